What follows belongs to an exercise in optimizing a design on an open flow for small area; a production flow would make more cautious choices. RTL that was checked went through simulation tests only; none was proved equivalent to the original. Order is by start time. A run may have started before the one above it ended, and the first run may already hold edits. Not every run is shown, and edits may drop behaviour that the tests do not exercise. Only the layout flow was run in runs 2 and 3; the RTL was not checked for function there. No driver is modelled on the clock port, so clocking that relies on it looks cheaper here than on a real chip. Power figures rest on the tool's default switching activity, not on a simulated workload.

==> flow/design.v <==
package regfile_pkg;
  localparam int DEFAULT_DATA_W = 32;
  localparam int DEFAULT_ADDR_W = 5;
  localparam int REG_ZERO       = 0;
endpackage
module regfile_scoreboard
#(
  parameter int ADDR_W = regfile_pkg::DEFAULT_ADDR_W
) (
  input  logic                 clock,
  input  logic                 reset,
  input  logic                 set_en,
  input  logic [ADDR_W-1:0]    set_addr,
  input  logic                 clr_en,
  input  logic [ADDR_W-1:0]    clr_addr,
  output logic [2**ADDR_W-1:0] busy
);
  localparam int                DEPTH     = 2**ADDR_W;
  localparam logic [ADDR_W-1:0] ZERO_ADDR = ADDR_W'(regfile_pkg::REG_ZERO);
  logic [DEPTH-1:0] busy_r;
  logic [DEPTH-1:0] busy_nxt_s;
  always_comb begin
    busy_nxt_s = busy_r;
    if (clr_en) begin
      busy_nxt_s[clr_addr] = 1'b0;
    end else begin
      busy_nxt_s[clr_addr] = busy_r[clr_addr];
    end
    if (set_en && (set_addr != ZERO_ADDR)) begin
      busy_nxt_s[set_addr] = 1'b1;
    end else begin
      busy_nxt_s[set_addr] = busy_nxt_s[set_addr];
    end
    busy_nxt_s[regfile_pkg::REG_ZERO] = 1'b0;
  end
  always_ff @(posedge clock) begin
    if (reset) begin
      busy_r <= {DEPTH{1'b0}};
    end else begin
      busy_r <= busy_nxt_s;
    end
  end
  assign busy = busy_r;
endmodule
module regfile_sb
#(
  parameter int DATA_W = regfile_pkg::DEFAULT_DATA_W,
  parameter int ADDR_W = regfile_pkg::DEFAULT_ADDR_W,
  parameter int NREAD  = 2
) (
  input  logic                    clock,
  input  logic                    reset,
  input  logic                    we,
  input  logic [ADDR_W-1:0]       waddr,
  input  logic [DATA_W-1:0]       wdata,
  input  logic [NREAD*ADDR_W-1:0] raddr,
  output logic [NREAD*DATA_W-1:0] rdata,
  input  logic                    busy_set,
  input  logic [ADDR_W-1:0]       busy_addr,
  output logic [NREAD-1:0]        pending,
  output logic                    stall
);
  localparam int                DEPTH     = 2**ADDR_W;
  localparam logic [ADDR_W-1:0] ZERO_ADDR = ADDR_W'(regfile_pkg::REG_ZERO);
  logic [DATA_W-1:0] mem_r [DEPTH];
  logic [DEPTH-1:0]  busy_s;
  logic [ADDR_W-1:0] port_addr_s [NREAD];
  logic [NREAD-1:0]  bypass_hit_s;
  regfile_scoreboard #(
    .ADDR_W (ADDR_W)
  ) u_scoreboard (
    .clock    (clock),
    .reset    (reset),
    .set_en   (busy_set),
    .set_addr (busy_addr),
    .clr_en   (we),
    .clr_addr (waddr),
    .busy     (busy_s)
  );
  always_ff @(posedge clock) begin
    if (reset) begin
      for (int i = 0; i < DEPTH; i++) begin
        mem_r[i] <= {DATA_W{1'b0}};
      end
    end else if (we && (waddr != ZERO_ADDR)) begin
      mem_r[waddr] <= wdata;
    end
  end
  always_comb begin
    rdata   = {(NREAD*DATA_W){1'b0}};
    pending = {NREAD{1'b0}};
    for (int i = 0; i < NREAD; i++) begin
      port_addr_s[i] = raddr[i*ADDR_W +: ADDR_W];
      bypass_hit_s[i] = 1'b0;
      if (bypass_hit_s[i]) begin
        rdata[i*DATA_W +: DATA_W] = wdata;
        pending[i]                = 1'b0;
      end else if (port_addr_s[i] == ZERO_ADDR) begin
        rdata[i*DATA_W +: DATA_W] = {DATA_W{1'b0}};
        pending[i]                = 1'b0;
      end else begin
        rdata[i*DATA_W +: DATA_W] = mem_r[port_addr_s[i]];
        pending[i]                = busy_s[port_addr_s[i]];
      end
    end
  end
  assign stall = |pending;
endmodule
==> flow/run.sh <==
#!/bin/bash
# synth_recipe.tcl (not shown) runs the flow's synth.tcl, then flattens the netlist and writes it again
# the make line also repeats each setting of config.mk as NAME=value (left out here)
make -C /OpenROAD-flow-scripts/flow DESIGN_CONFIG=/design/flow/config.mk WORK_HOME=/design/flow/orfs CLKGATE_MAP_FILE= SYNTH_SCRIPT=/design/flow/synth_recipe.tcl finish
==> flow/config.mk <==
export PLATFORM = sky130hd
export DESIGN_NAME = regfile_sb
export DESIGN_NICKNAME = regfile_sb
export VERILOG_FILES = /design/flow/design.v
export SDC_FILE = /design/flow/constraint.sdc
export NUM_CORES = 8
export LEC_CHECK = 0
export CAP_MARGIN = 20
export CORE_MARGIN = 2
export CORE_UTILIZATION = 40
export SLEW_MARGIN = 20
==> flow/constraint.sdc <==
create_clock -name core_clock -period 7.0 [get_ports {clock}]
set_input_delay 1.4000 -clock core_clock [delete_from_list [all_inputs] [get_ports {clock}]]
set_output_delay 1.4000 -clock core_clock [all_outputs]
set_load 0.01 [all_outputs]
==> results of run 1 <==
==> registers in the layout, summed over array words and instances (netlist names) <==
name and flops:
mem_r 1024, u_scoreboard.busy_r 31
==> worst min path at each step <==
stage | startpoint | end | slack, ns | depth (start not counted)
6_report | u_scoreboard.busy_r[16] | u_scoreboard.busy_r[16] | 0.79 | 4
5_1_grt | u_scoreboard.busy_r[16] | u_scoreboard.busy_r[16] | 0.82 | 4
4_1_cts | u_scoreboard.busy_r[16] | u_scoreboard.busy_r[16] | 0.77 | 4
3_5_place_dp | u_scoreboard.busy_r[20] | u_scoreboard.busy_r[20] | 0.77 | 4
3_3_place_gp | u_scoreboard.busy_r[16] | u_scoreboard.busy_r[16] | 0.76 | 4
2_1_floorplan | u_scoreboard.busy_r[6] | u_scoreboard.busy_r[6] | 0.57 | 2
==> cells by family after synthesis <==
group,Yosys count
and+or+nand+nor,1334
buffers and inverters,415
adders and majority gates,9
muxes,747
DFF,1055
AOI/OAI and AO/OA,173
xor gates and xnor gates,4
==> placed cells by master (no fill, tap or decap), types with 23 or more instances in the layout <==
| cell | count |
|---|---|
| sky130_fd_sc_hd__buf_12 | 40 |
| sky130_fd_sc_hd__nand3_1 | 23 |
| sky130_fd_sc_hd__nor2_1 | 91 |
| sky130_fd_sc_hd__clkbuf_16 | 117 |
| sky130_fd_sc_hd__nand2_1 | 46 |
| sky130_fd_sc_hd__or2_2 | 35 |
| sky130_fd_sc_hd__nor2_4 | 34 |
| sky130_fd_sc_hd__mux2i_1 | 82 |
| sky130_fd_sc_hd__o21ai_0 | 24 |
| sky130_fd_sc_hd__clkdlybuf4s50_1 | 109 |
| sky130_fd_sc_hd__edfxtp_1 | 1024 |
| sky130_fd_sc_hd__dfxtp_1 | 31 |
| sky130_fd_sc_hd__and2_1 | 1027 |
| sky130_fd_sc_hd__buf_4 | 108 |
| sky130_fd_sc_hd__clkinv_2 | 31 |
| sky130_fd_sc_hd__mux4_2 | 658 |
==> power breakdown <==
part	leakage [nW]	switching, mW	internal, mW	total, mW
clock	1.87	2.72	3.51	6.24
sequential	9.99	0.166	7.26	7.42
combinational	10.1	1.16	0.987	2.15
==> routing by layer <==
layer	routed length (microns)	up-vias	share of wire, %
li1	-	14499	-
met1	76500	19163	38
met4	9210	4	4.5
met2	96300	2269	47
met3	21600	448	11
met5	22	-	0.011
==> worst max-delay path: stages <==
cell and delay (ns):
sky130_fd_sc_hd__buf_8 0.59, sky130_fd_sc_hd__buf_12 0.45, sky130_fd_sc_hd__mux4_2 0.56, sky130_fd_sc_hd__mux4_2 0.49, sky130_fd_sc_hd__mux2i_1 0.22, sky130_fd_sc_hd__nor2_1 0.13, sky130_fd_sc_hd__clkdlybuf4s50_1 0.56
==> stage by stage <==
step,std cells,worst slack [ns],hold slack (ns)
global route,5719,0.824,0.824
finish,5725,0.966,0.794
detailed placement,5504,0.923,0.769
floorplan,3737,1.65,0.566
CTS,5718,0.927,0.772
global placement,5504,0.954,0.755
==> final cells by class <==
class                           count  area [sq um]
Antenna cell                        7          17.5
Clock buffer                      135          3000
Clock inverter                     79           801
Fill cell                       12272         78100
Inverter                           13          48.8
Multi-Input combinational cell   2267         25400
Sequential cell                  1055         31400
Tap cell                         1903          2380
Timing Repair Buffer              266          2800
==> run_results.csv, run 1 <==
group,metric,value,unit
run_status,run_status,"finished clean",
detailed_routing,finalWirelength,204000,microns
floorplanning,die_area,148000,sq um
critical_path,worst-setup-path-type,"in2out",
synthesis,synth.yosys.seq_area_share,54.0,%
clock_tree,cts-buffers-inserted,116,
clock_tree,cts-root-buf,"sky130_fd_sc_hd__clkbuf_16",
clock_tree,ctsLongestPathBuffers,3,
flow_run,maxCapViolCount,0,
clock_tree,htree_num_levels,3,
grt,grt_pass1_wl,286000,microns
grt,grt_use_met2,44.0,%
detailed_routing,via_to_cell_ratio,6.36,
critical_path,critical_path.reg2reg.startpoint,"u_scoreboard.busy_r[20]",
grt,pin_count_of_the_biggest_net_entering_global_routing,81,
synthesis,post_synth_instance_area,58100,sq um
synthesis,post_synth.cell_area_avg,15.5,sq um
synthesis,netlist.area_leader.share,53.0,%
synthesis,synth_seq_cells,1055,
critical_path,crit_fanout,65,
grt,number_of_antenna_violations_at_the_first_check_in_global_routing,18,
placed_design,placedInstanceArea,62000,sq um
grt,globalRoute.busiestLayer,"met2",
timing,final_period_minus_worst_setup_slack,6.03,ns
synthesis,synth.largest_area_cell,"sky130_fd_sc_hd__edfxtp_1",
detailed_routing,drcViolationCount,0,
cells_and_area,drive_gt1_share,28.5,%
floorplanning,floorplan.io_pins,123,
cells_and_area,flow.area_growth_from_synthesis,13.3,%
timing,slew_violations,0,
detailed_routing,detail_route.iter0.violations,5643,
timing,clock.fmax,166,MHz
timing,timing_worst_slew_pin_value,1.15,ns
power,worst_ir_drop_vdd,0.211,mV
timing,finalHoldViolations,0,
grt,grtUsageMet3,5.57,%
worst_hold_path,type_of_the_most_critical_hold_path,"reg2reg",
timing,tns,0,ns
critical_path,end_kind,"output pin",
clock_tree,cts_resized,0,
power,fin_total_pwr,15.8,mW
critical_path,arrival,4.63,ns
synthesis,async_reset_ff_share,0,%
synthesis,synth_comb_area_leader,"multiplexers",
grt,met1_usage,37.6,%
synthesis,synth-compound-area-share,2.28,%
synthesis,synth-edff-count,1024,
detailed_routing,wl_per_cell,35.6,microns
placed_design,dp.final_hpwl,114000,microns
floorplanning,initial_utilization,40.4,%
clock_tree,cts_setup_buffers,0,
synthesis,post_synthesis_simple_gate_area_fraction,13.6,%
synthesis,synth-warning-count,3,
cells_and_area,final_nets,3784,
floorplanning,fp-row-count,139,
critical_path,worstReg2RegEnd,"u_scoreboard.busy_r[15]",
timing,slew_headroom,23.4,%
timing,finClkSkew,0.00908,ns
power,leakagePower,22.0,nW
clock_tree,worst_skew_pair.late_latency,0.78,ns
clock_tree,clk_transition_reported_paths,0.06,ns
power,pwrdens,240,nW/um^2
critical_path,worstPathRequired,5.60,ns
floorplanning,core_area,144000,sq um
detailed_routing,vias,36383,
critical_path,setup.reg_to_reg.worst_slack,3.53,ns
synthesis,leading_cell_type_by_number_of_instances_after_synthesis,"sky130_fd_sc_hd__and2_1",
grt,global_route.overflow_total,0,
timing,report.final.setup_viol,0,
floorplanning,die_w,385,microns
grt,vias_in_the_first_global_route,36570,
detailed_routing,post_drt_antenna_nets,0,
timing,grt_setup_unrepaired,"false",
detailed_routing,drt_pass1_iterations,6,
synthesis,post_synth_main_area_contributors,"sky130_fd_sc_hd__edfxtp_1, sky130_fd_sc_hd__mux4_2, sky130_fd_sc_hd__and2_1",
placed_design,routability_driven_placement_congestion_ratio,0.950,
synthesis,yosys-top-cells-count,"sky130_fd_sc_hd__and2_1, sky130_fd_sc_hd__edfxtp_1, sky130_fd_sc_hd__mux4_2, sky130_fd_sc_hd__clkbuf_1, sky130_fd_sc_hd__nor2_1",
floorplanning,die-height,385,microns
clock_tree,cts_tree,"done",
synthesis,arithmetic_cell_share_of_the_synthesized_area_counting_full_adders_half_adders_and_majority_gates,0.194,%
critical_path,r2r.worst_path.cells,12,
synthesis,synth.lib_cells_used.distinct,81,
synthesis,ys_dominant_reg_cell,"sky130_fd_sc_hd__edfxtp_1",
cells_and_area,final_design_area_no_fill,65800,sq um
timing,post-route-period-util,86.2,%
synthesis,synthesis.instances,3737,
critical_path,setup.worst_path.start,"raddr[0]",
cells_and_area,finalCoreUtilization,45.7,%
grt,grt_use_total,27.7,%
critical_path,setup.worst_path.start_class,"primary input",
placed_design,place.port_buffers,122,
clock_tree,cts.sink_count,1055,
synthesis,synth.mux.area_fraction,27.1,%
synthesis,yosys.area_share.xor_xnor,0.0604,%
critical_path,crit_end,"rdata[17]",
clock_tree,cts_hold_buffers_added,0,
==> run 2, diff against run 1 <==
==> flow/design.v (replaced) <==
package regfile_pkg;
  localparam int DEFAULT_DATA_W = 32;
  localparam int DEFAULT_ADDR_W = 5;
  localparam int REG_ZERO       = 0;
endpackage
module regfile_scoreboard
#(
  parameter int DEPTH = 32
) (
  input  logic             clock,
  input  logic             reset,
  input  logic [DEPTH-1:1] set_oh,
  input  logic [DEPTH-1:1] clr_oh,
  output logic [DEPTH-1:0] busy
);
  logic [DEPTH-1:1] busy_r;
  always_ff @(posedge clock) begin
    if (reset) begin
      busy_r <= '0;
    end else begin
      busy_r <= set_oh | (busy_r & ~clr_oh);
    end
  end
  assign busy = {busy_r, 1'b0};
endmodule
module regfile_sb
#(
  parameter int DATA_W = regfile_pkg::DEFAULT_DATA_W,
  parameter int ADDR_W = regfile_pkg::DEFAULT_ADDR_W,
  parameter int NREAD  = 2
) (
  input  logic                    clock,
  input  logic                    reset,
  input  logic                    we,
  input  logic [ADDR_W-1:0]       waddr,
  input  logic [DATA_W-1:0]       wdata,
  input  logic [NREAD*ADDR_W-1:0] raddr,
  output logic [NREAD*DATA_W-1:0] rdata,
  input  logic                    busy_set,
  input  logic [ADDR_W-1:0]       busy_addr,
  output logic [NREAD-1:0]        pending,
  output logic                    stall
);
  localparam int DEPTH = 2**ADDR_W;
  logic [DATA_W-1:0] mem_r [DEPTH-1:1];
  logic [DEPTH-1:0]  busy_s;
  logic [DEPTH-1:1]  wr_oh;
  logic [DEPTH-1:1]  set_oh;
  logic [DATA_W-1:0] wdata_s;
  always_comb begin
    for (int i = 1; i < DEPTH; i++) begin
      wr_oh[i]  = we && (waddr == ADDR_W'(i));
      set_oh[i] = busy_set && (busy_addr == ADDR_W'(i));
    end
  end
  assign wdata_s = reset ? '0 : wdata;
  always_ff @(posedge clock) begin
    for (int i = 1; i < DEPTH; i++) begin
      if (reset || wr_oh[i]) begin
        mem_r[i] <= wdata_s;
      end
    end
  end
  regfile_scoreboard #(
    .DEPTH (DEPTH)
  ) u_scoreboard (
    .clock  (clock),
    .reset  (reset),
    .set_oh (set_oh),
    .clr_oh (wr_oh),
    .busy   (busy_s)
  );
  for (genvar p = 0; p < NREAD; p++) begin : g_port
    logic [DEPTH-1:1] sel;
    rf_decode #(.ADDR_W(ADDR_W)) u_dec (
      .addr (raddr[p*ADDR_W +: ADDR_W]),
      .sel  (sel)
    );
    for (genvar b = 0; b <= DATA_W; b++) begin : g_bit
      logic [DEPTH-1:1] col;
      logic             out;
      for (genvar i = 1; i < DEPTH; i++) begin : g_col
        if (b < DATA_W) begin : g_d
          assign col[i] = mem_r[i][b];
        end else begin : g_p
          assign col[i] = busy_s[i];
        end
      end
      rf_read_bit #(.DEPTH(DEPTH)) u_rd (
        .sel (sel),
        .col (col),
        .out (out)
      );
      if (b < DATA_W) begin : g_od
        assign rdata[p*DATA_W + b] = out;
      end else begin : g_op
        assign pending[p] = out;
      end
    end
  end
  assign stall = |pending;
endmodule
module rf_decode
#(
  parameter int ADDR_W = 5
) (
  input  logic [ADDR_W-1:0]       addr,
  output logic [2**ADDR_W-1:1]    sel
);
  always_comb begin
    for (int i = 1; i < 2**ADDR_W; i++) begin
      sel[i] = (addr == ADDR_W'(i));
    end
  end
endmodule
module rf_aoi3 (
  input  logic [2:0] s,
  input  logic [2:0] d,
  output logic       y_n
);
  assign y_n = ~|(s & d);
endmodule
module rf_read_bit
#(
  parameter int DEPTH = 32
) (
  input  logic [DEPTH-1:1] sel,
  input  logic [DEPTH-1:1] col,
  output logic             out
);
  localparam int NG = (DEPTH - 1) / 3;
  localparam int NR = (DEPTH - 1) - 3*NG;
  logic [NG+NR-1:0] grp_n;
  for (genvar g = 0; g < NG; g++) begin : g_grp
    rf_aoi3 u_aoi (
      .s   (sel[3*g+1 +: 3]),
      .d   (col[3*g+1 +: 3]),
      .y_n (grp_n[g])
    );
  end
  for (genvar r = 0; r < NR; r++) begin : g_rem
    assign grp_n[NG+r] = ~(sel[3*NG+1+r] & col[3*NG+1+r]);
  end
  assign out = ~&grp_n;
endmodule
--- a/flow/config.mk
+++ b/flow/config.mk
@@ -7,5 +7,9 @@
 export LEC_CHECK = 0
 export CAP_MARGIN = 20
 export CORE_MARGIN = 2
-export CORE_UTILIZATION = 40
+export CORE_UTILIZATION = 60
+export CTS_CLUSTER_DIAMETER = 100
+export CTS_CLUSTER_SIZE = 30
 export SLEW_MARGIN = 20
+export SYNTH_HIERARCHICAL = 1
+export SYNTH_MINIMUM_KEEP_SIZE = 0
==> run_results.csv, run 2 <==
group,metric,value,unit
run_status,run_status,"finished clean",
timing,slew_headroom,16.6,%
power,worst_ir_drop_vdd,0.315,mV
cells_and_area,final_design_area_no_fill,46200,sq um
worst_hold_path,type_of_the_most_critical_hold_path,"reg2reg",
floorplanning,die_w,266,microns
grt,grt_pass1_wl,208000,microns
cells_and_area,flow.area_growth_from_synthesis,12.0,%
worst_hold_path,worst_hold_startpoint,"u_scoreboard.busy_r[4]",
critical_path,worst-setup-path-type,"in2out",
clock_tree,cts_resized,0,
timing,report.final.setup_viol,0,
clock_tree,clk_transition_reported_paths,0.11,ns
synthesis,post_synth_instance_area,41300,sq um
power,pwrdens,252,nW/um^2
cells_and_area,layout.cells.most_common_list,"sky130_fd_sc_hd__edfxtp_1, sky130_fd_sc_hd__a222oi_1, sky130_fd_sc_hd__nand4_1, sky130_fd_sc_hd__clkdlybuf4s50_1, sky130_fd_sc_hd__buf_4",
cells_and_area,layout_commonest_cell,"sky130_fd_sc_hd__edfxtp_1",
critical_path,setup.worst_path.start_class,"primary input",
detailed_routing,finalWirelength,151000,microns
grt,global_route.overflow_total,0,
clock_tree,cts-buffers-inserted,40,
timing,finClkSkew,0,ns
clock_tree,cts_hold_buffers_added,0,
cells_and_area,largest_register_ffs,992,
grt,number_of_antenna_violations_at_the_first_check_in_global_routing,14,
timing,grt_setup_unrepaired,"false",
detailed_routing,post_drt_antenna_nets,0,
clock_tree,cts_tree,"done",
grt,grt_use_total,41.7,%
synthesis,synthesis.instances,2375,
critical_path,worstPathRequired,5.60,ns
timing,clock.fmax,152,MHz
cells_and_area,layout.filler_cells,4530,
power,sw_power,2.87,mW
clock_tree,cts_setup_buffers,0,
critical_path,arrival,5.17,ns
placed_design,place.port_buffers,122,
power,share_clk_of_total_power,24.9,%
power,fin_total_pwr,11.7,mW
power,power.sequential.fraction,64.7,%
worst_hold_path,hold_path_depth,2,
placed_design,placedInstanceArea,45000,sq um
synthesis,synth-warning-count,10,
cells_and_area,final_nets,2622,
cells_and_area,finalCoreUtilization,67.6,%
detailed_routing,vias,30284,
timing,tns,0,ns
power,leakagePower,14.7,nW
critical_path,setup.reg_to_reg.worst_slack,6.30,ns
grt,pin_count_of_the_biggest_net_entering_global_routing,56,
clock_tree,cts-root-buf,"sky130_fd_sc_hd__clkbuf_16",
timing,finalHoldViolations,0,
critical_path,critical_path.reg2reg.startpoint,"u_scoreboard.busy_r[1]",
timing,slew_violations,0,
timing,post-route-period-util,93.8,%
clock_tree,ctsLongestPathBuffers,3,
floorplanning,initial_utilization,60.4,%
critical_path,r2r.worst_path.cells,2,
timing,timing_worst_slew_pin_value,1.25,ns
timing,fin_hold_ws,0.504,ns
clock_tree,cts.sink_count,1023,
clock_tree,htree_num_levels,2,
worst_hold_path,holdPathEnd,"u_scoreboard.busy_r[4]",
power,internal_power,8.78,mW
synthesis,post_synth.cell_area_avg,17.4,sq um
floorplanning,core_area,68300,sq um
detailed_routing,via_to_cell_ratio,8.73,
critical_path,crit_fanout,16,
power,switching_share,24.6,%
power,power.combinational.fraction,10.4,%
floorplanning,die-height,266,microns
placed_design,routability_driven_placement_congestion_ratio,0.969,
flow_run,maxCapViolCount,0,
detailed_routing,drt_pass1_iterations,11,
clock_tree,worst_skew_pair.late_latency,0.63,ns
cells_and_area,largest_register,"mem_r",
cells_and_area,drive_gt1_share,11.9,%
floorplanning,die_area,70900,sq um
cells_and_area,reg.largest.list,"mem_r (992), u_scoreboard.busy_r (31)",
critical_path,end_kind,"output pin",
critical_path,worstReg2RegEnd,"u_scoreboard.busy_r[1]",
floorplanning,floorplan.io_pins,123,
detailed_routing,detail_route.iter0.violations,8488,
timing,final_period_minus_worst_setup_slack,6.57,ns
detailed_routing,drcViolationCount,0,
placed_design,dp.final_hpwl,88600,microns
floorplanning,fp-row-count,96,
detailed_routing,wl_per_cell,43.6,microns
grt,vias_in_the_first_global_route,28770,
-- run 2: worst max path at each step --
| stage | cells past startpoint | from | endpoint | slack, ns |
|---|---|---|---|---|
| after CTS | 9 | raddr[3] | rdata[11] | 0.59 |
| after global placement | 9 | raddr[3] | rdata[11] | 0.73 |
| after global routing | 9 | raddr[3] | rdata[11] | 0.40 |
| after detailed placement | 9 | raddr[3] | rdata[11] | 0.59 |
| final | 8 | raddr[3] | rdata[6] | 0.43 |
| after floorplan | 6 | raddr[7] | stall | 2.10 |
-- run 2: area by class of cell --
type | instances | area, sq um | share of cell area [%]
multi-input combinational | 1222 | 11000 | 23.9
tap | 882 | 1100 | 2.39
timing repair buffer | 248 | 2440 | 5.28
clock inverter | 4 | 36.3 | 0.0785
antenna | 6 | 15.0 | 0.0325
clock buffer | 52 | 1070 | 2.31
sequential | 1023 | 30400 | 65.8
inverter | 31 | 116 | 0.252
-- run 2: through the flow --
stage | cells | setup WS [ns]
after floorplan | 2375 | 2.10
after global placement | 3400 | 0.735
after detailed placement | 3405 | 0.595
after CTS | 3461 | 0.588
after global routing | 3465 | 0.395
final | 3468 | 0.433
-- run 2: power by group through the flow --
stage | registers [mW] | clock network (mW) | logic, mW
2_1_floorplan | 7.60 | 0 | 0.586
5_1_grt | 7.59 | 3.07 | 1.22
4_1_cts | 7.53 | 2.89 | 1.16
3_3_place_gp | 7.62 | 0 | 1.13
3_5_place_dp | 7.67 | 0 | 1.15
6_report | 7.54 | 2.90 | 1.21
-- run 2: routing by layer --
metal  up-vias  wire, microns  global-route usage [%]
met3       497          28200                    15.7
met1     14971          50700                    57.7
met2      3148          65200                    60.6
met4         8           7160                    15.6
li1      11660              -                       -
met5         -             61                       0
-- run 2: worst max-delay path, stage by stage --
cell	delay, ns
sky130_fd_sc_hd__clkdlybuf4s50_1	0.61
sky130_fd_sc_hd__nand2b_1	0.61
sky130_fd_sc_hd__nor2_4	0.21
sky130_fd_sc_hd__buf_4	0.28
sky130_fd_sc_hd__a222oi_1	0.54
sky130_fd_sc_hd__nand4_1	0.54
sky130_fd_sc_hd__a2111o_1	0.47
sky130_fd_sc_hd__clkdlybuf4s50_1	0.49
==> run 3, diff against run 2 <==
--- a/flow/design.v
+++ b/flow/design.v
@@ -42,23 +42,39 @@
   output logic                    stall
 );
   localparam int DEPTH = 2**ADDR_W;
-  logic [DATA_W-1:0] mem_r [DEPTH-1:1];
+  logic              phase_r;
+  logic [DATA_W-1:0] mem_r   [DEPTH-1:1];
+  logic [DATA_W-1:0] mem_nxt [DEPTH-1:1];
   logic [DEPTH-1:0]  busy_s;
   logic [DEPTH-1:1]  wr_oh;
+  logic [DEPTH-1:1]  ld;
+  logic [DEPTH-1:1]  ld_n;
   logic [DEPTH-1:1]  set_oh;
-  logic [DATA_W-1:0] wdata_s;
+  logic [DATA_W-1:0] wbus;
   always_comb begin
     for (int i = 1; i < DEPTH; i++) begin
       wr_oh[i]  = we && (waddr == ADDR_W'(i));
       set_oh[i] = busy_set && (busy_addr == ADDR_W'(i));
+      ld[i]     = reset || wr_oh[i];
+      ld_n[i]   = !(reset || wr_oh[i]);
     end
   end
-  assign wdata_s = reset ? '0 : wdata;
+  assign wbus = reset ? '1 : (wdata ^ {DATA_W{phase_r}});
+  always_ff @(posedge clock) begin
+    phase_r <= !(phase_r || reset);
+  end
+  for (genvar i = 1; i < DEPTH; i++) begin : g_word
+    rf_word_next #(.W(DATA_W)) u_nxt (
+      .q    (mem_r[i]),
+      .ld   (ld[i]),
+      .ld_n (ld_n[i]),
+      .wbus (wbus),
+      .d    (mem_nxt[i])
+    );
+  end
   always_ff @(posedge clock) begin
     for (int i = 1; i < DEPTH; i++) begin
-      if (reset || wr_oh[i]) begin
-        mem_r[i] <= wdata_s;
-      end
+      mem_r[i] <= mem_nxt[i];
     end
   end
   regfile_scoreboard #(
@@ -72,10 +88,12 @@
   );
   for (genvar p = 0; p < NREAD; p++) begin : g_port
     logic [DEPTH-1:1] sel;
+    logic             flip;
     rf_decode #(.ADDR_W(ADDR_W)) u_dec (
       .addr (raddr[p*ADDR_W +: ADDR_W]),
       .sel  (sel)
     );
+    assign flip = phase_r && (raddr[p*ADDR_W +: ADDR_W] != '0);
     for (genvar b = 0; b <= DATA_W; b++) begin : g_bit
       logic [DEPTH-1:1] col;
       logic             out;
@@ -86,26 +104,45 @@
           assign col[i] = busy_s[i];
         end
       end
-      rf_read_bit #(.DEPTH(DEPTH)) u_rd (
-        .sel (sel),
-        .col (col),
-        .out (out)
-      );
       if (b < DATA_W) begin : g_od
+        rf_read_bit #(.DEPTH(DEPTH)) u_rd (
+          .sel  (sel),
+          .col  (col),
+          .flip (flip),
+          .out  (out)
+        );
         assign rdata[p*DATA_W + b] = out;
       end else begin : g_op
+        rf_read_bit #(.DEPTH(DEPTH)) u_rd (
+          .sel  (sel),
+          .col  (col),
+          .flip (1'b0),
+          .out  (out)
+        );
         assign pending[p] = out;
       end
     end
   end
   assign stall = |pending;
 endmodule
+module rf_word_next
+#(
+  parameter int W = 32
+) (
+  input  logic [W-1:0] q,
+  input  logic         ld,
+  input  logic         ld_n,
+  input  logic [W-1:0] wbus,
+  output logic [W-1:0] d
+);
+  assign d = ~((q | {W{ld}}) & (wbus | {W{ld_n}}));
+endmodule
 module rf_decode
 #(
   parameter int ADDR_W = 5
 ) (
-  input  logic [ADDR_W-1:0]       addr,
-  output logic [2**ADDR_W-1:1]    sel
+  input  logic [ADDR_W-1:0]    addr,
+  output logic [2**ADDR_W-1:1] sel
 );
   always_comb begin
     for (int i = 1; i < 2**ADDR_W; i++) begin
@@ -126,6 +163,7 @@
 ) (
   input  logic [DEPTH-1:1] sel,
   input  logic [DEPTH-1:1] col,
+  input  logic             flip,
   output logic             out
 );
   localparam int NG = (DEPTH - 1) / 3;
@@ -141,5 +179,5 @@
   for (genvar r = 0; r < NR; r++) begin : g_rem
     assign grp_n[NG+r] = ~(sel[3*NG+1+r] & col[3*NG+1+r]);
   end
-  assign out = ~&grp_n;
+  assign out = (~&grp_n) ^ flip;
 endmodule
--- a/flow/config.mk
+++ b/flow/config.mk
@@ -9,7 +9,7 @@
 export CORE_MARGIN = 2
 export CORE_UTILIZATION = 60
 export CTS_CLUSTER_DIAMETER = 100
-export CTS_CLUSTER_SIZE = 30
+export CTS_CLUSTER_SIZE = 24
 export SLEW_MARGIN = 20
 export SYNTH_HIERARCHICAL = 1
 export SYNTH_MINIMUM_KEEP_SIZE = 0
==> run_results.csv, run 3 <==
group,metric,value,unit
cells_and_area,largest_register_ffs,992,
worst_hold_path,holdPathEnd,"mem_r[29][28]",
floorplanning,fp-row-count,95,
detailed_routing,drcViolationCount,0,
cells_and_area,reg.largest.list,"mem_r (992), u_scoreboard.busy_r (31), phase_r (1)",
critical_path,r2r.worst_path.cells,5,
placed_design,pre_cts_ws,0.505,ns
worst_hold_path,worst_hold_startpoint,"mem_r[29][28]",
detailed_routing,met1_length,59000,microns
cells_and_area,layout.cells.most_common_list,"sky130_fd_sc_hd__dfxtp_1, sky130_fd_sc_hd__o22ai_1, sky130_fd_sc_hd__a222oi_1, sky130_fd_sc_hd__buf_4, sky130_fd_sc_hd__nand4_1",
clock_tree,cts_resized,0,
cells_and_area,final_nets,3844,
detailed_routing,highest_layer,"met5",
detailed_routing,post_drt_antenna_nets,0,
timing,slew_violations,0,
run_status,violatedChecks,"negative setup slack",
cells_and_area,flow.area_growth_from_synthesis,9.57,%
clock_tree,cts-root-buf,"sky130_fd_sc_hd__clkbuf_16",
floorplanning,die-height,264,microns
cells_and_area,final_design_area_no_fill,44500,sq um
power,pwrdens,285,nW/um^2
power,power.combinational.fraction,17.8,%
timing,grt_setup_unrepaired,"false",
placed_design,dp.final_hpwl,107000,microns
detailed_routing,dr_wl_met3,30600,microns
critical_path,end_kind,"output pin",
timing,post-route-period-util,100,%
grt,global_route.overflow_total,0,
floorplanning,die_w,264,microns
detailed_routing,detail_route.iter0.violations,9524,
worst_hold_path,type_of_the_most_critical_hold_path,"reg2reg",
power,switching_share,30.4,%
run_status,run_status,"finished with violations",
detailed_routing,met2WireLength,71100,microns
placed_design,placedInstanceArea,43000,sq um
synthesis,synthesis.instances,3715,
grt,number_of_antenna_violations_at_the_first_check_in_global_routing,3,
grt,vias_in_the_first_global_route,39957,
timing,timing_worst_slew_pin_value,1.27,ns
power,share_clk_of_total_power,25.8,%
detailed_routing,via_to_cell_ratio,8.89,
power,internal_power,8.82,mW
power,worst_ir_drop_vdd,0.240,mV
timing,finalHoldViolations,0,
detailed_routing,drt_pass1_iterations,13,
critical_path,crit_fanout,33,
cells_and_area,drive_gt1_share,11.8,%
power,power.sequential.fraction,56.3,%
clock_tree,ctsLongestPathBuffers,3,
clock_tree,htree_num_levels,2,
grt,pin_count_of_the_biggest_net_entering_global_routing,73,
floorplanning,core_area,67000,sq um
critical_path,arrival,5.60,ns
critical_path,critical_path.reg2reg.startpoint,"phase_r",
placed_design,routability_driven_placement_congestion_ratio,0.993,
grt,grt_pass1_wl,255000,microns
synthesis,synth-warning-count,12,
critical_path,setup.worst_path.start_class,"primary input",
cells_and_area,finish.cell_count_without_fillers,4668,
clock_tree,cts_setup_buffers,0,
power,sw_power,3.86,mW
power,fin_total_pwr,12.7,mW
floorplanning,initial_utilization,60.6,%
synthesis,post_synth.cell_area_avg,10.9,sq um
detailed_routing,wl_per_cell,38.2,microns
critical_path,setup.reg_to_reg.worst_slack,4.61,ns
clock_tree,cts_tree,"done",
timing,setup_ws,-0.00318,ns
power,leakagePower,15.3,nW
critical_path,worstReg2RegEnd,"mem_r[23][0]",
detailed_routing,finalWirelength,178000,microns
critical_path,worstPathRequired,5.60,ns
clock_tree,cts_hold_buffers_added,0,
synthesis,post_synth_instance_area,40600,sq um
clock_tree,worst_skew_pair.late_latency,0.68,ns
clock_tree,cts-buffers-inserted,49,
clock_tree,cts.sink_count,1024,
worst_hold_path,hold_path_depth,1,
placed_design,dpl.cell_count,4607,
flow_run,maxCapViolCount,0,
timing,slew_headroom,15.3,%
critical_path,worst-setup-path-type,"in2out",
detailed_routing,vias,41482,
floorplanning,floorplan.io_pins,123,
timing,report.final.setup_viol,1,
cells_and_area,layout_commonest_cell,"sky130_fd_sc_hd__dfxtp_1",
timing,clock.fmax,143,MHz
cells_and_area,largest_register,"mem_r",
timing,final_period_minus_worst_setup_slack,7.00,ns
timing,finClkSkew,0.0134,ns
cells_and_area,layout.filler_cells,5252,
grt,grt_use_total,48.4,%
floorplanning,die_area,69800,sq um
placed_design,place.port_buffers,122,
clock_tree,clk_transition_reported_paths,0.09,ns
[run 3: layer usage]
metal	GRT usage (%)	vias to the layer above
met2	67.6	4247
met5	0.139	-
met3	16.4	1082
met1	60.0	19730
li1	-	16421
met4	40.6	2
[run 3: critical path: stages]
cell and delay (ns):
sky130_fd_sc_hd__clkdlybuf4s50_1 0.61, sky130_fd_sc_hd__nand3b_1 0.48, sky130_fd_sc_hd__nor2_4 1.00, sky130_fd_sc_hd__a222oi_1 0.29, sky130_fd_sc_hd__nand4_1 0.58, sky130_fd_sc_hd__a2111oi_2 0.09
sky130_fd_sc_hd__xnor2_1 0.47, sky130_fd_sc_hd__clkdlybuf4s50_1 0.64
[run 3: power by group through the flow]
stage / registers (mW) / logic [mW] / clock network, mW
2_1_floorplan: 7.09 / 1.43 / 0
3_3_place_gp: 7.18 / 2.07 / 0
3_5_place_dp: 7.24 / 2.13 / 0
4_1_cts: 7.11 / 2.14 / 3.25
5_1_grt: 7.22 / 2.31 / 3.46
6_report: 7.14 / 2.26 / 3.27
[run 3: stage by stage]
| step | setup TNS (ns) | util [%] | hold WS (ns) |
|---|---|---|---|
| after floorplan | 0 | - | 0.442 |
| after global placement | 0 | 64.1 | 0.449 |
| after detailed placement | 0 | 64.2 | 0.460 |
| after CTS | 0 | 66.2 | 0.473 |
| after global routing | 0 | 66.4 | 0.484 |
| final | -0.00318 | 66.4 | 0.474 |
[run 3: area by class of cell]
type | instances | area (sq um) | area share (%)
inverters | 31 | 116 | 0.262
clock inverters | 5 | 71.3 | 0.160
diodes | 1 | 2.50 | 0.00562
repair buffers | 320 | 2950 | 6.62
flip-flops and latches | 1024 | 20500 | 46.1
well taps | 873 | 1090 | 2.46
clock buffers | 52 | 1290 | 2.90
multi-input cells | 2362 | 18500 | 41.5
[run 3: how the worst max path moves through the flow]
stage	from	end	depth (start not counted)
after floorplan	raddr[8]	stall	5
after global placement	raddr[1]	rdata[31]	8
after detailed placement	raddr[1]	rdata[31]	8
after CTS	raddr[1]	rdata[31]	8
after global routing	raddr[9]	rdata[63]	9
final	raddr[1]	rdata[31]	8
==> run 4, diff against run 3 <==
--- a/flow/design.v
+++ b/flow/design.v
@@ -8,18 +8,13 @@
   parameter int DEPTH = 32
 ) (
   input  logic             clock,
-  input  logic             reset,
   input  logic [DEPTH-1:1] set_oh,
-  input  logic [DEPTH-1:1] clr_oh,
+  input  logic [DEPTH-1:1] ld,
   output logic [DEPTH-1:0] busy
 );
   logic [DEPTH-1:1] busy_r;
   always_ff @(posedge clock) begin
-    if (reset) begin
-      busy_r <= '0;
-    end else begin
-      busy_r <= set_oh | (busy_r & ~clr_oh);
-    end
+    busy_r <= set_oh | (busy_r & ~ld);
   end
   assign busy = {busy_r, 1'b0};
 endmodule
@@ -54,12 +49,12 @@
   always_comb begin
     for (int i = 1; i < DEPTH; i++) begin
       wr_oh[i]  = we && (waddr == ADDR_W'(i));
-      set_oh[i] = busy_set && (busy_addr == ADDR_W'(i));
+      set_oh[i] = busy_set && !reset && (busy_addr == ADDR_W'(i));
       ld[i]     = reset || wr_oh[i];
-      ld_n[i]   = !(reset || wr_oh[i]);
-    end
-  end
-  assign wbus = reset ? '1 : (wdata ^ {DATA_W{phase_r}});
+      ld_n[i]   = reset || !wr_oh[i];
+    end
+  end
+  assign wbus = wdata ^ {DATA_W{phase_r}};
   always_ff @(posedge clock) begin
     phase_r <= !(phase_r || reset);
   end
@@ -81,9 +76,8 @@
     .DEPTH (DEPTH)
   ) u_scoreboard (
     .clock  (clock),
-    .reset  (reset),
     .set_oh (set_oh),
-    .clr_oh (wr_oh),
+    .ld     (ld),
     .busy   (busy_s)
   );
   for (genvar p = 0; p < NREAD; p++) begin : g_port
@@ -159,25 +153,58 @@
 endmodule
 module rf_read_bit
 #(
-  parameter int DEPTH = 32
+  parameter int DEPTH = 32   
 ) (
   input  logic [DEPTH-1:1] sel,
   input  logic [DEPTH-1:1] col,
   input  logic             flip,
   output logic             out
 );
-  localparam int NG = (DEPTH - 1) / 3;
-  localparam int NR = (DEPTH - 1) - 3*NG;
-  logic [NG+NR-1:0] grp_n;
-  for (genvar g = 0; g < NG; g++) begin : g_grp
+  logic [10:0] grp_n;
+  logic [2:0]  part;
+  logic        raw;
+  for (genvar g = 0; g < 10; g++) begin : g_grp
     rf_aoi3 u_aoi (
       .s   (sel[3*g+1 +: 3]),
       .d   (col[3*g+1 +: 3]),
       .y_n (grp_n[g])
     );
   end
-  for (genvar r = 0; r < NR; r++) begin : g_rem
-    assign grp_n[NG+r] = ~(sel[3*NG+1+r] & col[3*NG+1+r]);
-  end
-  assign out = (~&grp_n) ^ flip;
-endmodule
+  rf_nand2 u_lone (.a ({sel[31], col[31]}), .y (grp_n[10]));
+  rf_nand4 u_p0 (.a (grp_n[3:0]), .y (part[0]));
+  rf_nand4 u_p1 (.a (grp_n[7:4]), .y (part[1]));
+  rf_nand3 u_p2 (.a (grp_n[10:8]), .y (part[2]));
+  rf_or3   u_fin (.a (part), .y (raw));
+  rf_xor2  u_flip (.a (raw), .b (flip), .y (out));
+endmodule
+module rf_nand4 (
+  input  logic [3:0] a,
+  output logic       y
+);
+  assign y = ~&a;
+endmodule
+module rf_nand2 (
+  input  logic [1:0] a,
+  output logic       y
+);
+  assign y = ~&a;
+endmodule
+module rf_nand3 (
+  input  logic [2:0] a,
+  output logic       y
+);
+  assign y = ~&a;
+endmodule
+module rf_or3 (
+  input  logic [2:0] a,
+  output logic       y
+);
+  assign y = |a;
+endmodule
+module rf_xor2 (
+  input  logic a,
+  input  logic b,
+  output logic y
+);
+  assign y = a ^ b;
+endmodule
==> flow/flow/run.sh (new file) <==
#!/bin/bash
# Layout flow: the standard flow (standard.sh, unchanged synthesis,
# floorplan, power grid, placement, CTS and routing), except that the
# input and output port buffers are the library's smallest buffer (buf_1)
# rather than the delay buffer the resizer picks by default.
# Runs in the standard flow's work folder; make's full output goes to standard_flow.log,
# and ORFS keeps each step's log under orfs/logs/.
set -euo pipefail
bash standard.sh "BUFFER_PORTS_ARGS=-buffer_cell sky130_fd_sc_hd__buf_1" finish > standard_flow.log 2>&1
test -s out/final.def
==> flow/standard.sh (new file) <==
#!/bin/bash
# synth_recipe.tcl (not shown) runs the flow's synth.tcl, then flattens the netlist and writes it again
# the make line also repeats each setting of config.mk as NAME=value (left out here)
make -C /OpenROAD-flow-scripts/flow DESIGN_CONFIG=/design/flow/config.mk WORK_HOME=/design/flow/orfs CLKGATE_MAP_FILE= SYNTH_SCRIPT=/design/flow/synth_recipe.tcl "${@:-finish}"
--- a/flow/config.mk
+++ b/flow/config.mk
@@ -7,7 +7,7 @@
 export LEC_CHECK = 0
 export CAP_MARGIN = 20
 export CORE_MARGIN = 2
-export CORE_UTILIZATION = 60
+export CORE_UTILIZATION = 45
 export CTS_CLUSTER_DIAMETER = 100
 export CTS_CLUSTER_SIZE = 24
 export SLEW_MARGIN = 20
removed: flow/run.sh
==> run_results.csv, run 4 <==
group,metric,value,unit
run_status,run_status,"finished clean",
detailed_routing,wl_per_cell,35.9,microns
timing,report.final.setup_viol,0,
timing,slew_violations,0,
detailed_routing,drcViolationCount,0,
floorplanning,die_w,302,microns
timing,finClkSkew,0.0215,ns
detailed_routing,via_to_cell_ratio,8.09,
cells_and_area,layout_commonest_cell,"sky130_fd_sc_hd__dfxtp_1",
flow_run,maxCapViolCount,0,
grt,global_route.overflow_total,0,
clock_tree,cts_resized,0,
timing,grt_setup_unrepaired,"false",
clock_tree,cts_hold_buffers_added,0,
cells_and_area,layout.cells.most_common_list,"sky130_fd_sc_hd__dfxtp_1, sky130_fd_sc_hd__o22ai_1, sky130_fd_sc_hd__a222oi_1, sky130_fd_sc_hd__buf_4, sky130_fd_sc_hd__nand4_1",
synthesis,post_synth.cell_area_avg,10.9,sq um
critical_path,end_kind,"output pin",
grt,vias_in_the_first_global_route,36364,
power,leakagePower,15.2,nW
floorplanning,die_area,91200,sq um
synthesis,synth-warning-count,12,
clock_tree,ctsLongestPathBuffers,3,
floorplanning,fp-row-count,109,
critical_path,worst-setup-path-type,"in2out",
placed_design,routability_driven_placement_congestion_ratio,0.968,
grt,pin_count_of_the_biggest_net_entering_global_routing,39,
cells_and_area,flow.area_growth_from_synthesis,7.94,%
clock_tree,clk_transition_reported_paths,0.10,ns
worst_hold_path,type_of_the_most_critical_hold_path,"reg2reg",
detailed_routing,finalWirelength,175000,microns
power,pwrdens,267,nW/um^2
cells_and_area,reg.largest.list,"mem_r (992), u_scoreboard.busy_r (31), phase_r (1)",
clock_tree,cts-root-buf,"sky130_fd_sc_hd__clkbuf_16",
synthesis,post_synth_instance_area,40000,sq um
detailed_routing,dr_wl_met3,27000,microns
detailed_routing,post_drt_antenna_nets,0,
placed_design,placedInstanceArea,41600,sq um
power,worst_ir_drop_vdd,0.187,mV
cells_and_area,largest_register_ffs,992,
timing,final_period_minus_worst_setup_slack,6.11,ns
grt,number_of_antenna_violations_at_the_first_check_in_global_routing,3,
timing,fin_hold_ws,0.473,ns
clock_tree,cts_tree,"done",
detailed_routing,drt_pass1_iterations,14,
cells_and_area,drive_gt1_share,9.96,%
floorplanning,floorplan.io_pins,123,
power,fin_total_pwr,11.5,mW
timing,timing_worst_slew_pin_value,1.27,ns
timing,tns,0,ns
detailed_routing,met1_length,65500,microns
clock_tree,worst_skew_pair.late_latency,0.67,ns
timing,clock.fmax,164,MHz
placed_design,dp.final_hpwl,105000,microns
cells_and_area,finish.cell_count_without_fillers,4881,
critical_path,arrival,4.71,ns
cells_and_area,final_nets,3766,
timing,post-route-period-util,87.3,%
grt,grt_use_total,36.7,%
cells_and_area,final_design_area_no_fill,43100,sq um
placed_design,place.port_buffers,122,
cells_and_area,largest_register,"mem_r",
placed_design,dpl.cell_count,4817,
detailed_routing,vias,39470,
timing,finalHoldViolations,0,
detailed_routing,highest_layer,"met4",
clock_tree,htree_num_levels,2,
detailed_routing,detail_route.iter0.violations,9774,
floorplanning,core_area,88200,sq um
detailed_routing,met2WireLength,70300,microns
synthesis,synthesis.instances,3676,
floorplanning,die-height,302,microns
critical_path,worstPathRequired,5.60,ns
timing,slew_headroom,15.1,%
clock_tree,cts.sink_count,1024,
critical_path,crit_fanout,33,
grt,grt_pass1_wl,250000,microns
critical_path,setup.worst_path.start_class,"primary input",
floorplanning,initial_utilization,45.3,%
clock_tree,cts-buffers-inserted,48,
clock_tree,cts_setup_buffers,0,
==> run 4: power breakdown <==
part	switching (mW)	total (mW)	leakage [nW]	internal [mW]
sequential	0.365	6.66	8.58	6.29
clock	1.93	3.19	0.620	1.27
combinational	1.11	1.67	6.00	0.554
==> run 4: per-stage QoR <==
stage	setup WS (ns)	util, %
3_5_place_dp	1.12	47.2
3_3_place_gp	1.12	47.1
5_1_grt	0.878	48.9
2_1_floorplan	1.89	-
6_report	0.892	48.9
4_1_cts	1.11	48.6
==> run 4: final timing paths <==
| check | startpoint | endpoint | slack [ns] | depth (start not counted) |
|---|---|---|---|---|
| max | raddr[9] | rdata[45] | 0.89 | 9 |
| min | mem_r[31][18] | mem_r[31][18] | 0.47 | 1 |
| max reg2reg | phase_r | mem_r[8][12] | 4.62 | 4 |
| min reg2reg | mem_r[31][18] | mem_r[31][18] | 0.47 | 1 |
==> run 4: critical path, cell delays in order <==
cell and delay [ns]:
sky130_fd_sc_hd__buf_1 0.29, sky130_fd_sc_hd__nand2b_1 0.47, sky130_fd_sc_hd__buf_4 0.32, sky130_fd_sc_hd__nor2_4 0.84, sky130_fd_sc_hd__a222oi_1 0.29, sky130_fd_sc_hd__nand4_1 0.22, sky130_fd_sc_hd__or3_1 0.17, sky130_fd_sc_hd__xor2_1 0.44
sky130_fd_sc_hd__buf_1 0.21
==> run 4: cell type report <==
cell class              count  area, sq um
well taps                1165         1460
clock buffers              51         1230
flip-flops and latches   1024        20500
inverters                  31          116
repair buffers            272         1770
fillers                  8189        45100
diodes                      2         5.00
multi-input cells        2333        18000
clock inverters             3         26.3
==> run 4: routing by layer <==
metal | track usage (%) | up-vias
met4 | 21.3 | 0
met2 | 52.0 | 3568
met5 | 0 | -
li1 | - | 16148
met1 | 49.2 | 19050
met3 | 11.3 | 704
==> run 5, diff against run 4 <==
==> flow/run.sh (new file) <==
#!/bin/bash
# synth_recipe.tcl (not shown) runs the flow's synth.tcl, then flattens the netlist and writes it again
# the make line also repeats each setting of config.mk as NAME=value (left out here)
make -C /OpenROAD-flow-scripts/flow DESIGN_CONFIG=/design/flow/config.mk WORK_HOME=/design/flow/orfs CLKGATE_MAP_FILE= SYNTH_SCRIPT=/design/flow/synth_recipe.tcl finish
--- a/flow/config.mk
+++ b/flow/config.mk
@@ -10,6 +10,7 @@
 export CORE_UTILIZATION = 45
 export CTS_CLUSTER_DIAMETER = 100
 export CTS_CLUSTER_SIZE = 24
+export SETUP_SLACK_MARGIN = 0.15
 export SLEW_MARGIN = 20
 export SYNTH_HIERARCHICAL = 1
 export SYNTH_MINIMUM_KEEP_SIZE = 0
removed: flow/flow/run.sh
removed: flow/standard.sh
==> run_results.csv, run 5 <==
group,metric,value,unit
synthesis,post_synth_instance_area,40000,sq um
grt,grt_pass1_wl,250000,microns
timing,slew_headroom,14.5,%
worst_hold_path,type_of_the_most_critical_hold_path,"reg2reg",
clock_tree,cts-root-buf,"sky130_fd_sc_hd__clkbuf_16",
cells_and_area,multi_input_area,18000,sq um
timing,tns,0,ns
grt,number_of_antenna_violations_at_the_first_check_in_global_routing,9,
detailed_routing,wl_per_cell,35.6,microns
power,pwrdens,263,nW/um^2
clock_tree,clk_transition_reported_paths,0.09,ns
placed_design,dp.final_hpwl,108000,microns
critical_path,setup.worst_path.start_class,"primary input",
cells_and_area,largest_register,"mem_r",
timing,finClkSkew,0.0186,ns
clock_tree,cts-buffers-inserted,49,
cells_and_area,finalCoreUtilization,50.2,%
clock_tree,cts_hold_buffers_added,0,
synthesis,synth-warning-count,12,
floorplanning,die_w,302,microns
grt,grt_use_total,36.5,%
clock_tree,worst_skew_pair.late_latency,0.65,ns
power,leakagePower,15.7,nW
cells_and_area,layout.filler_cells,8004,
synthesis,post_synth.cell_area_avg,10.9,sq um
clock_tree,ctsLongestPathBuffers,3,
detailed_routing,vias,39234,
timing,finalHoldViolations,0,
detailed_routing,post_drt_antenna_nets,0,
timing,report.final.setup_viol,0,
power,internal_power,8.26,mW
critical_path,critical_path.reg2reg.startpoint,"phase_r",
cells_and_area,reg.largest.list,"mem_r (992), u_scoreboard.busy_r (31), phase_r (1)",
critical_path,end_kind,"output pin",
power,share_clk_of_total_power,27.4,%
detailed_routing,via_to_cell_ratio,7.99,
detailed_routing,finalWirelength,175000,microns
critical_path,arrival,5.46,ns
detailed_routing,detail_route.iter0.violations,8661,
worst_hold_path,worst_hold_startpoint,"mem_r[17][1]",
clock_tree,cts_setup_buffers,0,
placed_design,dpl.cell_count,4841,
cells_and_area,largest_register_ffs,992,
run_status,run_status,"finished clean",
clock_tree,htree_num_levels,2,
placed_design,routability_driven_placement_congestion_ratio,0.954,
critical_path,setup.worst_path.start,"raddr[2]",
power,worst_ir_drop_vdd,0.188,mV
detailed_routing,drcViolationCount,0,
floorplanning,die_area,91200,sq um
power,power.sequential.fraction,57.1,%
cells_and_area,layout_commonest_cell,"sky130_fd_sc_hd__dfxtp_1",
detailed_routing,drt_pass1_iterations,13,
timing,fin_hold_ws,0.472,ns
critical_path,worstPathRequired,5.60,ns
grt,vias_in_the_first_global_route,36545,
cells_and_area,layout.cells.most_common_list,"sky130_fd_sc_hd__dfxtp_1, sky130_fd_sc_hd__o22ai_1, sky130_fd_sc_hd__a222oi_1, sky130_fd_sc_hd__buf_4, sky130_fd_sc_hd__nand4_1",
floorplanning,initial_utilization,45.3,%
timing,slew_violations,0,
clock_tree,cts_resized,0,
power,fin_total_pwr,11.7,mW
flow_run,maxCapViolCount,0,
critical_path,worst-setup-path-type,"in2out",
timing,timing_worst_slew_pin_value,1.28,ns
grt,pin_count_of_the_biggest_net_entering_global_routing,38,
cells_and_area,final_nets,3790,
cells_and_area,flow.area_growth_from_synthesis,10.9,%
cells_and_area,drive_gt1_share,10.6,%
timing,clock.fmax,146,MHz
floorplanning,core_area,88200,sq um
synthesis,synthesis.instances,3676,
power,switching_share,29.2,%
power,power.combinational.fraction,15.5,%
timing,grt_setup_unrepaired,"false",
power,sw_power,3.41,mW
floorplanning,fp-row-count,109,
grt,global_route.overflow_total,0,
placed_design,place.port_buffers,122,
floorplanning,die-height,302,microns
timing,post-route-period-util,98.0,%
clock_tree,cts.sink_count,1024,
floorplanning,floorplan.io_pins,123,
cells_and_area,finish.cell_count_without_fillers,4909,
critical_path,crit_fanout,33,
cells_and_area,area.sequential,20500,sq um
timing,final_period_minus_worst_setup_slack,6.86,ns
clock_tree,cts_tree,"done",
==> run 5: cell type report <==
class | instances | area share (%)
Timing Repair Buffer | 295 | 6.64
Sequential cell | 1024 | 46.3
Antenna cell | 5 | 0.0282
Tap cell | 1165 | 3.29
Clock buffer | 50 | 2.78
Inverter | 31 | 0.263
Clock inverter | 6 | 0.130
Multi-Input combinational cell | 2333 | 40.6
==> run 5: worst paths after layout <==
| path | endpoint | slack, ns | cells after the start |
|---|---|---|---|
| worst max-delay path | rdata[19] | 0.14 | 8 |
| worst min-delay path | mem_r[17][1] | 0.47 | 1 |
| worst max register to register | mem_r[22][8] | 4.55 | 4 |
| worst min register to register | mem_r[17][1] | 0.47 | 1 |
==> run 5: per-layer routing <==
layer | global-route usage [%] | part of all wire (%) | vias up | wire (microns)
li1 | - | - | 16209 | -
met4 | 20.6 | 6.4 | 8 | 11200
met3 | 12.2 | 15 | 644 | 25500
met5 | 0.466 | 0.055 | - | 97
met2 | 53.5 | 41 | 3327 | 72500
met1 | 47.2 | 38 | 19046 | 65600
==> run 5: power by group through the flow <==
stage	clock, mW	combinational, mW	sequential, mW
2_1_floorplan	0	1.11	6.68
3_3_place_gp	0	1.71	6.76
3_5_place_dp	0	1.74	6.77
4_1_cts	3.22	1.74	6.64
5_1_grt	3.40	1.86	6.71
6_report	3.20	1.81	6.66
==> run 5: worst max-delay path: stages <==
cell                              delay [ns]
sky130_fd_sc_hd__clkdlybuf4s50_1        0.62
sky130_fd_sc_hd__or3_1                  0.60
sky130_fd_sc_hd__nor2_4                 0.98
sky130_fd_sc_hd__a222oi_1               0.23
sky130_fd_sc_hd__nand4_1                0.35
sky130_fd_sc_hd__or3_1                  0.26
sky130_fd_sc_hd__xor2_1                 0.34
sky130_fd_sc_hd__clkdlybuf4s50_1        0.62
==> run 5: stage by stage <==
stage	setup slack, ns	area [sq um]
finish	0.137	44300
global route	0.205	44300
CTS	0.418	44100
detailed placement	0.436	42800
global placement	0.448	42700
floorplan	1.89	40000
==> run 6, diff against run 5 <==
==> flow/flow/run.sh (new file) <==
#!/bin/bash
# Layout flow: the standard flow (standard.sh: unchanged synthesis,
# floorplan, power grid, placement, CTS and routing) with three changes:
#  - the input and output port buffers are the library's smallest buffer
#    (buf_1) rather than the delay buffer the resizer picks by default;
#  - CTS builds the same clustered tree (24 sinks, 100 um) without dummy
#    loads;
#  - after CTS, post_cts.tcl downsizes cells on paths with timing slack.
# Runs in the standard flow's work folder; make's full output goes to standard_flow.log,
# and ORFS keeps each step's log under orfs/logs/.
set -euo pipefail
here=$(pwd)
bash standard.sh \
  "BUFFER_PORTS_ARGS=-buffer_cell sky130_fd_sc_hd__buf_1" \
  "CTS_ARGS=-sink_clustering_enable -repair_clock_nets -sink_clustering_size 24 -sink_clustering_max_diameter 100 -dont_use_dummy_load" \
  "POST_CTS_TCL=$here/flow/post_cts.tcl" \
  finish > standard_flow.log 2>&1
test -s out/final.def
==> flow/flow/post_cts.tcl (new file) <==
# Area recovery after CTS: downsize cells on paths with timing slack
# (repair_timing's power recovery), then legalize the placement again.
estimate_parasitics -placement
repair_timing -recover_power 100 -setup_margin 0.3 -verbose
detailed_placement
check_placement -verbose
estimate_parasitics -placement
report_design_area
==> flow/standard.sh (new file) <==
#!/bin/bash
# synth_recipe.tcl (not shown) runs the flow's synth.tcl, then flattens the netlist and writes it again
# the make line also repeats each setting of config.mk as NAME=value (left out here)
make -C /OpenROAD-flow-scripts/flow DESIGN_CONFIG=/design/flow/config.mk WORK_HOME=/design/flow/orfs CLKGATE_MAP_FILE= SYNTH_SCRIPT=/design/flow/synth_recipe.tcl "${@:-finish}"
--- a/flow/config.mk
+++ b/flow/config.mk
@@ -10,7 +10,6 @@
 export CORE_UTILIZATION = 45
 export CTS_CLUSTER_DIAMETER = 100
 export CTS_CLUSTER_SIZE = 24
-export SETUP_SLACK_MARGIN = 0.15
 export SLEW_MARGIN = 20
 export SYNTH_HIERARCHICAL = 1
 export SYNTH_MINIMUM_KEEP_SIZE = 0
removed: flow/run.sh
==> run_results.csv, run 6 <==
group,metric,value,unit
cells_and_area,largest_register,"mem_r",
floorplanning,die_area,91200,sq um
timing,clock.fmax,162,MHz
clock_tree,cts.sink_count,1024,
cells_and_area,reg.largest.list,"mem_r (992), u_scoreboard.busy_r (31), phase_r (1)",
critical_path,critical_path_buf_inv_count,5,
power,switching_share,29.4,%
critical_path,worstPathRequired,5.60,ns
power,pwrdens,263,nW/um^2
placed_design,routability_driven_placement_congestion_ratio,0.968,
floorplanning,die_w,302,microns
run_status,run_status,"finished clean",
grt,vias_in_the_first_global_route,36403,
detailed_routing,detail_route.iter0.violations,9316,
cells_and_area,drive_gt1_share,10.6,%
cells_and_area,flow.area_growth_from_synthesis,9.61,%
synthesis,post_synth.cell_area_avg,10.9,sq um
detailed_routing,vias,39600,
clock_tree,clk_transition_reported_paths,0.10,ns
cells_and_area,layout.cells.most_common_list,"sky130_fd_sc_hd__dfxtp_1, sky130_fd_sc_hd__o22ai_1, sky130_fd_sc_hd__a222oi_1, sky130_fd_sc_hd__nand4_1, sky130_fd_sc_hd__buf_1",
placed_design,place.port_buffers,122,
placed_design,placedInstanceArea,41600,sq um
power,sw_power,3.39,mW
timing,finClkSkew,0.0325,ns
critical_path,setup.worst_path.start_class,"primary input",
cells_and_area,layout.filler_cells,8123,
floorplanning,initial_utilization,45.3,%
cells_and_area,layout_commonest_cell,"sky130_fd_sc_hd__dfxtp_1",
timing,final_period_minus_worst_setup_slack,6.17,ns
detailed_routing,post_drt_antenna_nets,0,
timing,grt_setup_unrepaired,"false",
synthesis,synthesis.instances,3676,
critical_path,cp_cell_sequence,"buf_1, nand2b_1, clkbuf_1, nor2_4, buf_12, clkbuf_1, a222oi_1, nand4_1, or3_1, xor2_1, buf_1",
power,share_clk_of_total_power,27.1,%
timing,finalHoldViolations,0,
floorplanning,core_area,88200,sq um
critical_path,end_kind,"output pin",
cells_and_area,largest_register_ffs,992,
timing,tns,0,ns
power,leakagePower,15.6,nW
power,worst_ir_drop_vdd,0.184,mV
clock_tree,cts_tree,"done",
timing,slew_headroom,15.2,%
power,fin_total_pwr,11.5,mW
critical_path,slowest_delay,0.56,ns
timing,timing_worst_slew_pin_value,1.27,ns
detailed_routing,drt_pass1_iterations,15,
grt,grt_use_total,36.7,%
synthesis,synth-warning-count,12,
floorplanning,floorplan.io_pins,123,
floorplanning,fp-row-count,109,
timing,slew_violations,0,
grt,pin_count_of_the_biggest_net_entering_global_routing,39,
critical_path,worst-setup-path-type,"in2out",
critical_path,cell_family_contributing_the_most_delay_on_the_critical_path,"simple AND/OR/NAND/NOR gates",
floorplanning,die-height,302,microns
grt,number_of_antenna_violations_at_the_first_check_in_global_routing,4,
cells_and_area,final_nets,3808,
power,power.combinational.fraction,15.1,%
cells_and_area,final_design_area_no_fill,43800,sq um
detailed_routing,drcViolationCount,0,
timing,post-route-period-util,88.2,%
worst_hold_path,type_of_the_most_critical_hold_path,"reg2reg",
critical_path,crit_fanout,25,
flow_run,maxCapViolCount,0,
clock_tree,worst_skew_pair.late_latency,0.66,ns
critical_path,arrival,4.77,ns
power,internal_power,8.13,mW
synthesis,post_synth_instance_area,40000,sq um
detailed_routing,via_to_cell_ratio,8.05,
grt,grt_pass1_wl,250000,microns
placed_design,dp.final_hpwl,105000,microns
power,power.sequential.fraction,57.8,%
grt,global_route.overflow_total,0,
timing,report.final.setup_viol,0,
detailed_routing,finalWirelength,176000,microns
detailed_routing,wl_per_cell,35.8,microns
critical_path,critical_path.slowest_cell,"sky130_fd_sc_hd__nand2b_1",
-- run 6: layout make-up --
cell class / instances / area (sq um) / area share, %
Clock buffer: 48 / 1200 / 2.74
Multi-Input combinational cell: 2333 / 18000 / 41.1
Tap cell: 1165 / 1460 / 3.33
Timing Repair Buffer: 314 / 2530 / 5.77
Antenna cell: 3 / 7.51 / 0.0171
Sequential cell: 1024 / 20500 / 46.8
Inverter: 31 / 116 / 0.266
-- run 6: worst paths after layout --
kind / slack (ns) / cells after the start / endpoint / from
hold reg to reg: 0.47 / 1 / mem_r[31][7] / mem_r[31][7]
setup / recovery: 0.83 / 11 / rdata[22] / raddr[4]
hold / removal: 0.47 / 1 / mem_r[31][7] / mem_r[31][7]
setup reg to reg: 4.02 / 5 / mem_r[4][0] / phase_r
-- run 6: layer usage --
layer	vias to the layer above	global-route usage [%]	wire length, microns
li1	16225	-	-
met1	19136	49.2	66000
met2	3514	51.4	69900
met3	725	11.4	26900
met4	0	22.3	13100
met5	-	0	0
-- run 6: power groups by stage --
| stage | sequential, mW | clock [mW] | combinational (mW) |
|---|---|---|---|
| 2_1_floorplan | 6.68 | 0 | 1.11 |
| 3_3_place_gp | 6.76 | 0 | 1.56 |
| 3_5_place_dp | 6.77 | 0 | 1.58 |
| 5_1_grt | 6.71 | 3.33 | 1.79 |
| 6_report | 6.66 | 3.13 | 1.74 |
-- run 6: worst register-to-register path: cells and delay by family, from the launching register on --
family | cells | cell delay (ns)
buf+inv | 3 | 1.64
flops | 1 | 0.79
xor+xnor | 1 | 0.17
compound gates | 1 | 0.23
-- run 6: through the flow --
step           std cells  setup slack (ns)  hold WS, ns  utilization [%]
6_report            4918             0.828        0.472             49.6
5_1_grt             4917             0.719        0.489             49.6
3_5_place_dp        4817              1.12        0.459             47.2
3_3_place_gp        4814              1.12        0.450             47.1
2_1_floorplan       3677              1.89        0.442                -
==> run 7, diff against run 6 <==
==> flow/design.v (replaced) <==
package regfile_pkg;
  localparam int DEFAULT_DATA_W = 32;
  localparam int DEFAULT_ADDR_W = 5;
  localparam int REG_ZERO       = 0;
endpackage
module regfile_scoreboard
#(
  parameter int DEPTH = 32   
) (
  input  logic        clock,
  input  logic        set_en,
  input  logic [4:0]  set_addr,
  input  logic [31:1] keep,
  output logic [31:0] busy
);
  logic [31:1] busy_r;
  logic [31:1] busy_nxt;
  logic [3:0]  lo_n;
  logic [7:0]  hi_n;
  rf_predec #(.N(2)) u_lo (.en (1'b1),   .addr (set_addr[1:0]), .dec_n (lo_n));
  rf_predec #(.N(3)) u_hi (.en (set_en), .addr (set_addr[4:2]), .dec_n (hi_n));
  for (genvar i = 1; i < 32; i++) begin : g_reg
    logic set;
    rf_nor2 u_set (.a (lo_n[i%4]), .b (hi_n[i/4]), .y (set));
    rf_busy_next u_nxt (
      .q    (busy_r[i]),
      .keep (keep[i]),
      .set  (set),
      .d    (busy_nxt[i])
    );
  end
  always_ff @(posedge clock) begin
    busy_r <= busy_nxt;
  end
  assign busy = {busy_r, 1'b0};
endmodule
module rf_busy_next (
  input  logic q,
  input  logic keep,
  input  logic set,
  output logic d
);
  assign d = set | (q & keep);
endmodule
module regfile_sb
#(
  parameter int DATA_W = regfile_pkg::DEFAULT_DATA_W,   
  parameter int ADDR_W = regfile_pkg::DEFAULT_ADDR_W,   
  parameter int NREAD  = 2
) (
  input  logic                    clock,
  input  logic                    reset,
  input  logic                    we,
  input  logic [ADDR_W-1:0]       waddr,
  input  logic [DATA_W-1:0]       wdata,
  input  logic [NREAD*ADDR_W-1:0] raddr,
  output logic [NREAD*DATA_W-1:0] rdata,
  input  logic                    busy_set,
  input  logic [ADDR_W-1:0]       busy_addr,
  output logic [NREAD-1:0]        pending,
  output logic                    stall
);
  localparam int DEPTH = 2**ADDR_W;
  logic              phase_r;
  logic [DATA_W-1:0] mem_r   [DEPTH-1:1];
  logic [DATA_W-1:0] mem_nxt [DEPTH-1:1];
  logic [DEPTH-1:0]  busy_s;
  logic [DEPTH-1:1]  ld;
  logic [DEPTH-1:1]  ld_n;
  logic [DEPTH-1:1]  keep;
  logic [DATA_W-1:0] wbus;
  logic              wr_en;
  logic              set_en;
  assign wr_en = we & ~reset;
  rf_onehot_dec u_wdec (
    .en   (wr_en),
    .addr (waddr),
    .reset(reset),
    .ld   (ld),
    .ld_n (ld_n),
    .keep (keep)
  );
  for (genvar b = 0; b < DATA_W; b++) begin : g_wbus
    logic wbus_n;
    rf_xnor2 u_x   (.a (wdata[b]), .b (phase_r), .y (wbus_n));
    rf_inv   u_drv (.a (wbus_n), .y (wbus[b]));
  end
  always_ff @(posedge clock) begin
    phase_r <= ~(phase_r | reset);
  end
  for (genvar i = 1; i < DEPTH; i++) begin : g_word
    for (genvar b = 0; b < DATA_W; b++) begin : g_bit
      rf_bit_next u_nxt (
        .q    (mem_r[i][b]),
        .ld   (ld[i]),
        .ld_n (ld_n[i]),
        .wbus (wbus[b]),
        .d    (mem_nxt[i][b])
      );
    end
  end
  always_ff @(posedge clock) begin
    for (int i = 1; i < DEPTH; i++) begin
      mem_r[i] <= mem_nxt[i];
    end
  end
  assign set_en = busy_set & ~reset;
  regfile_scoreboard #(
    .DEPTH (DEPTH)
  ) u_scoreboard (
    .clock    (clock),
    .set_en   (set_en),
    .set_addr (busy_addr),
    .keep     (keep),
    .busy     (busy_s)
  );
  for (genvar p = 0; p < NREAD; p++) begin : g_port
    logic [DEPTH-1:1] sel;
    logic             flip;
    rf_read_dec u_dec (
      .addr  (raddr[p*ADDR_W +: ADDR_W]),
      .phase (phase_r),
      .sel   (sel),
      .flip  (flip)
    );
    for (genvar b = 0; b <= DATA_W; b++) begin : g_bit
      logic [DEPTH-1:1] col;
      logic             raw;
      for (genvar i = 1; i < DEPTH; i++) begin : g_col
        if (b < DATA_W) begin : g_d
          assign col[i] = mem_r[i][b];
        end else begin : g_p
          assign col[i] = busy_s[i];
        end
      end
      rf_read_bit u_rd (
        .sel (sel),
        .col (col),
        .out (raw)
      );
      if (b < DATA_W) begin : g_od
        rf_xor2 u_flip (.a (raw), .b (flip), .y (rdata[p*DATA_W + b]));
      end else begin : g_op
        assign pending[p] = raw;
      end
    end
  end
  assign stall = |pending;
endmodule
module rf_onehot_dec (
  input  logic        en,
  input  logic [4:0]  addr,
  input  logic        reset,
  output logic [31:1] ld,
  output logic [31:1] ld_n,
  output logic [31:1] keep
);
  logic [3:0] lo_n;
  logic [7:0] hi_n;
  rf_predec #(.N(2)) u_lo (.en (1'b1), .addr (addr[1:0]), .dec_n (lo_n));
  rf_predec #(.N(3)) u_hi (.en (en),   .addr (addr[4:2]), .dec_n (hi_n));
  for (genvar i = 1; i < 32; i++) begin : g_reg
    logic w;
    rf_nor2 u_w    (.a (lo_n[i%4]), .b (hi_n[i/4]), .y (w));
    rf_inv  u_ld_n (.a (w), .y (ld_n[i]));
    rf_nor2 u_keep (.a (w), .b (reset), .y (keep[i]));
    rf_inv  u_ld   (.a (keep[i]), .y (ld[i]));
  end
endmodule
module rf_read_dec (
  input  logic [4:0]  addr,
  input  logic        phase,
  output logic [31:1] sel,
  output logic        flip
);
  logic [3:0] lo;
  logic [7:0] hi;
  logic       flip_n;
  rf_predec_hi #(.N(2)) u_lo (.addr (addr[1:0]), .dec (lo));
  rf_predec_hi #(.N(3)) u_hi (.addr (addr[4:2]), .dec (hi));
  for (genvar i = 1; i < 32; i++) begin : g_reg
    logic s_n;
    rf_nand2 u_s   (.a ({lo[i%4], hi[i/4]}), .y (s_n));
    rf_inv   u_drv (.a (s_n), .y (sel[i]));
  end
  rf_flip u_flip (.addr (addr), .phase (phase), .flip_n (flip_n));
  rf_inv  u_fdrv (.a (flip_n), .y (flip));
endmodule
module rf_predec
#(
  parameter int N = 2
) (
  input  logic          en,
  input  logic [N-1:0]  addr,
  output logic [2**N-1:0] dec_n
);
  always_comb begin
    for (int k = 0; k < 2**N; k++) begin
      dec_n[k] = ~(en & (addr == N'(k)));
    end
  end
endmodule
module rf_predec_hi
#(
  parameter int N = 2
) (
  input  logic [N-1:0]    addr,
  output logic [2**N-1:0] dec
);
  always_comb begin
    for (int k = 0; k < 2**N; k++) begin
      dec[k] = (addr == N'(k));
    end
  end
endmodule
module rf_flip (
  input  logic [4:0] addr,
  input  logic       phase,
  output logic       flip_n
);
  assign flip_n = ~(phase & (|addr));
endmodule
module rf_bit_next (
  input  logic q,
  input  logic ld,
  input  logic ld_n,
  input  logic wbus,
  output logic d
);
  assign d = ~((q | ld) & (wbus | ld_n));
endmodule
module rf_read_bit (
  input  logic [31:1] sel,
  input  logic [31:1] col,
  output logic        out
);
  logic [10:0] grp_n;
  logic [2:0]  part;
  for (genvar g = 0; g < 10; g++) begin : g_grp
    rf_aoi3 u_aoi (
      .s   (sel[3*g+1 +: 3]),
      .d   (col[3*g+1 +: 3]),
      .y_n (grp_n[g])
    );
  end
  rf_nand2 u_lone (.a ({sel[31], col[31]}), .y (grp_n[10]));
  rf_nand4 u_p0 (.a (grp_n[3:0]), .y (part[0]));
  rf_nand4 u_p1 (.a (grp_n[7:4]), .y (part[1]));
  rf_nand3 u_p2 (.a (grp_n[10:8]), .y (part[2]));
  rf_or3   u_fin (.a (part), .y (out));
endmodule
module rf_aoi3 (
  input  logic [2:0] s,
  input  logic [2:0] d,
  output logic       y_n
);
  assign y_n = ~|(s & d);
endmodule
module rf_nand4 (
  input  logic [3:0] a,
  output logic       y
);
  assign y = ~&a;
endmodule
module rf_nand3 (
  input  logic [2:0] a,
  output logic       y
);
  assign y = ~&a;
endmodule
module rf_nand2 (
  input  logic [1:0] a,
  output logic       y
);
  assign y = ~&a;
endmodule
module rf_or3 (
  input  logic [2:0] a,
  output logic       y
);
  assign y = |a;
endmodule
module rf_nor2 (
  input  logic a,
  input  logic b,
  output logic y
);
  assign y = ~(a | b);
endmodule
module rf_xor2 (
  input  logic a,
  input  logic b,
  output logic y
);
  assign y = a ^ b;
endmodule
module rf_xnor2 (
  input  logic a,
  input  logic b,
  output logic y
);
  assign y = ~(a ^ b);
endmodule
module rf_inv (
  input  logic a,
  output logic y
);
  assign y = ~a;
endmodule
--- a/flow/flow/run.sh
+++ b/flow/flow/run.sh
@@ -1,8 +1,11 @@
 #!/bin/bash
 # Layout flow: the standard flow (standard.sh: unchanged synthesis,
-# floorplan, power grid, placement, CTS and routing) with three changes:
+# floorplan, power grid, placement, CTS and routing) with these changes:
 #  - the input and output port buffers are the library's smallest buffer
 #    (buf_1) rather than the delay buffer the resizer picks by default;
+#  - timing-driven global placement does not keep its trial buffering
+#    (GPL_KEEP_OVERFLOW=0); instead pre_resize.tcl sizes the inverters that
+#    drive the wide-fanout nets before the usual repair_design;
 #  - CTS builds the same clustered tree (24 sinks, 100 um) without dummy
 #    loads;
 #  - after CTS, post_cts.tcl downsizes cells on paths with timing slack.
@@ -12,6 +15,8 @@
 here=$(pwd)
 bash standard.sh \
   "BUFFER_PORTS_ARGS=-buffer_cell sky130_fd_sc_hd__buf_1" \
+  "GPL_KEEP_OVERFLOW=0" \
+  "PRE_RESIZE_TCL=$here/flow/pre_resize.tcl" \
   "CTS_ARGS=-sink_clustering_enable -repair_clock_nets -sink_clustering_size 24 -sink_clustering_max_diameter 100 -dont_use_dummy_load" \
   "POST_CTS_TCL=$here/flow/post_cts.tcl" \
   finish > standard_flow.log 2>&1
==> flow/flow/pre_resize.tcl (new file) <==
# Before repair_design: give the inverters that drive a wide fanout (the
# read selects, load enables and write bus) the drive they need, so the
# repair does not have to add buffers after them.
set n_up 0
foreach inst [get_cells -filter "ref_name==sky130_fd_sc_hd__inv_1"] {
  set out [get_pins -of_objects $inst -filter "direction==output"]
  set net [get_nets -of_objects $out]
  set fo [llength [get_pins -of_objects $net -filter "direction==input"]]
  if {$fo >= 8} {
    replace_cell $inst sky130_fd_sc_hd__inv_4
    incr n_up
  }
}
puts "pre_resize: upsized $n_up wide-fanout inverters"
==> run_results.csv, run 7 <==
group,metric,value,unit
run_status,run_status,"finished clean",
power,worst_ir_drop_vdd,0.181,mV
critical_path,critical_path.reg2reg.startpoint,"phase_r",
power,leakagePower,15.0,nW
placed_design,placedInstanceArea,40100,sq um
floorplanning,floorplan.io_pins,123,
detailed_routing,wl_per_cell,39.2,microns
detailed_routing,detail_route.iter0.violations,9251,
grt,vias_in_the_first_global_route,36973,
grt,number_of_antenna_violations_at_the_first_check_in_global_routing,13,
cells_and_area,finish.cell_count_without_fillers,4802,
timing,tns,0,ns
placed_design,place.port_buffers,122,
floorplanning,initial_utilization,45.4,%
grt,grt_pass1_wl,261000,microns
timing,grt_setup_unrepaired,"false",
floorplanning,die_w,294,microns
cells_and_area,drive_gt1_share,6.76,%
detailed_routing,finalWirelength,188000,microns
timing,clock.fmax,176,MHz
timing,finalHoldViolations,0,
detailed_routing,drcViolationCount,0,
flow_run,maxCapViolCount,0,
cells_and_area,final_nets,3770,
critical_path,crit_fanout,33,
critical_path,setup.worst_path.start_class,"primary input",
floorplanning,die_area,86400,sq um
cells_and_area,final_design_area_no_fill,42100,sq um
timing,timing_worst_slew_pin_value,0.864,ns
clock_tree,cts_tree,"done",
placed_design,pre_cts_ws,1.47,ns
detailed_routing,post_drt_antenna_nets,0,
critical_path,setup.worst_path.start,"raddr[9]",
synthesis,post_synth.cell_area_avg,10.8,sq um
synthesis,synthesis.instances,3506,
clock_tree,worst_skew_pair.late_latency,0.64,ns
floorplanning,die-height,294,microns
timing,final_period_minus_worst_setup_slack,5.67,ns
worst_hold_path,worst_hold_startpoint,"mem_r[31][5]",
synthesis,synth-warning-count,15,
cells_and_area,flow.area_growth_from_synthesis,11.2,%
critical_path,arrival,4.27,ns
floorplanning,fp-row-count,106,
grt,pin_count_of_the_biggest_net_entering_global_routing,35,
synthesis,post_synth_instance_area,37800,sq um
placed_design,routability_driven_placement_congestion_ratio,0.883,
timing,report.final.setup_viol,0,
cells_and_area,largest_register_ffs,992,
cells_and_area,largest_register,"mem_r",
placed_design,dpl.cell_count,4713,
critical_path,worstReg2RegEnd,"mem_r[5][4]",
timing,finClkSkew,0.0163,ns
critical_path,setup.reg_to_reg.worst_slack,5.03,ns
clock_tree,clk_transition_reported_paths,0.10,ns
grt,grt_use_total,41.3,%
timing,post-route-period-util,81.0,%
detailed_routing,vias,40205,
worst_hold_path,hold_path_depth,1,
timing,slew_violations,0,
timing,slew_headroom,42.3,%
floorplanning,core_area,83400,sq um
cells_and_area,reg.largest.list,"mem_r (992), u_scoreboard.busy_r (31), phase_r (1)",
grt,global_route.overflow_total,0,
timing,setup_ws,1.33,ns
critical_path,worstPathRequired,5.60,ns
detailed_routing,drt_pass1_iterations,14,
cells_and_area,layout.filler_cells,7663,
placed_design,dp.final_hpwl,97100,microns
critical_path,r2r.worst_path.cells,4,
critical_path,end_kind,"output pin",
detailed_routing,via_to_cell_ratio,8.37,
worst_hold_path,type_of_the_most_critical_hold_path,"reg2reg",
power,pwrdens,269,nW/um^2
clock_tree,cts.sink_count,1024,
cells_and_area,layout.cells.most_common_list,"sky130_fd_sc_hd__dfxtp_1, sky130_fd_sc_hd__o22ai_1, sky130_fd_sc_hd__a222oi_1, sky130_fd_sc_hd__nand4_1, sky130_fd_sc_hd__nand2_1",
critical_path,worst-setup-path-type,"in2out",
worst_hold_path,holdPathEnd,"mem_r[31][5]",
cells_and_area,layout_commonest_cell,"sky130_fd_sc_hd__dfxtp_1",
run 7: per-layer routing:
| metal | track usage, % | vias up | routed length [microns] |
|---|---|---|---|
| met2 | 57.5 | 3743 | 75400 |
| met5 | 1.99 | - | 356 |
| li1 | - | 16057 | - |
| met4 | 29.6 | 18 | 15100 |
| met3 | 14.7 | 858 | 29700 |
| met1 | 52.6 | 19529 | 67800 |
run 7: stage by stage:
stage	power (mW)	hold slack [ns]	util [%]
3_5_place_dp	8.16	0.459	48.0
6_report	11.3	0.472	50.4
3_3_place_gp	8.12	0.451	47.5
5_1_grt	11.6	0.484	50.4
2_1_floorplan	7.49	0.442	-
run 7: worst max path at each step:
stage	endpoint	slack [ns]	depth (start not counted)
6_report	rdata[57]	1.33	9
2_1_floorplan	stall	2.47	7
3_5_place_dp	rdata[37]	1.47	9
3_3_place_gp	rdata[37]	0.52	9
5_1_grt	rdata[37]	1.32	9
run 7: cell type report:
type                            instances  area, sq um  share of cell area (%)
Antenna cell                           10         25.0                  0.0595
Tap cell                             1080         1350                    3.21
Inverter                              158         1030                    2.44
Timing Repair Buffer                  154         1230                    2.92
Multi-Input combinational cell       2328        16800                    39.8
Clock buffer                           48         1200                    2.85
Sequential cell                      1024        20500                    48.7
run 7: where the power goes:
group          switching (mW)  internal, mW
Combinational            1.06         0.523
Clock                    1.92          1.23
Sequential              0.333          6.26
Total                    3.31          8.02
run 7: critical path, stage by stage:
cell and delay [ns]:
sky130_fd_sc_hd__buf_1 0.22, sky130_fd_sc_hd__nor3b_1 0.75, sky130_fd_sc_hd__nand2_1 0.29, sky130_fd_sc_hd__inv_4 0.58, sky130_fd_sc_hd__a222oi_1 0.21, sky130_fd_sc_hd__nand4_1 0.15
sky130_fd_sc_hd__or3_1 0.31, sky130_fd_sc_hd__xor2_1 0.18, sky130_fd_sc_hd__buf_1 0.17
==> run 8, diff against run 7 <==
==> flow/flow/run.sh (replaced) <==
#!/bin/bash
# Layout flow: the standard flow (standard.sh: unchanged synthesis,
# floorplan, power grid, placement, CTS and routing) with these changes:
#  - the input and output port buffers are the library's smallest buffer
#    (buf_1) rather than the delay buffer the resizer picks by default;
#  - timing-driven global placement does not keep its trial buffering
#    (GPL_KEEP_OVERFLOW=0); instead pre_resize.tcl sizes the inverters that
#    drive the wide-fanout nets before the usual repair_design;
#  - CTS builds a clustered tree (26 sinks, 100 um) without dummy loads.
# Runs in the standard flow's work folder; make's full output goes to standard_flow.log,
# and ORFS keeps each step's log under orfs/logs/.
set -euo pipefail
here=$(pwd)
bash standard.sh \
  "BUFFER_PORTS_ARGS=-buffer_cell sky130_fd_sc_hd__buf_1" \
  "GPL_KEEP_OVERFLOW=0" \
  "PRE_RESIZE_TCL=$here/flow/pre_resize.tcl" \
  "CTS_ARGS=-sink_clustering_enable -repair_clock_nets -sink_clustering_size 26 -sink_clustering_max_diameter 100 -dont_use_dummy_load" \
  finish > standard_flow.log 2>&1
test -s out/final.def
removed: flow/flow/post_cts.tcl
==> run_results.csv, run 8 <==
group,metric,value,unit
placed_design,dpl.cell_count,4713,
cells_and_area,layout.cells.most_common_list,"sky130_fd_sc_hd__dfxtp_1, sky130_fd_sc_hd__o22ai_1, sky130_fd_sc_hd__a222oi_1, sky130_fd_sc_hd__inv_4, sky130_fd_sc_hd__nand4_1",
placed_design,routability_driven_placement_congestion_ratio,0.883,
grt,grtUsageMet3,15.0,%
power,leakagePower,14.8,nW
detailed_routing,drt_pass1_iterations,13,
critical_path,path_common_cell,"sky130_fd_sc_hd__buf_1",
run_status,run_status,"finished clean",
timing,clock.fmax,174,MHz
critical_path,worst-setup-path-type,"in2out",
cells_and_area,largest_register_ffs,992,
clock_tree,worst_skew_pair.late_latency,0.66,ns
flow_run,maxCapViolCount,0,
grt,grt_use_total,41.2,%
critical_path,end_kind,"output pin",
power,pwrdens,271,nW/um^2
floorplanning,die_area,86400,sq um
detailed_routing,vias,40092,
cells_and_area,final_nets,3736,
grt,number_of_antenna_violations_at_the_first_check_in_global_routing,13,
clock_tree,cts-buffers-inserted,45,
clock_tree,cts-root-buf,"sky130_fd_sc_hd__clkbuf_16",
timing,final_period_minus_worst_setup_slack,5.74,ns
cells_and_area,reg.largest.list,"mem_r (992), u_scoreboard.busy_r (31), phase_r (1)",
cells_and_area,largest_register,"mem_r",
cells_and_area,flow.area_growth_from_synthesis,8.95,%
timing,slew_headroom,39.6,%
placed_design,place.port_buffers,122,
critical_path,worstPathRequired,5.60,ns
placed_design,placedInstanceArea,40100,sq um
timing,tns,0,ns
cells_and_area,layout_commonest_cell,"sky130_fd_sc_hd__dfxtp_1",
synthesis,post_synth.cell_area_avg,10.8,sq um
power,worst_ir_drop_vdd,0.242,mV
placed_design,dp.final_hpwl,97100,microns
floorplanning,initial_utilization,45.4,%
power,power.sequential.fraction,59.0,%
timing,timing_worst_slew_pin_value,0.904,ns
critical_path,slowest_delay,0.78,ns
grt,globalRoute.busiestLayer,"met2",
timing,finalHoldViolations,0,
clock_tree,htree_num_levels,2,
power,share_clk_of_total_power,27.3,%
timing,finClkSkew,0.0250,ns
clock_tree,cts_tree,"done",
grt,met1_usage,52.4,%
clock_tree,cts.sink_count,1024,
floorplanning,floorplan.io_pins,123,
clock_tree,cts_hold_buffers_added,0,
floorplanning,core_area,83400,sq um
detailed_routing,post_drt_antenna_nets,0,
clock_tree,clk_transition_reported_paths,0.06,ns
timing,grt_setup_unrepaired,"false",
floorplanning,fp-row-count,106,
power,fin_total_pwr,11.2,mW
detailed_routing,wl_per_cell,39.5,microns
synthesis,post_synth_instance_area,37800,sq um
power,sw_power,3.27,mW
critical_path,setup.worst_path.start_class,"primary input",
timing,slew_violations,0,
grt,vias_in_the_first_global_route,36957,
detailed_routing,drcViolationCount,0,
critical_path,arrival,4.34,ns
clock_tree,cts_setup_buffers,0,
grt,global_route.overflow_total,0,
detailed_routing,finalWirelength,188000,microns
timing,post-route-period-util,82.0,%
detailed_routing,via_to_cell_ratio,8.41,
critical_path,critical_path.slowest_cell,"sky130_fd_sc_hd__nor3b_1",
cells_and_area,finish.cell_count_without_fillers,4768,
synthesis,synth-warning-count,15,
power,switching_share,29.3,%
clock_tree,cts_resized,0,
power,internal_power,7.90,mW
timing,report.final.setup_viol,0,
cells_and_area,drive_gt1_share,5.93,%
cells_and_area,finalCoreUtilization,49.4,%
floorplanning,die_w,294,microns
critical_path,crit_fanout,33,
grt,grt_use_met2,57.2,%
cells_and_area,final_design_area_no_fill,41200,sq um
grt,grt_pass1_wl,261000,microns
power,power.combinational.fraction,13.7,%
clock_tree,ctsLongestPathBuffers,3,
floorplanning,die-height,294,microns
detailed_routing,detail_route.iter0.violations,9345,
synthesis,synthesis.instances,3506,
worst_hold_path,type_of_the_most_critical_hold_path,"reg2reg",
grt,pin_count_of_the_biggest_net_entering_global_routing,35,
critical_path,cp_cell_sequence,"buf_1, nor3b_1, nand2_1, inv_4, a222oi_1, nand4_1, or3_1, xor2_1, buf_1",
-- run 8: power by group through the flow --
stage,Sequential [mW],Combinational [mW],Clock (mW)
floorplan,6.64,0.859,0
global placement,6.71,1.41,0
detailed placement,6.71,1.46,0
CTS,6.58,1.46,3.03
global route,6.65,1.56,3.23
finish,6.60,1.53,3.05
-- run 8: worst max-delay path: cells and delay by family --
kind | cells | cell delay (ns)
buffers and inverters | 3 | 0.99
AO/OA/AOI/OAI | 1 | 0.22
XOR/XNOR | 1 | 0.18
AND/OR/NAND/NOR | 4 | 1.55
-- run 8: final cells by class --
cell class                 instances  area, sq um
timing repair buffer             123          479
inverter                         158          988
antenna                           10         25.0
tap                             1080         1350
multi-input combinational       2328        16800
fill                            7762        42200
sequential                      1024        20500
clock buffer                      45         1130
-- run 8: worst paths after layout --
kind	end	slack [ns]	startpoint	depth (start not counted)
max	rdata[57]	1.26	raddr[9]	9
min	mem_r[29][28]	0.47	mem_r[29][28]	1
max reg2reg	mem_r[26][22]	5.00	phase_r	4
min reg2reg	mem_r[29][28]	0.47	mem_r[29][28]	1
-- run 8: stage by stage --
step | setup WS, ns | hold WS (ns)
after floorplan | 2.47 | 0.442
after global placement | 0.519 | 0.451
after detailed placement | 1.47 | 0.459
after CTS | 1.46 | 0.469
after global routing | 1.32 | 0.484
final | 1.26 | 0.471
-- run 8: per-layer routing --
metal / part of all wire, % / routed length (microns)
met5: 0.090 / 169
met4: 8.1 / 15300
met1: 36 / 67700
met2: 40 / 75300
met3: 16 / 29800
==> run 9, diff against run 8 <==
--- a/flow/design.v
+++ b/flow/design.v
@@ -17,7 +17,7 @@
   logic [31:1] busy_nxt;
   logic [3:0]  lo_n;
   logic [7:0]  hi_n;
-  rf_predec #(.N(2)) u_lo (.en (1'b1),   .addr (set_addr[1:0]), .dec_n (lo_n));
+  rf_predec_lo #(.N(2)) u_lo (.addr (set_addr[1:0]), .dec_n (lo_n));
   rf_predec #(.N(3)) u_hi (.en (set_en), .addr (set_addr[4:2]), .dec_n (hi_n));
   for (genvar i = 1; i < 32; i++) begin : g_reg
     logic set;
@@ -157,7 +157,7 @@
 );
   logic [3:0] lo_n;
   logic [7:0] hi_n;
-  rf_predec #(.N(2)) u_lo (.en (1'b1), .addr (addr[1:0]), .dec_n (lo_n));
+  rf_predec_lo #(.N(2)) u_lo (.addr (addr[1:0]), .dec_n (lo_n));
   rf_predec #(.N(3)) u_hi (.en (en),   .addr (addr[4:2]), .dec_n (hi_n));
   for (genvar i = 1; i < 32; i++) begin : g_reg
     logic w;
@@ -200,6 +200,19 @@
     end
   end
 endmodule
+module rf_predec_lo
+#(
+  parameter int N = 2
+) (
+  input  logic [N-1:0]    addr,
+  output logic [2**N-1:0] dec_n
+);
+  always_comb begin
+    for (int k = 0; k < 2**N; k++) begin
+      dec_n[k] = (addr != N'(k));
+    end
+  end
+endmodule
 module rf_predec_hi
 #(
   parameter int N = 2
==> flow/flow/run.sh (replaced) <==
#!/bin/bash
# Layout flow: the standard flow (standard.sh: unchanged synthesis,
# floorplan, power grid, placement, CTS and routing) with these changes:
#  - the input and output port buffers are the library's smallest buffer
#    (buf_1) rather than the delay buffer the resizer picks by default;
#  - timing-driven global placement does not keep its trial buffering
#    (GPL_KEEP_OVERFLOW=0); instead pre_resize.tcl sizes the inverters (inv_2) that
#    drive the wide-fanout nets before the usual repair_design;
#  - CTS builds a clustered tree (24 sinks, 100 um) from buf_12 cells, which
#    drive about as well as clkbuf_16 in less area, and adds no dummy loads.
# Runs in the standard flow's work folder; make's full output goes to standard_flow.log,
# and ORFS keeps each step's log under orfs/logs/.
set -euo pipefail
here=$(pwd)
bash standard.sh \
  "BUFFER_PORTS_ARGS=-buffer_cell sky130_fd_sc_hd__buf_1" \
  "GPL_KEEP_OVERFLOW=0" \
  "PRE_RESIZE_TCL=$here/flow/pre_resize.tcl" \
  "CTS_ARGS=-sink_clustering_enable -repair_clock_nets -sink_clustering_size 24 -sink_clustering_max_diameter 100 -buf_list sky130_fd_sc_hd__buf_12 -dont_use_dummy_load" \
  finish > standard_flow.log 2>&1
test -s out/final.def
--- a/flow/flow/pre_resize.tcl
+++ b/flow/flow/pre_resize.tcl
@@ -7,7 +7,7 @@
   set net [get_nets -of_objects $out]
   set fo [llength [get_pins -of_objects $net -filter "direction==input"]]
   if {$fo >= 8} {
-    replace_cell $inst sky130_fd_sc_hd__inv_4
+    replace_cell $inst sky130_fd_sc_hd__inv_2
     incr n_up
   }
 }
--- a/flow/config.mk
+++ b/flow/config.mk
@@ -8,8 +8,6 @@
 export CAP_MARGIN = 20
 export CORE_MARGIN = 2
 export CORE_UTILIZATION = 45
-export CTS_CLUSTER_DIAMETER = 100
-export CTS_CLUSTER_SIZE = 24
 export SLEW_MARGIN = 20
 export SYNTH_HIERARCHICAL = 1
 export SYNTH_MINIMUM_KEEP_SIZE = 0
==> run_results.csv, run 9 <==
group,metric,value,unit
detailed_routing,detail_route.iter0.violations,9727,
timing,tns,0,ns
floorplanning,die_w,294,microns
synthesis,synth-warning-count,15,
critical_path,setup.worst_path.start,"raddr[4]",
grt,number_of_antenna_violations_at_the_first_check_in_global_routing,15,
cells_and_area,final_design_area_no_fill,40600,sq um
timing,post-route-period-util,89.0,%
power,worst_ir_drop_vdd,0.172,mV
critical_path,critical_path.reg2reg.startpoint,"phase_r",
synthesis,synthesis.instances,3504,
timing,report.final.setup_viol,0,
worst_hold_path,worst_hold_startpoint,"mem_r[30][16]",
timing,final_period_minus_worst_setup_slack,6.23,ns
clock_tree,ctsLongestPathBuffers,3,
placed_design,routability_driven_placement_congestion_ratio,0.900,
run_status,run_status,"finished clean",
flow_run,maxCapViolCount,0,
clock_tree,htree_num_levels,2,
grt,grt_pass1_wl,261000,microns
critical_path,setup.reg_to_reg.worst_slack,4.99,ns
critical_path,r2r.worst_path.cells,4,
clock_tree,clk_transition_reported_paths,0.07,ns
placed_design,placedInstanceArea,39600,sq um
worst_hold_path,hold_path_depth,1,
grt,vias_in_the_first_global_route,37466,
grt,pin_count_of_the_biggest_net_entering_global_routing,35,
clock_tree,worst_skew_pair.late_latency,0.59,ns
timing,slew_violations,0,
floorplanning,die_area,86400,sq um
detailed_routing,post_drt_antenna_nets,0,
power,pwrdens,275,nW/um^2
synthesis,post_synth_instance_area,37800,sq um
detailed_routing,via_to_cell_ratio,8.42,
clock_tree,cts_hold_buffers_added,0,
cells_and_area,layout.filler_cells,7903,
critical_path,worstReg2RegEnd,"mem_r[15][12]",
detailed_routing,drcViolationCount,0,
timing,fin_hold_ws,0.472,ns
timing,slew_headroom,12.4,%
grt,global_route.overflow_total,0,
timing,finalHoldViolations,0,
clock_tree,cts-buffers-inserted,48,
critical_path,end_kind,"output pin",
grt,grt_use_total,41.2,%
floorplanning,initial_utilization,45.3,%
cells_and_area,largest_register,"mem_r",
floorplanning,fp-row-count,106,
power,fin_total_pwr,11.2,mW
cells_and_area,largest_register_ffs,992,
power,leakagePower,14.7,nW
synthesis,post_synth.cell_area_avg,10.8,sq um
clock_tree,cts.sink_count,1024,
timing,clock.fmax,161,MHz
placed_design,dp.final_hpwl,95200,microns
cells_and_area,area.sequential,20500,sq um
clock_tree,cts_tree,"done",
cells_and_area,multi_input_area,16700,sq um
clock_tree,cts_resized,0,
detailed_routing,finalWirelength,187000,microns
timing,grt_setup_unrepaired,"false",
floorplanning,die-height,294,microns
detailed_routing,vias,40107,
placed_design,place.port_buffers,122,
floorplanning,floorplan.io_pins,123,
critical_path,arrival,4.83,ns
timing,finClkSkew,0.0330,ns
cells_and_area,final_nets,3732,
cells_and_area,layout.cells.most_common_list,"sky130_fd_sc_hd__dfxtp_1, sky130_fd_sc_hd__o22ai_1, sky130_fd_sc_hd__a222oi_1, sky130_fd_sc_hd__inv_2, sky130_fd_sc_hd__nand4_1",
clock_tree,cts_setup_buffers,0,
worst_hold_path,type_of_the_most_critical_hold_path,"reg2reg",
detailed_routing,drt_pass1_iterations,13,
placed_design,pre_cts_ws,1.42,ns
critical_path,worstPathRequired,5.60,ns
timing,setup_ws,0.772,ns
cells_and_area,reg.largest.list,"mem_r (992), u_scoreboard.busy_r (31), phase_r (1)",
detailed_routing,wl_per_cell,39.3,microns
cells_and_area,layout_commonest_cell,"sky130_fd_sc_hd__dfxtp_1",
timing,timing_worst_slew_pin_value,1.31,ns
clock_tree,cts-root-buf,"sky130_fd_sc_hd__buf_12",
critical_path,worst-setup-path-type,"in2out",
worst_hold_path,holdPathEnd,"mem_r[30][16]",
critical_path,setup.worst_path.start_class,"primary input",
floorplanning,core_area,83400,sq um
cells_and_area,flow.area_growth_from_synthesis,7.46,%
cells_and_area,drive_gt1_share,6.04,%
critical_path,crit_fanout,33,
## run 9: critical path: stages
cell and delay [ns]:
sky130_fd_sc_hd__buf_1 0.24, sky130_fd_sc_hd__and3b_2 0.27, sky130_fd_sc_hd__nand2_1 0.09, sky130_fd_sc_hd__clkinv_2 0.83
sky130_fd_sc_hd__a222oi_1 0.68, sky130_fd_sc_hd__nand4_1 0.39, sky130_fd_sc_hd__or3_1 0.57, sky130_fd_sc_hd__xor2_1 0.18
sky130_fd_sc_hd__buf_1 0.16
## run 9: worst max-delay path by stage
| stage | to | slack, ns |
|---|---|---|
| 2_1_floorplan | stall | 2.47 |
| 3_3_place_gp | rdata[36] | 0.75 |
| 3_5_place_dp | rdata[36] | 1.42 |
| 4_1_cts | rdata[36] | 1.41 |
| 5_1_grt | rdata[24] | 0.84 |
| 6_report | rdata[24] | 0.77 |
## run 9: through the flow
stage          util (%)  instances
3_3_place_gp       47.5       4704
4_1_cts            48.7       4753
2_1_floorplan         -       3504
6_report           48.7       4761
3_5_place_dp       47.5       4705
5_1_grt            48.7       4759
## run 9: power by group
group          switching (mW)  internal, mW
sequential              0.344          6.28
combinational            1.05         0.485
clock                    1.95          1.07
total                    3.35          7.83
## run 9: area by class of cell
cell class | count | share of cell area (%)
Timing Repair Buffer | 124 | 1.23
Clock buffer | 48 | 2.36
Multi-Input combinational cell | 2320 | 41.1
Inverter | 158 | 1.48
Sequential cell | 1024 | 50.4
Antenna cell | 7 | 0.0431
Tap cell | 1080 | 3.32
## run 9: metal layers
layer / routed length, microns / track usage [%] / up-vias
met4: 14000 / 27.1 / 12
met5: 86 / 0.284 / -
met1: 66800 / 53.4 / 19451
met2: 75000 / 57.4 / 3820
li1: - / - / 15957
met3: 31200 / 14.7 / 867
==> run 10, diff against run 9 <==
==> flow/run.sh (new file) <==
#!/bin/bash
# synth_recipe.tcl (not shown) runs the flow's synth.tcl, then flattens the netlist and writes it again
# the make line also repeats each setting of config.mk as NAME=value (left out here)
make -C /OpenROAD-flow-scripts/flow DESIGN_CONFIG=/design/flow/config.mk WORK_HOME=/design/flow/orfs CLKGATE_MAP_FILE= SYNTH_SCRIPT=/design/flow/synth_recipe.tcl finish
--- a/flow/config.mk
+++ b/flow/config.mk
@@ -8,6 +8,9 @@
 export CAP_MARGIN = 20
 export CORE_MARGIN = 2
 export CORE_UTILIZATION = 45
+export CTS_CLUSTER_DIAMETER = 100
+export CTS_CLUSTER_SIZE = 24
+export SETUP_SLACK_MARGIN = 0.15
 export SLEW_MARGIN = 20
 export SYNTH_HIERARCHICAL = 1
 export SYNTH_MINIMUM_KEEP_SIZE = 0
removed: flow/flow/run.sh
removed: flow/flow/pre_resize.tcl
removed: flow/standard.sh
==> run_results.csv, run 10 <==
group,metric,value,unit
run_status,run_status,"finished clean",
detailed_routing,drt_pass1_iterations,13,
critical_path,critical_path.reg2reg.startpoint,"phase_r",
floorplanning,initial_utilization,45.3,%
detailed_routing,finalWirelength,181000,microns
critical_path,worst-setup-path-type,"in2out",
timing,grt_setup_unrepaired,"false",
timing,slew_violations,0,
cells_and_area,reg.largest.list,"mem_r (992), u_scoreboard.busy_r (31), phase_r (1)",
placed_design,dp.final_hpwl,109000,microns
floorplanning,core_area,83400,sq um
clock_tree,cts_resized,0,
critical_path,cp_cell_sequence,"clkdlybuf4s50_1, and3b_2, nand2_1, clkinvlp_4, a222oi_1, nand4_1, or3_1, xor2_1, clkdlybuf4s50_1",
power,leakagePower,16.3,nW
cells_and_area,flow.area_growth_from_synthesis,14.3,%
synthesis,synth-warning-count,15,
power,pwrdens,267,nW/um^2
floorplanning,die_w,294,microns
floorplanning,fp-row-count,106,
placed_design,routability_driven_placement_congestion_ratio,0.939,
cells_and_area,drive_gt1_share,6.88,%
critical_path,r2r.worst_path.cells,4,
power,power.sequential.fraction,57.6,%
synthesis,post_synth_instance_area,37800,sq um
synthesis,synthesis.instances,3504,
cells_and_area,final_nets,3922,
critical_path,crit_end,"rdata[4]",
critical_path,setup.worst_path.start,"raddr[4]",
critical_path,setup.reg_to_reg.worst_slack,4.43,ns
timing,timing_worst_slew_pin_value,1.30,ns
power,share_clk_of_total_power,27.6,%
timing,tns,0,ns
timing,setup_ws,0.150,ns
clock_tree,clk_transition_reported_paths,0.11,ns
power,sw_power,3.32,mW
floorplanning,floorplan.io_pins,123,
critical_path,slowest_delay,0.64,ns
critical_path,critical_path.slowest_cell,"sky130_fd_sc_hd__clkdlybuf4s50_1",
power,internal_power,8.21,mW
timing,fin_hold_ws,0.404,ns
clock_tree,cts-root-buf,"sky130_fd_sc_hd__clkbuf_16",
critical_path,arrival,5.45,ns
clock_tree,ctsLongestPathBuffers,3,
clock_tree,worst_skew_pair.late_latency,0.66,ns
cells_and_area,largest_register,"mem_r",
placed_design,place.port_buffers,122,
timing,finalHoldViolations,0,
worst_hold_path,type_of_the_most_critical_hold_path,"reg2reg",
clock_tree,cts_tree,"done",
grt,number_of_antenna_violations_at_the_first_check_in_global_routing,11,
timing,finClkSkew,0.0250,ns
power,switching_share,28.8,%
flow_run,maxCapViolCount,0,
grt,grtUsageMet3,12.3,%
clock_tree,cts-buffers-inserted,48,
grt,pin_count_of_the_biggest_net_entering_global_routing,35,
grt,grt_use_total,40.1,%
timing,final_period_minus_worst_setup_slack,6.85,ns
timing,report.final.setup_viol,0,
critical_path,worstReg2RegEnd,"mem_r[28][22]",
critical_path,end_kind,"output pin",
detailed_routing,vias,40349,
cells_and_area,layout.cells.most_common_list,"sky130_fd_sc_hd__dfxtp_1, sky130_fd_sc_hd__o22ai_1, sky130_fd_sc_hd__a222oi_1, sky130_fd_sc_hd__buf_4, sky130_fd_sc_hd__inv_1",
clock_tree,cts.sink_count,1024,
critical_path,critical_path_buf_inv_count,3,
timing,slew_headroom,13.1,%
critical_path,crit_fanout,18,
clock_tree,cts_setup_buffers,0,
critical_path,setup.worst_path.start_class,"primary input",
critical_path,cell_family_contributing_the_most_delay_on_the_critical_path,"buffers and inverters",
grt,globalRoute.busiestLayer,"met2",
timing,post-route-period-util,97.9,%
cells_and_area,layout_commonest_cell,"sky130_fd_sc_hd__dfxtp_1",
power,power.combinational.fraction,14.8,%
grt,vias_in_the_first_global_route,37548,
placed_design,pre_cts_ws,0.459,ns
synthesis,post_synth.cell_area_avg,10.8,sq um
grt,grt_pass1_wl,257000,microns
grt,global_route.overflow_total,0,
detailed_routing,via_to_cell_ratio,8.15,
detailed_routing,post_drt_antenna_nets,0,
detailed_routing,drcViolationCount,0,
timing,clock.fmax,146,MHz
power,worst_ir_drop_vdd,0.166,mV
detailed_routing,detail_route.iter0.violations,9304,
critical_path,cp_num_cells,9,
detailed_routing,wl_per_cell,36.6,microns
floorplanning,die_area,86400,sq um
critical_path,worstPathRequired,5.60,ns
clock_tree,cts_hold_buffers_added,0,
critical_path,path_common_cell,"sky130_fd_sc_hd__clkdlybuf4s50_1",
grt,grt_use_met2,57.1,%
power,fin_total_pwr,11.5,mW
cells_and_area,largest_register_ffs,992,
grt,met1_usage,52.4,%
floorplanning,die-height,294,microns
clock_tree,htree_num_levels,2,
==> run 10: area by class of cell <==
cell class	count	area, sq um
Antenna cell	7	17.5
Clock buffer	49	1230
Clock inverter	1	8.76
Fill cell	7775	40200
Inverter	158	601
Multi-Input combinational cell	2320	16700
Sequential cell	1024	20500
Tap cell	1080	1350
Timing Repair Buffer	314	2810
==> run 10: worst min path at each step <==
stage	start	end	slack [ns]	cells after the start
after floorplan	mem_r[10][0]	mem_r[10][0]	0.44	1
after detailed placement	phase_r	phase_r	0.39	1
after global placement	phase_r	phase_r	0.38	1
after CTS	phase_r	phase_r	0.40	1
after global routing	phase_r	phase_r	0.42	1
final	phase_r	phase_r	0.40	1
==> run 10: through the flow <==
stage / instance area, sq um / std cells / utilization (%)
floorplan: 37800 / 3504 / -
global placement: 41900 / 4891 / 50.2
detailed placement: 41900 / 4895 / 50.3
CTS: 43200 / 4945 / 51.8
global route: 43200 / 4948 / 51.8
finish: 43200 / 4953 / 51.8
==> run 10: worst register-to-register path: stages (launching register included) <==
cell	delay, ns
sky130_fd_sc_hd__dfxtp_2	0.34
sky130_fd_sc_hd__buf_4	0.52
sky130_fd_sc_hd__xnor2_1	0.28
sky130_fd_sc_hd__clkinv_1	0.89
sky130_fd_sc_hd__o22ai_1	0.42
==> run 10: layer usage <==
layer | vias up | share of wire [%]
met1 | 19605 | 37
met5 | - | 0.020
met3 | 763 | 15
met4 | 6 | 7.4
li1 | 16352 | -
met2 | 3623 | 41
==> run 10: power by group through the flow <==
stage                     clock network (mW)  registers (mW)  logic [mW]
after floorplan                            0            6.66       0.878
after global placement                     0            6.75        1.61
after detailed placement                   0            6.75        1.64
after CTS                               3.17            6.62        1.64
after global routing                    3.37            6.69        1.76
final                                   3.18            6.64        1.70
==> run 11, diff against run 10 <==
--- a/flow/design.v
+++ b/flow/design.v
@@ -133,14 +133,20 @@
           assign col[i] = busy_s[i];
         end
       end
-      rf_read_bit u_rd (
-        .sel (sel),
-        .col (col),
-        .out (raw)
-      );
       if (b < DATA_W) begin : g_od
-        rf_xor2 u_flip (.a (raw), .b (flip), .y (rdata[p*DATA_W + b]));
+        logic raw_n;
+        rf_read_bit_n u_rd (
+          .sel   (sel),
+          .col   (col),
+          .out_n (raw_n)
+        );
+        rf_xnor2 u_flip (.a (raw_n), .b (flip), .y (rdata[p*DATA_W + b]));
       end else begin : g_op
+        rf_read_bit u_rd (
+          .sel (sel),
+          .col (col),
+          .out (raw)
+        );
         assign pending[p] = raw;
       end
     end
@@ -262,6 +268,32 @@
   rf_nand3 u_p2 (.a (grp_n[10:8]), .y (part[2]));
   rf_or3   u_fin (.a (part), .y (out));
 endmodule
+module rf_read_bit_n (
+  input  logic [31:1] sel,
+  input  logic [31:1] col,
+  output logic        out_n
+);
+  logic [10:0] grp_n;
+  logic [2:0]  part;
+  for (genvar g = 0; g < 10; g++) begin : g_grp
+    rf_aoi3 u_aoi (
+      .s   (sel[3*g+1 +: 3]),
+      .d   (col[3*g+1 +: 3]),
+      .y_n (grp_n[g])
+    );
+  end
+  rf_nand2 u_lone (.a ({sel[31], col[31]}), .y (grp_n[10]));
+  rf_nand4 u_p0 (.a (grp_n[3:0]), .y (part[0]));
+  rf_nand4 u_p1 (.a (grp_n[7:4]), .y (part[1]));
+  rf_nand3 u_p2 (.a (grp_n[10:8]), .y (part[2]));
+  rf_nor3  u_fin (.a (part), .y (out_n));
+endmodule
+module rf_nor3 (
+  input  logic [2:0] a,
+  output logic       y
+);
+  assign y = ~|a;
+endmodule
 module rf_aoi3 (
   input  logic [2:0] s,
   input  logic [2:0] d,
==> flow/flow/run.sh (new file) <==
#!/bin/bash
# Layout flow: the standard flow (standard.sh: unchanged synthesis,
# floorplan, power grid, placement, CTS and routing) with these changes:
#  - the input and output port buffers are the library's smallest buffer
#    (buf_1) rather than the delay buffer the resizer picks by default;
#  - after floorplan, post_floorplan.tcl sets the read trees' last NOR3s to
#    the single-strength nor3_1 (synthesis picks nor3_2);
#  - timing-driven global placement does not keep its trial buffering
#    (GPL_KEEP_OVERFLOW=0); instead pre_resize.tcl sizes the inverters (inv_2) that
#    drive the wide-fanout nets before the usual repair_design;
#  - CTS builds a clustered tree (24 sinks, 100 um) from buf_12 cells, which
#    drive about as well as clkbuf_16 in less area, and adds no dummy loads.
# Runs in the standard flow's work folder; make's full output goes to standard_flow.log,
# and ORFS keeps each step's log under orfs/logs/.
set -euo pipefail
here=$(pwd)
bash standard.sh \
  "BUFFER_PORTS_ARGS=-buffer_cell sky130_fd_sc_hd__buf_1" \
  "POST_FLOORPLAN_TCL=$here/flow/post_floorplan.tcl" \
  "GPL_KEEP_OVERFLOW=0" \
  "PRE_RESIZE_TCL=$here/flow/pre_resize.tcl" \
  "CTS_ARGS=-sink_clustering_enable -repair_clock_nets -sink_clustering_size 24 -sink_clustering_max_diameter 100 -buf_list sky130_fd_sc_hd__buf_12 -dont_use_dummy_load" \
  finish > standard_flow.log 2>&1
test -s out/final.def
==> flow/flow/post_floorplan.tcl (new file) <==
# After floorplan: synthesis maps each lone NOR3 to the double-strength
# nor3_2; the NOR3s here each drive a single gate input, so use nor3_1.
# The placement repair that follows upsizes any that need more drive.
set n_dn 0
foreach inst [get_cells -filter "ref_name==sky130_fd_sc_hd__nor3_2"] {
  replace_cell $inst sky130_fd_sc_hd__nor3_1
  incr n_dn
}
puts "post_floorplan: downsized $n_dn nor3 cells"
==> flow/flow/pre_resize.tcl (new file) <==
# Before repair_design: give the inverters that drive a wide fanout (the
# read selects, load enables and write bus) the drive they need, so the
# repair does not have to add buffers after them.
set n_up 0
foreach inst [get_cells -filter "ref_name==sky130_fd_sc_hd__inv_1"] {
  set out [get_pins -of_objects $inst -filter "direction==output"]
  set net [get_nets -of_objects $out]
  set fo [llength [get_pins -of_objects $net -filter "direction==input"]]
  if {$fo >= 8} {
    replace_cell $inst sky130_fd_sc_hd__inv_2
    incr n_up
  }
}
puts "pre_resize: upsized $n_up wide-fanout inverters"
==> flow/standard.sh (new file) <==
#!/bin/bash
# synth_recipe.tcl (not shown) runs the flow's synth.tcl, then flattens the netlist and writes it again
# the make line also repeats each setting of config.mk as NAME=value (left out here)
make -C /OpenROAD-flow-scripts/flow DESIGN_CONFIG=/design/flow/config.mk WORK_HOME=/design/flow/orfs CLKGATE_MAP_FILE= SYNTH_SCRIPT=/design/flow/synth_recipe.tcl "${@:-finish}"
--- a/flow/config.mk
+++ b/flow/config.mk
@@ -8,9 +8,6 @@
 export CAP_MARGIN = 20
 export CORE_MARGIN = 2
 export CORE_UTILIZATION = 45
-export CTS_CLUSTER_DIAMETER = 100
-export CTS_CLUSTER_SIZE = 24
-export SETUP_SLACK_MARGIN = 0.15
 export SLEW_MARGIN = 20
 export SYNTH_HIERARCHICAL = 1
 export SYNTH_MINIMUM_KEEP_SIZE = 0
removed: flow/run.sh
==> run_results.csv, run 11 <==
group,metric,value,unit
run_status,run_status,"finished clean",
grt,grt_use_total,40.9,%
critical_path,cp_cell_sequence,"buf_1, nor2b_1, nand2_1, inv_2, a222oi_1, nand4_1, nor3_1, xnor2_1, buf_1",
critical_path,crit_fanout,33,
cells_and_area,layout.cells.most_common_list,"sky130_fd_sc_hd__dfxtp_1, sky130_fd_sc_hd__o22ai_1, sky130_fd_sc_hd__a222oi_1, sky130_fd_sc_hd__inv_2, sky130_fd_sc_hd__nand4_1",
cells_and_area,flow.area_growth_from_synthesis,6.64,%
detailed_routing,drt_pass1_iterations,15,
power,switching_share,29.9,%
detailed_routing,wl_per_cell,38.8,microns
power,sw_power,3.35,mW
cells_and_area,largest_register_ffs,992,
placed_design,placedInstanceArea,39600,sq um
synthesis,post_synth.cell_area_avg,10.9,sq um
cells_and_area,drive_gt1_share,5.99,%
power,worst_ir_drop_vdd,0.164,mV
clock_tree,cts_resized,0,
power,internal_power,7.84,mW
floorplanning,die_area,86900,sq um
timing,fin_hold_ws,0.472,ns
placed_design,routability_driven_placement_congestion_ratio,0.934,
detailed_routing,via_to_cell_ratio,8.23,
floorplanning,fp-row-count,106,
clock_tree,ctsLongestPathBuffers,3,
critical_path,arrival,4.93,ns
detailed_routing,finalWirelength,187000,microns
timing,finalHoldViolations,0,
detailed_routing,post_drt_antenna_nets,0,
clock_tree,cts.sink_count,1024,
floorplanning,floorplan.io_pins,123,
timing,tns,0,ns
grt,global_route.overflow_total,0,
clock_tree,clk_transition_reported_paths,0.10,ns
clock_tree,cts_setup_buffers,0,
cells_and_area,reg.largest.list,"mem_r (992), u_scoreboard.busy_r (31), phase_r (1)",
placed_design,pre_cts_ws,1.11,ns
timing,clock.fmax,158,MHz
clock_tree,cts-buffers-inserted,48,
cells_and_area,final_nets,3730,
timing,slew_headroom,13.5,%
cells_and_area,finalCoreUtilization,48.5,%
power,leakagePower,14.2,nW
clock_tree,cts-root-buf,"sky130_fd_sc_hd__buf_12",
cells_and_area,layout_commonest_cell,"sky130_fd_sc_hd__dfxtp_1",
synthesis,synth-warning-count,15,
critical_path,worst-setup-path-type,"in2out",
critical_path,setup.reg_to_reg.worst_slack,4.92,ns
flow_run,maxCapViolCount,0,
floorplanning,die-height,295,microns
clock_tree,worst_skew_pair.late_latency,0.62,ns
critical_path,end_kind,"output pin",
clock_tree,cts_tree,"done",
synthesis,post_synth_instance_area,38100,sq um
cells_and_area,layout.filler_cells,7993,
detailed_routing,detail_route.iter0.violations,8284,
floorplanning,initial_utilization,45.5,%
grt,number_of_antenna_violations_at_the_first_check_in_global_routing,7,
critical_path,path_common_cell,"sky130_fd_sc_hd__buf_1",
synthesis,synthesis.instances,3504,
cells_and_area,largest_register,"mem_r",
timing,finClkSkew,0.0258,ns
power,pwrdens,276,nW/um^2
power,power.combinational.fraction,13.9,%
timing,timing_worst_slew_pin_value,1.30,ns
critical_path,slowest_delay,0.94,ns
detailed_routing,drcViolationCount,0,
cells_and_area,final_design_area_no_fill,40600,sq um
placed_design,dpl.cell_count,4758,
timing,setup_ws,0.672,ns
critical_path,setup.worst_path.start_class,"primary input",
floorplanning,core_area,83700,sq um
power,power.sequential.fraction,59.3,%
clock_tree,cts_hold_buffers_added,0,
power,share_clk_of_total_power,26.9,%
grt,pin_count_of_the_biggest_net_entering_global_routing,36,
cells_and_area,finish.cell_count_without_fillers,4812,
grt,grt_pass1_wl,260000,microns
floorplanning,die_w,295,microns
power,fin_total_pwr,11.2,mW
clock_tree,htree_num_levels,2,
timing,slew_violations,0,
timing,post-route-period-util,90.4,%
timing,grt_setup_unrepaired,"false",
grt,vias_in_the_first_global_route,37314,
critical_path,worstPathRequired,5.60,ns
detailed_routing,vias,39602,
critical_path,critical_path.slowest_cell,"sky130_fd_sc_hd__inv_2",
timing,final_period_minus_worst_setup_slack,6.33,ns
timing,report.final.setup_viol,0,
placed_design,dp.final_hpwl,95800,microns
placed_design,place.port_buffers,122,
worst_hold_path,type_of_the_most_critical_hold_path,"reg2reg",
-- run 11: path summary, 6_finish.rpt --
kind	start	to	depth (start not counted)
max	raddr[5]	rdata[58]	9
min	mem_r[29][24]	mem_r[29][24]	1
max reg2reg	phase_r	mem_r[28][12]	3
min reg2reg	mem_r[29][24]	mem_r[29][24]	1
-- run 11: layout make-up --
| type | count | area [sq um] | share of cell area (%) |
|---|---|---|---|
| Antenna cell | 6 | 15.0 | 0.0370 |
| Clock buffer | 48 | 961 | 2.37 |
| Inverter | 158 | 598 | 1.47 |
| Multi-Input combinational cell | 2320 | 16600 | 41.0 |
| Sequential cell | 1024 | 20500 | 50.5 |
| Tap cell | 1134 | 1420 | 3.50 |
| Timing Repair Buffer | 122 | 459 | 1.13 |
-- run 11: routing by layer --
metal  track usage, %  vias to the layer above  part of all wire, %
met5            0.794                        -                0.055
met3             15.1                      897                   15
met1             49.9                    19185                   35
met2             58.5                     3550                   41
li1                 -                    15962                    -
met4             30.9                        8                  8.6
-- run 11: critical path: cells and delay by family --
family / cells / cell delay (ns)
AND/OR/NAND/NOR: 4 / 1.58
XOR/XNOR: 1 / 0.30
AO/OA/AOI/OAI: 1 / 0.31
buffers and inverters: 3 / 1.32
-- run 11: power by group through the flow --
stage	clock network [mW]	logic [mW]	registers, mW
3_3_place_gp	0	1.45	6.74
5_1_grt	3.19	1.59	6.69
6_report	3.01	1.55	6.63
4_1_cts	3.00	1.47	6.61
3_5_place_dp	0	1.47	6.74
2_1_floorplan	0	0.930	6.66
==> run 12, diff against run 11 <==
--- a/flow/design.v
+++ b/flow/design.v
@@ -17,8 +17,8 @@
   logic [31:1] busy_nxt;
   logic [3:0]  lo_n;
   logic [7:0]  hi_n;
-  rf_predec_lo #(.N(2)) u_lo (.addr (set_addr[1:0]), .dec_n (lo_n));
-  rf_predec #(.N(3)) u_hi (.en (set_en), .addr (set_addr[4:2]), .dec_n (hi_n));
+  rf_predec_lo u_lo (.addr (set_addr[1:0]), .dec_n (lo_n));
+  rf_predec u_hi (.en (set_en), .addr (set_addr[4:2]), .dec_n (hi_n));
   for (genvar i = 1; i < 32; i++) begin : g_reg
     logic set;
     rf_nor2 u_set (.a (lo_n[i%4]), .b (hi_n[i/4]), .y (set));
@@ -163,8 +163,8 @@
 );
   logic [3:0] lo_n;
   logic [7:0] hi_n;
-  rf_predec_lo #(.N(2)) u_lo (.addr (addr[1:0]), .dec_n (lo_n));
-  rf_predec #(.N(3)) u_hi (.en (en),   .addr (addr[4:2]), .dec_n (hi_n));
+  rf_predec_lo u_lo (.addr (addr[1:0]), .dec_n (lo_n));
+  rf_predec u_hi (.en (en), .addr (addr[4:2]), .dec_n (hi_n));
   for (genvar i = 1; i < 32; i++) begin : g_reg
     logic w;
     rf_nor2 u_w    (.a (lo_n[i%4]), .b (hi_n[i/4]), .y (w));
@@ -182,62 +182,84 @@
   logic [3:0] lo;
   logic [7:0] hi;
   logic       flip_n;
-  rf_predec_hi #(.N(2)) u_lo (.addr (addr[1:0]), .dec (lo));
-  rf_predec_hi #(.N(3)) u_hi (.addr (addr[4:2]), .dec (hi));
+  rf_predec_hi2 u_lo (.addr (addr[1:0]), .dec (lo));
+  rf_predec_hi3 u_hi (.addr (addr[4:2]), .dec (hi));
   for (genvar i = 1; i < 32; i++) begin : g_reg
     logic s_n;
     rf_nand2 u_s   (.a ({lo[i%4], hi[i/4]}), .y (s_n));
     rf_inv   u_drv (.a (s_n), .y (sel[i]));
   end
-  rf_flip u_flip (.addr (addr), .phase (phase), .flip_n (flip_n));
-  rf_inv  u_fdrv (.a (flip_n), .y (flip));
-endmodule
-module rf_predec
-#(
-  parameter int N = 2
-) (
-  input  logic          en,
-  input  logic [N-1:0]  addr,
-  output logic [2**N-1:0] dec_n
-);
-  always_comb begin
-    for (int k = 0; k < 2**N; k++) begin
-      dec_n[k] = ~(en & (addr == N'(k)));
-    end
+  logic nz;
+  rf_nand2 u_nz   (.a ({lo[0], hi[0]}), .y (nz));
+  rf_nand2 u_flip (.a ({phase, nz}), .y (flip_n));
+  rf_inv   u_fdrv (.a (flip_n), .y (flip));
+endmodule
+module rf_predec (
+  input  logic       en,
+  input  logic [2:0] addr,
+  output logic [7:0] dec_n
+);
+  logic [2:0] addr_n;
+  for (genvar j = 0; j < 3; j++) begin : g_inv
+    rf_inv u_inv (.a (addr[j]), .y (addr_n[j]));
+  end
+  for (genvar k = 0; k < 8; k++) begin : g_out
+    rf_nand4 u_nand (
+      .a ({en,
+           k[2] ? addr[2] : addr_n[2],
+           k[1] ? addr[1] : addr_n[1],
+           k[0] ? addr[0] : addr_n[0]}),
+      .y (dec_n[k])
+    );
   end
 endmodule
-module rf_predec_lo
-#(
-  parameter int N = 2
-) (
-  input  logic [N-1:0]    addr,
-  output logic [2**N-1:0] dec_n
-);
-  always_comb begin
-    for (int k = 0; k < 2**N; k++) begin
-      dec_n[k] = (addr != N'(k));
-    end
+module rf_predec_lo (
+  input  logic [1:0] addr,
+  output logic [3:0] dec_n
+);
+  logic [1:0] addr_n;
+  for (genvar j = 0; j < 2; j++) begin : g_inv
+    rf_inv u_inv (.a (addr[j]), .y (addr_n[j]));
+  end
+  for (genvar k = 0; k < 4; k++) begin : g_out
+    rf_nand2 u_nand (
+      .a ({k[1] ? addr[1] : addr_n[1], k[0] ? addr[0] : addr_n[0]}),
+      .y (dec_n[k])
+    );
   end
 endmodule
-module rf_predec_hi
-#(
-  parameter int N = 2
-) (
-  input  logic [N-1:0]    addr,
-  output logic [2**N-1:0] dec
-);
-  always_comb begin
-    for (int k = 0; k < 2**N; k++) begin
-      dec[k] = (addr == N'(k));
-    end
+module rf_predec_hi2 (
+  input  logic [1:0] addr,
+  output logic [3:0] dec
+);
+  logic [1:0] addr_n;
+  for (genvar j = 0; j < 2; j++) begin : g_inv
+    rf_inv u_inv (.a (addr[j]), .y (addr_n[j]));
+  end
+  for (genvar k = 0; k < 4; k++) begin : g_out
+    rf_nor2 u_nor (
+      .a (k[1] ? addr_n[1] : addr[1]),
+      .b (k[0] ? addr_n[0] : addr[0]),
+      .y (dec[k])
+    );
   end
 endmodule
-module rf_flip (
-  input  logic [4:0] addr,
-  input  logic       phase,
-  output logic       flip_n
-);
-  assign flip_n = ~(phase & (|addr));
+module rf_predec_hi3 (
+  input  logic [2:0] addr,
+  output logic [7:0] dec
+);
+  logic [2:0] addr_n;
+  for (genvar j = 0; j < 3; j++) begin : g_inv
+    rf_inv u_inv (.a (addr[j]), .y (addr_n[j]));
+  end
+  for (genvar k = 0; k < 8; k++) begin : g_out
+    rf_nor3 u_nor (
+      .a ({k[2] ? addr_n[2] : addr[2],
+           k[1] ? addr_n[1] : addr[1],
+           k[0] ? addr_n[0] : addr[0]}),
+      .y (dec[k])
+    );
+  end
 endmodule
 module rf_bit_next (
   input  logic q,
==> run_results.csv, run 12 <==
group,metric,value,unit
synthesis,synthesis.instances,3524,
grt,global_route.overflow_total,0,
critical_path,setup.worst_path.start,"raddr[1]",
detailed_routing,drcViolationCount,0,
cells_and_area,drive_gt1_share,5.68,%
synthesis,post_synth_instance_area,38100,sq um
clock_tree,cts_setup_buffers,0,
clock_tree,cts-root-buf,"sky130_fd_sc_hd__buf_12",
worst_hold_path,type_of_the_most_critical_hold_path,"reg2reg",
cells_and_area,layout.cells.most_common_list,"sky130_fd_sc_hd__dfxtp_1, sky130_fd_sc_hd__o22ai_1, sky130_fd_sc_hd__a222oi_1, sky130_fd_sc_hd__inv_2, sky130_fd_sc_hd__nand4_1",
critical_path,worstReg2RegEnd,"mem_r[1][22]",
clock_tree,worst_skew_pair.late_latency,0.59,ns
clock_tree,clk_transition_reported_paths,0.06,ns
clock_tree,cts-buffers-inserted,49,
timing,clock.fmax,168,MHz
timing,tns,0,ns
clock_tree,cts_hold_buffers_added,0,
grt,grt_use_total,40.2,%
floorplanning,fp-row-count,106,
cells_and_area,reg.largest.list,"mem_r (992), u_scoreboard.busy_r (31), phase_r (1)",
worst_hold_path,hold_path_depth,1,
synthesis,synth-warning-count,11,
clock_tree,htree_num_levels,2,
critical_path,arrival,4.54,ns
clock_tree,cts.sink_count,1024,
detailed_routing,highest_layer,"met5",
grt,grt_pass1_wl,256000,microns
critical_path,critical_path.reg2reg.startpoint,"phase_r",
timing,finalHoldViolations,0,
timing,post-route-period-util,84.8,%
critical_path,end_kind,"output pin",
run_status,run_status,"finished clean",
floorplanning,die-height,295,microns
critical_path,worstPathRequired,5.60,ns
detailed_routing,post_drt_antenna_nets,0,
detailed_routing,via_to_cell_ratio,8.22,
cells_and_area,layout_commonest_cell,"sky130_fd_sc_hd__dfxtp_1",
detailed_routing,drt_pass1_iterations,14,
placed_design,place.port_buffers,122,
floorplanning,core_area,83700,sq um
critical_path,worst-setup-path-type,"in2out",
floorplanning,die_w,295,microns
timing,timing_worst_slew_pin_value,1.27,ns
critical_path,crit_end,"rdata[18]",
critical_path,crit_fanout,33,
placed_design,routability_driven_placement_congestion_ratio,0.939,
floorplanning,die_area,86900,sq um
cells_and_area,flow.area_growth_from_synthesis,6.49,%
detailed_routing,dr_wl_met3,28800,microns
clock_tree,cts_resized,0,
cells_and_area,final_nets,3752,
cells_and_area,layout.filler_cells,8023,
timing,report.final.setup_viol,0,
synthesis,post_synth.cell_area_avg,10.8,sq um
timing,fin_hold_ws,0.471,ns
clock_tree,ctsLongestPathBuffers,3,
placed_design,dpl.cell_count,4778,
timing,slew_violations,0,
timing,setup_ws,1.06,ns
placed_design,pre_cts_ws,1.35,ns
grt,pin_count_of_the_biggest_net_entering_global_routing,36,
detailed_routing,detail_route.iter0.violations,9254,
power,pwrdens,276,nW/um^2
timing,final_period_minus_worst_setup_slack,5.94,ns
power,leakagePower,14.2,nW
grt,vias_in_the_first_global_route,36863,
detailed_routing,vias,39710,
cells_and_area,largest_register_ffs,992,
critical_path,setup.worst_path.start_class,"primary input",
floorplanning,initial_utilization,45.5,%
detailed_routing,met1_length,65100,microns
cells_and_area,finish.cell_count_without_fillers,4833,
grt,number_of_antenna_violations_at_the_first_check_in_global_routing,7,
timing,grt_setup_unrepaired,"false",
timing,finClkSkew,0.0312,ns
power,fin_total_pwr,11.2,mW
timing,slew_headroom,15.5,%
detailed_routing,wl_per_cell,38.0,microns
placed_design,dp.final_hpwl,95500,microns
floorplanning,floorplan.io_pins,123,
critical_path,setup.reg_to_reg.worst_slack,4.90,ns
critical_path,r2r.worst_path.cells,3,
clock_tree,cts_tree,"done",
cells_and_area,largest_register,"mem_r",
detailed_routing,finalWirelength,184000,microns
flow_run,maxCapViolCount,0,
detailed_routing,met2WireLength,75500,microns
power,worst_ir_drop_vdd,0.190,mV
run 12: cell count changes in the layout (fill, tap and decap cells not counted), moves of 10 or more:
cell and change:
sky130_fd_sc_hd__inv_1 +20, sky130_fd_sc_hd__nand2_1 +10, sky130_fd_sc_hd__nand4_1 +14, sky130_fd_sc_hd__nor3_1 +14
run 12: stage by stage:
stage | instance area, sq um | utilization, %
floorplan | 38100 | -
global placement | 39500 | 47.2
detailed placement | 39500 | 47.2
CTS | 40500 | 48.4
global route | 40500 | 48.4
finish | 40500 | 48.4
run 12: metal layers:
layer | vias up | global-route usage (%)
li1 | 15987 | -
met1 | 19249 | 49.7
met2 | 3627 | 57.5
met3 | 837 | 15.1
met4 | 10 | 27.7
met5 | - | 2.55
run 12: area by class of cell:
class / instances / area (sq um) / share of cell area, %
sequential: 1024 / 20500 / 50.6
multi-input combinational: 2320 / 16500 / 40.7
tap: 1134 / 1420 / 3.50
clock buffer: 49 / 981 / 2.42
inverter: 178 / 673 / 1.66
timing repair buffer: 123 / 464 / 1.15
antenna: 5 / 12.5 / 0.0309
run 12: worst min-delay path by stage:
stage | start | to | slack [ns]
2_1_floorplan | mem_r[10][0] | mem_r[10][0] | 0.44
3_3_place_gp | mem_r[7][6] | mem_r[7][6] | 0.45
3_5_place_dp | mem_r[16][4] | mem_r[16][4] | 0.46
4_1_cts | mem_r[29][31] | mem_r[29][31] | 0.47
5_1_grt | mem_r[20][10] | mem_r[20][10] | 0.49
6_report | mem_r[27][6] | mem_r[27][6] | 0.47
run 12: critical path, cell delays in order:
cell and delay [ns]:
sky130_fd_sc_hd__buf_1 0.23, sky130_fd_sc_hd__nor2_1 0.20, sky130_fd_sc_hd__nand2_1 0.11, sky130_fd_sc_hd__inv_2 0.39
sky130_fd_sc_hd__a222oi_1 0.47, sky130_fd_sc_hd__nand4_1 0.46, sky130_fd_sc_hd__nor3_1 0.86, sky130_fd_sc_hd__xnor2_1 0.20
sky130_fd_sc_hd__buf_1 0.19
run 12: report_power, final:
group	internal, mW	switching [mW]
sequential	6.28	0.349
clock	1.09	1.92
combinational	0.491	1.06

==> static timing again, ports no longer ideal <==
The results above use ideal ports. As a check the final layouts listed here were re-extracted and re-timed, cells and wires unchanged.
Step 1 assumes that a clkbuf_16 drives the clock port and a buf_2 every other input.
Step 2 adds t to the input delays and takes it off the output delays; t is the mean of the earliest and latest rising clock arrival at the registers after step 1. Input paths then give back, and output paths get back, about the clock's delay inside the block.
Three values: ideal, step 1, step 2; two values: the first two.
| run | t, ns | slack for setup (ns) | hold slack, ns |
|---|---|---|---|
| run 1 | 0.823 | 0.966 / 0.879 / 0.879 | 0.794 / 0.794 / 0.794 |
| run 2 | 0.689 | 0.433 / 0.408 / 0.408 | 0.504 / 0.504 / 0.504 |
| run 3 | 0.739 | -0.003 / -0.024 / -0.024 | 0.474 / 0.474 / 0.474 |
| run 4 | 0.721 | 0.892 / 0.866 / 0.866 | 0.473 / 0.473 / 0.473 |
| run 5 | 0.723 | 0.137 / 0.109 / 0.109 | 0.472 / 0.472 / 0.472 |
| run 6 | 0.712 | 0.828 / 0.804 / 0.804 | 0.472 / 0.472 / 0.472 |
| run 7 | 0.703 | 1.330 / 1.293 / 1.293 | 0.472 / 0.472 / 0.472 |
| run 8 | 0.712 | 1.263 / 1.225 / 1.225 | 0.471 / 0.471 / 0.471 |
| run 9 | 0.652 | 0.772 / 0.681 / 0.681 | 0.472 / 0.472 / 0.472 |
| run 10 | 0.716 | 0.150 / 0.127 / 0.127 | 0.404 / 0.404 / 0.404 |
| run 11 | 0.662 | 0.672 / 0.650 / 0.650 | 0.472 / 0.472 / 0.472 |
| run 12 | 0.648 | 1.064 / 1.030 / 1.030 | 0.471 / 0.471 / 0.471 |
The setup slack of run 9, which loses most, moves by -0.091 ns with the drivers and by -0.091 ns with both steps.
